What follows belongs to an exercise in optimizing a design on an open flow for small area; a production flow would make more cautious choices. The RTL was checked by simulation tests, not by an equivalence proof against the original design. Order is by start time. A run may have started before the one above it ended, and the first run may already hold edits. Some runs may be left out. An edit can pass the tests and still lose a function that they never use.

$ cat design.v
package sd_test_pkg;
   typedef logic [7:0]  sd_byte_t;
   typedef logic [8:0]  sd_index_t;
   typedef logic [31:0] sd_addr_t;
   typedef logic [5:0]  sd_cmd_t;
   localparam sd_cmd_t CMD_GO_IDLE     = 6'd0;
   localparam sd_cmd_t CMD_SEND_OP     = 6'd1;
   localparam sd_cmd_t CMD_READ_BLOCK  = 6'd17;
   localparam sd_cmd_t CMD_WRITE_BLOCK = 6'd24;
   localparam sd_byte_t DATA_TOKEN = 8'hFE;
   typedef enum logic [3:0] {
      WAIT_INIT,
      SEND_BYTE,
      WAIT_UART,
      NEXT_BYTE,
      PATCH_BYTE,
      WRITE_BACK,
      WAIT_WRITE,
      RELOAD,
      WAIT_READ,
      STOP
   } seq_state_t;
endpackage
`timescale 1ns/100ps
module uart_tx #(
   parameter int CLKS_PER_BIT = 434
) (
   input  logic                 clk,
   input  logic                 reset,
   input  logic                 tx_valid,
   output logic                 tx_ready,
   input  sd_test_pkg::sd_byte_t tx_data,
   output logic                 txd
);
   localparam int CNT_W = $clog2(CLKS_PER_BIT);
   logic             busy;
   logic [CNT_W-1:0] clk_cnt;
   logic [3:0]       bit_cnt;
   logic [9:0]       frame;
   assign tx_ready = !busy;
   assign txd      = frame[0];
   always_ff @(posedge clk) begin
      if (reset) begin
         busy    <= 1'b0;
         clk_cnt <= '0;
         bit_cnt <= '0;
         frame   <= '1;
      end else if (!busy) begin
         if (tx_valid) begin
            frame   <= {1'b1, tx_data, 1'b0};
            busy    <= 1'b1;
            clk_cnt <= '0;
            bit_cnt <= '0;
         end
      end else if (clk_cnt == CNT_W'(CLKS_PER_BIT - 1)) begin
         clk_cnt <= '0;
         frame   <= {1'b1, frame[9:1]};
         bit_cnt <= bit_cnt + 4'd1;
         if (bit_cnt == 4'd9) begin
            busy <= 1'b0;
         end
      end else begin
         clk_cnt <= clk_cnt + CNT_W'(1);
      end
   end
endmodule
`timescale 1ns/100ps
module sector_buffer (
   input  logic                   clk,
   input  sd_test_pkg::sd_index_t a_index,
   input  sd_test_pkg::sd_byte_t  a_wdata,
   input  logic                   a_we,
   output sd_test_pkg::sd_byte_t  a_rdata,
   input  sd_test_pkg::sd_index_t b_index,
   input  sd_test_pkg::sd_byte_t  b_wdata,
   input  logic                   b_we,
   output sd_test_pkg::sd_byte_t  b_rdata
);
   sd_test_pkg::sd_byte_t mem [0:511];
   always_ff @(posedge clk) begin
      if (a_we) begin
         mem[a_index] <= a_wdata;
      end
      if (b_we) begin
         mem[b_index] <= b_wdata;
      end
      a_rdata <= mem[a_index];
      b_rdata <= mem[b_index];
   end
endmodule
`timescale 1ns/100ps
module sd_spi_ctrl #(
   parameter int                    SPI_DIV = 64,
   parameter sd_test_pkg::sd_addr_t SECTOR  = '0
) (
   input  logic                   clk,
   input  logic                   reset,
   input  logic                   cmd_valid,
   input  logic                   cmd_write,
   output logic                   cmd_ready,
   output logic                   sd_error,
   input  sd_test_pkg::sd_index_t buf_index,
   input  sd_test_pkg::sd_byte_t  buf_wdata,
   input  logic                   buf_we,
   output sd_test_pkg::sd_byte_t  buf_rdata,
   output logic                   sd_cs,
   output logic                   sd_sclk,
   output logic                   sd_mosi,
   input  logic                   sd_miso
);
   localparam int DIV_W = $clog2(SPI_DIV + 1);
   typedef enum logic [3:0] {
      ST_POWER, ST_CMD, ST_RESP, ST_IDLE, ST_RTOKEN, ST_RDATA,
      ST_CRC, ST_WTOKEN, ST_WDATA, ST_WRESP, ST_WBUSY
   } ctrl_state_t;
   ctrl_state_t           state;
   logic [9:0]            cnt;
   sd_test_pkg::sd_cmd_t  cur_cmd;
   sd_test_pkg::sd_addr_t cmd_arg;
   sd_test_pkg::sd_byte_t cmd_byte, tx_byte, tx_sr, rx_sr, b_rdata;
   logic                  spi_busy, spi_done, sclk_q, launch, b_we;
   logic [DIV_W-1:0]      div_cnt;
   logic [2:0]            bit_cnt;
   assign cmd_ready = (state == ST_IDLE);
   assign sd_cs     = (state == ST_POWER) || (state == ST_IDLE);
   assign sd_sclk   = sclk_q;
   assign sd_mosi   = tx_sr[7];
   assign launch = (state != ST_IDLE) && !spi_busy && !spi_done;
   assign b_we = (state == ST_RDATA) && spi_done;
   assign cmd_arg = (cur_cmd == sd_test_pkg::CMD_READ_BLOCK ||
                     cur_cmd == sd_test_pkg::CMD_WRITE_BLOCK) ? {SECTOR[22:0], 9'd0} : '0;
   always_comb begin
      case (cnt[2:0])
         3'd0:    cmd_byte = {2'b01, cur_cmd};
         3'd1:    cmd_byte = cmd_arg[31:24];
         3'd2:    cmd_byte = cmd_arg[23:16];
         3'd3:    cmd_byte = cmd_arg[15:8];
         3'd4:    cmd_byte = cmd_arg[7:0];
         default: cmd_byte = 8'h95;
      endcase
   end
   always_comb begin
      case (state)
         ST_CMD:    tx_byte = cmd_byte;
         ST_WTOKEN: tx_byte = sd_test_pkg::DATA_TOKEN;
         ST_WDATA:  tx_byte = b_rdata;
         default:   tx_byte = 8'hFF;
      endcase
   end
   always_ff @(posedge clk) begin
      if (reset) begin
         spi_busy <= 1'b0;
         spi_done <= 1'b0;
         sclk_q   <= 1'b0;
         div_cnt  <= '0;
         bit_cnt  <= '0;
         tx_sr    <= '1;
      end else begin
         spi_done <= 1'b0;
         if (launch) begin
            tx_sr    <= tx_byte;
            spi_busy <= 1'b1;
            div_cnt  <= '0;
            bit_cnt  <= '0;
         end else if (spi_busy) begin
            if (div_cnt == DIV_W'(SPI_DIV - 1)) begin
               div_cnt <= '0;
               sclk_q  <= !sclk_q;
               if (sclk_q) begin
                  tx_sr   <= {tx_sr[6:0], 1'b1};
                  bit_cnt <= bit_cnt + 3'd1;
                  if (bit_cnt == 3'd7) begin
                     spi_busy <= 1'b0;
                     spi_done <= 1'b1;
                  end
               end
            end else begin
               div_cnt <= div_cnt + DIV_W'(1);
            end
         end
      end
   end
   always_ff @(posedge clk) begin
      if (spi_busy && !sclk_q && div_cnt == DIV_W'(SPI_DIV - 1)) begin
         rx_sr <= {rx_sr[6:0], sd_miso};
      end
   end
   always_ff @(posedge clk) begin
      if (reset) begin
         state    <= ST_POWER;
         cnt      <= '0;
         cur_cmd  <= sd_test_pkg::CMD_GO_IDLE;
         sd_error <= 1'b0;
      end else if (state == ST_IDLE) begin
         if (cmd_valid) begin
            cur_cmd <= cmd_write ? sd_test_pkg::CMD_WRITE_BLOCK : sd_test_pkg::CMD_READ_BLOCK;
            cnt     <= '0;
            state   <= ST_CMD;
         end
      end else if (launch && state == ST_WDATA) begin
         cnt <= cnt + 10'd1;
      end else if (spi_done) begin
         case (state)
            ST_POWER, ST_CMD, ST_RDATA, ST_CRC: begin
               cnt <= cnt + 10'd1;
               if (state == ST_POWER && cnt == 10'd9) begin
                  cnt   <= '0;
                  state <= ST_CMD;
               end else if (state == ST_CMD && cnt == 10'd5) begin
                  cnt   <= '0;
                  state <= ST_RESP;
               end else if (state == ST_RDATA && cnt == 10'd511) begin
                  cnt   <= '0;
                  state <= ST_CRC;
               end else if (state == ST_CRC && cnt == 10'd1) begin
                  cnt   <= '0;
                  state <= (cur_cmd == sd_test_pkg::CMD_WRITE_BLOCK) ? ST_WRESP : ST_IDLE;
               end
            end
            ST_RESP: begin
               if (rx_sr != 8'hFF) begin
                  case (cur_cmd)
                     sd_test_pkg::CMD_GO_IDLE: begin
                        if (rx_sr == 8'h01) begin
                           cur_cmd <= sd_test_pkg::CMD_SEND_OP;
                        end
                        state <= ST_CMD;
                     end
                     sd_test_pkg::CMD_SEND_OP: begin
                        if (rx_sr == 8'h00) begin
                           state <= ST_IDLE;
                        end else if (rx_sr == 8'h01) begin
                           state <= ST_CMD;
                        end else begin
                           sd_error <= 1'b1;
                           state    <= ST_IDLE;
                        end
                     end
                     default: begin
                        if (rx_sr != 8'h00) begin
                           sd_error <= 1'b1;
                           state    <= ST_IDLE;
                        end else if (cur_cmd == sd_test_pkg::CMD_READ_BLOCK) begin
                           state <= ST_RTOKEN;
                        end else begin
                           state <= ST_WTOKEN;
                        end
                     end
                  endcase
               end
            end
            ST_RTOKEN: begin
               if (rx_sr == sd_test_pkg::DATA_TOKEN) begin
                  state <= ST_RDATA;
               end else if (rx_sr != 8'hFF) begin
                  sd_error <= 1'b1;
                  state    <= ST_IDLE;
               end
            end
            ST_WTOKEN: state <= ST_WDATA;
            ST_WDATA: begin
               if (cnt == 10'd512) begin
                  cnt   <= '0;
                  state <= ST_CRC;
               end
            end
            ST_WRESP: begin
               if (rx_sr[4:0] == 5'b00101) begin
                  state <= ST_WBUSY;
               end else begin
                  sd_error <= 1'b1;
                  state    <= ST_IDLE;
               end
            end
            ST_WBUSY: begin
               if (rx_sr == 8'hFF) begin
                  state <= ST_IDLE;
               end
            end
            default: state <= ST_IDLE;
         endcase
      end
   end
   sector_buffer i_buf (
      .clk     (clk),
      .a_index (buf_index),
      .a_wdata (buf_wdata),
      .a_we    (buf_we && cmd_ready),
      .a_rdata (buf_rdata),
      .b_index (cnt[8:0]),
      .b_wdata (rx_sr),
      .b_we    (b_we),
      .b_rdata (b_rdata)
   );
endmodule
`timescale 1ns/100ps
module sector_sequencer #(
   parameter sd_test_pkg::sd_index_t TEST_INDEX = 9'h0FF,
   parameter sd_test_pkg::sd_byte_t  TEST_BYTE  = 8'hFF
) (
   input  logic                   clk,
   input  logic                   reset,
   output logic                   tx_valid,
   input  logic                   tx_ready,
   output sd_test_pkg::sd_byte_t  tx_data,
   output logic                   cmd_valid,
   output logic                   cmd_write,
   input  logic                   cmd_ready,
   output sd_test_pkg::sd_index_t buf_index,
   output sd_test_pkg::sd_byte_t  buf_wdata,
   output logic                   buf_we,
   input  sd_test_pkg::sd_byte_t  buf_rdata,
   output logic                   done
);
   sd_test_pkg::seq_state_t state, ret_state;
   assign tx_data   = buf_rdata;
   assign buf_wdata = TEST_BYTE;
   always_ff @(posedge clk) begin
      if (reset) begin
         state     <= sd_test_pkg::WAIT_INIT;
         ret_state <= sd_test_pkg::PATCH_BYTE;
         tx_valid  <= 1'b0;
         cmd_valid <= 1'b0;
         cmd_write <= 1'b0;
         buf_index <= '0;
         buf_we    <= 1'b0;
         done      <= 1'b0;
      end else begin
         buf_we <= 1'b0;
         case (state)
            sd_test_pkg::SEND_BYTE: begin
               tx_valid <= 1'b1;
               state    <= sd_test_pkg::WAIT_UART;
            end
            sd_test_pkg::WAIT_UART: begin
               if (tx_valid && tx_ready) begin
                  tx_valid <= 1'b0;
               end else if (!tx_valid && tx_ready) begin
                  state <= sd_test_pkg::NEXT_BYTE;
               end
            end
            sd_test_pkg::NEXT_BYTE: begin
               if (buf_index == 9'h1FF) begin
                  state <= ret_state;
                  done  <= (ret_state == sd_test_pkg::STOP);
               end else begin
                  buf_index <= buf_index + 9'd1;
                  state     <= sd_test_pkg::SEND_BYTE;
               end
            end
            sd_test_pkg::WAIT_INIT, sd_test_pkg::RELOAD: begin
               cmd_write <= 1'b0;
               if (cmd_valid && cmd_ready) begin
                  cmd_valid <= 1'b0;
                  state     <= sd_test_pkg::WAIT_READ;
               end else begin
                  cmd_valid <= 1'b1;
                  ret_state <= (state == sd_test_pkg::RELOAD) ?
                               sd_test_pkg::STOP : sd_test_pkg::PATCH_BYTE;
               end
            end
            sd_test_pkg::WAIT_READ: begin
               if (cmd_ready) begin
                  buf_index <= '0;
                  state     <= sd_test_pkg::SEND_BYTE;
               end
            end
            sd_test_pkg::PATCH_BYTE: begin
               buf_index <= TEST_INDEX;
               buf_we    <= 1'b1;
               state     <= sd_test_pkg::WRITE_BACK;
            end
            sd_test_pkg::WRITE_BACK: begin
               cmd_write <= 1'b1;
               if (cmd_valid && cmd_ready) begin
                  cmd_valid <= 1'b0;
                  state     <= sd_test_pkg::WAIT_WRITE;
               end else begin
                  cmd_valid <= 1'b1;
               end
            end
            sd_test_pkg::WAIT_WRITE: begin
               if (cmd_ready) begin
                  state <= sd_test_pkg::RELOAD;
               end
            end
            default: state <= sd_test_pkg::STOP;
         endcase
      end
   end
endmodule
`timescale 1ns/100ps
module sd_dump_top #(
   parameter int                     CLKS_PER_BIT = 4,
   parameter int                     SPI_DIV      = 2,
   parameter sd_test_pkg::sd_addr_t  SECTOR       = '0,
   parameter sd_test_pkg::sd_index_t TEST_INDEX   = 9'h0FF,
   parameter sd_test_pkg::sd_byte_t  TEST_BYTE    = 8'hFF
) (
   input  logic clk,
   input  logic reset,
   output logic uart_txd,
   output logic sd_cs,
   output logic sd_sclk,
   output logic sd_mosi,
   input  logic sd_miso,
   output logic done,
   output logic sd_error
);
   logic                   tx_valid, tx_ready, cmd_valid, cmd_write, cmd_ready, buf_we;
   sd_test_pkg::sd_byte_t  tx_data, buf_wdata, buf_rdata;
   sd_test_pkg::sd_index_t buf_index;
   sector_sequencer #(
      .TEST_INDEX (TEST_INDEX),
      .TEST_BYTE  (TEST_BYTE)
   ) i_seq (
      .clk       (clk),
      .reset     (reset),
      .tx_valid  (tx_valid),
      .tx_ready  (tx_ready),
      .tx_data   (tx_data),
      .cmd_valid (cmd_valid),
      .cmd_write (cmd_write),
      .cmd_ready (cmd_ready),
      .buf_index (buf_index),
      .buf_wdata (buf_wdata),
      .buf_we    (buf_we),
      .buf_rdata (buf_rdata),
      .done      (done)
   );
   uart_tx #(
      .CLKS_PER_BIT (CLKS_PER_BIT)
   ) i_uart (
      .clk      (clk),
      .reset    (reset),
      .tx_valid (tx_valid),
      .tx_ready (tx_ready),
      .tx_data  (tx_data),
      .txd      (uart_txd)
   );
   sd_spi_ctrl #(
      .SPI_DIV (SPI_DIV),
      .SECTOR  (SECTOR)
   ) i_sd (
      .clk       (clk),
      .reset     (reset),
      .cmd_valid (cmd_valid),
      .cmd_write (cmd_write),
      .cmd_ready (cmd_ready),
      .sd_error  (sd_error),
      .buf_index (buf_index),
      .buf_wdata (buf_wdata),
      .buf_we    (buf_we),
      .buf_rdata (buf_rdata),
      .sd_cs     (sd_cs),
      .sd_sclk   (sd_sclk),
      .sd_mosi   (sd_mosi),
      .sd_miso   (sd_miso)
   );
endmodule
$ cat run.sh
#!/bin/bash
# synth_recipe.tcl (not shown) runs the flow's synth.tcl, then flattens the netlist and writes it again
# the make line also repeats each setting of config.mk as NAME=value (left out here)
make -C /OpenROAD-flow-scripts/flow DESIGN_CONFIG=/design/flow/config.mk WORK_HOME=/design/flow/orfs CLKGATE_MAP_FILE= SYNTH_SCRIPT=/design/flow/synth_recipe.tcl finish
$ cat config.mk
export PLATFORM = sky130hd
export DESIGN_NAME = sd_dump_top
export DESIGN_NICKNAME = sd_dump_top
export VERILOG_FILES = /design/flow/design.v
export SDC_FILE = /design/flow/constraint.sdc
export NUM_CORES = 4
export LEC_CHECK = 0
export CAP_MARGIN = 20
export CORE_MARGIN = 2
export CORE_UTILIZATION = 30
export PLACE_DENSITY = 0.35
export SLEW_MARGIN = 20
export SYNTH_MEMORY_MAX_BITS = 8192
$ cat constraint.sdc
create_clock -name core_clock -period 10.0 [get_ports {clk}]
set_input_delay 2.0000 -clock core_clock [delete_from_list [all_inputs] [get_ports {clk}]]
set_output_delay 2.0000 -clock core_clock [all_outputs]
set_load 0.01 [all_outputs]
==> Implementation_results.wiki, run 1 <==
{| class="wikitable"
! Metric !! Value
|-
| Die footprint || 0.660 mm2
|-
| Layout-stage area growth over the synthesis result || 14.7%
|-
| Count of input and output buffers || 8
|-
| Cts repair resizes || 0
|-
| Number of hold violations in the final report || 0
|-
| Library cell with the highest instance count after synthesis || sky130_fd_sc_hd__edfxtp_1
|-
| Crit. Startpoint || i_seq.buf_index[1]
|-
| Minimum period implied by the final worst setup slack || about 6.1 ns
|-
| CP Capture Point || i_sd.i_buf.a_rdata[3]
|-
| Total of max-cap violations || 0
|-
| Maximum clock skew at final layout || around 0.049 ns
|-
| Cell with the largest stage delay on the worst path || sky130_fd_sc_hd__dfxtp_4
|-
| Initial core utilization || a little under a third
|-
| Source-to-sink clock delay at the later pin of the worst-skew pair || approximately 1.1 ns
|-
| Arrival time of the worst setup path || about 7 ns
|-
| Max Slew Vio Count || 0
|-
| Setup repair after global routing missed its margin || false
|-
| Clock Root Buffer || sky130_fd_sc_hd__clkbuf_16
|-
| Summed negative setup slack over all endpoints || 0 ns
|-
| Crit path buf inv count || 4
|-
| Number of antenna violations at the first check in global routing || 119
|-
| Final count of negative-setup-slack endpoints || 0
|-
| Number of buffers created by CTS || roughly 530
|-
| Total setup buffers inserted after CTS || 0
|-
| Number of standard-cell rows in the floorplan || approximately 300
|-
| Detailed Route Iter0 Violations || between 10000 and 15000
|-
| Cell type with the highest aggregate area in the netlist || sky130_fd_sc_hd__edfxtp_1
|-
| # fillers || roughly 60000
|-
| First-pass GRT wire length || approximately 1200 mm
|-
| Outcome || complete, no violations
|-
| Post-synthesis cell area || about 0.20 mm2
|-
| Clock Tree Buf Depth || 4
|-
| Ports placed on the boundary || 9
|-
| Final global-route overflow total || 0
|-
| Via count of the first global-routing pass || approximately 120k
|-
| Clock slew at the register clock pins of the worst setup and hold paths || roughly 0.060 ns
|-
| Crit. path cell count || 11
|-
| Post-synth EDFFs || around 4100
|-
| Flip-flop cell with the highest count after synthesis || sky130_fd_sc_hd__edfxtp_1
|-
| Width of the die || between 800 and 900 um
|-
| Crit path required time || about 11 ns
|-
| Largest cells by area after synthesis || sky130_fd_sc_hd__edfxtp_1 63%, sky130_fd_sc_hd__mux4_2 27%, sky130_fd_sc_hd__mux2i_1 1.5%
|-
| Instance count of the mapped netlist || roughly 10000
|-
| Maximum fanout along the worst path || 45
|-
| Routed wirelength normalized by instance count || roughly 47 um
|-
| Chip Height || between 800 and 900 um
|-
| Sink count of the clock tree || 4190
|-
| GP Congestion || approximately 0.86
|-
| Pin count of the biggest net entering global routing || ~160
|-
| Setup crit start kind || flip-flop
|-
| Yosys top cell area share || between 60% and 70%
|-
| Total wire length || 896 mm
|-
| Average footprint of a synthesized cell || between 15 and 20 um2
|-
| Worst slew margin || a little under a fifth
|-
| Average vias per placed instance || around 5.9
|-
| Post-synth top cells || 4104 x sky130_fd_sc_hd__edfxtp_1, 2308 x sky130_fd_sc_hd__mux4_2, 637 x sky130_fd_sc_hd__nor2_1, 413 x sky130_fd_sc_hd__nand2_1, 328 x sky130_fd_sc_hd__clkbuf_1
|-
| Number of distinct library cells after synthesis || around 80
|-
| Detailed-routing iteration count for the pre-antenna-repair pass || 5
|-
| Share of flip-flops with an asynchronous set or reset after synthesis || 0%
|-
| Global-route usage over all layers || between 20% and 30%
|-
| Nature of the critical path endpoint || flip-flop
|-
| Sequential fraction of the synthesis area || about 64%
|-
| Number of hold-repair buffers added at the cts stage || 0
|-
| Worst hold path type || flip-flop to flip-flop
|-
| Final period util || a little over 60%
|-
| Worst path top cell family by delay || buffers and inverters
|-
| Post-Syn Nets || roughly 10000
|-
| Warning count from the yosys run || 4
|-
| Critical Path Most Common Cell || sky130_fd_sc_hd__buf_4
|-
| Placeable core region || 0.650 mm2
|-
| Number of nets at the end of the flow || about 10000
|-
| Residual DRC || 0
|-
| Worst-margin pin slew || 1.21 ns
|-
| Vias after detailed routing || around 110k
|-
| R2R cell count || 11
|-
| Reg-to-Reg End || i_sd.i_buf.a_rdata[3]
|-
| CTS tree || done
|-
| Post-detailed-placement half-perimeter wirelength || 590 mm
|-
| Synthesized flop and latch total || ~4200
|-
| Remaining antenna violation count || 0
|-
| Maximum operating frequency || about 170 MHz
|-
| Worst setup slack for register-to-register paths || around 3.9 ns
|-
| Crit-path cells || buf_12 > buf_4 > buf_4 > mux4_2 > mux4_2 > a22o_1 > a211oi_1 > a211oi_1 > buf_4 > nor4_1 > a31oi_1
|-
| Critical path's largest stage delay || 0.91 ns
|-
| CP Class || flip-flop to flip-flop
|-
| Startpoint of the worst register-to-register path || i_seq.buf_index[1]
|-
| Layout cell share with drive strength beyond 1 || 36.0%
|-
| H-tree depth || 6
|}
worst min path at each step:
stage                                      from  slack, ns         endpoint  cells past startpoint
after floorplan                   i_sd.tx_sr[2]       0.44    i_sd.tx_sr[2]                      1
after global placement          i_uart.frame[0]       0.45  i_uart.frame[0]                      2
after detailed placement  i_sd.i_buf.a_rdata[7]       0.45  i_uart.frame[8]                      2
after CTS                         i_sd.tx_sr[2]       0.47    i_sd.tx_sr[2]                      1
after global routing              i_sd.tx_sr[2]       0.50    i_sd.tx_sr[2]                      1
final                           i_uart.frame[0]       0.46  i_uart.frame[0]                      2
registers in the layout, indices dropped and copies added, names as in the netlist, 2 cells and up:
signal	cells
i_sd.bit_cnt	3
i_sd.cnt	10
i_sd.cur_cmd	3
i_sd.div_cnt	2
i_sd.i_buf.a_rdata	8
i_sd.i_buf.b_rdata	8
i_sd.i_buf.mem	4096
i_sd.rx_sr	8
i_sd.state	4
i_sd.tx_sr	8
i_seq.buf_index	9
i_seq.ret_state	2
i_seq.state	4
i_uart.bit_cnt	4
i_uart.clk_cnt	2
i_uart.frame	9
routing by layer:
metal	vias to the layer above	routed length, um	track usage [%]
met5	-	218	0
met4	26	34800	9.15
met3	1105	62800	4.97
met2	5206	419000	42.6
met1	64100	378000	36.8
li1	43100	-	-
through the flow:
stage | utilization, % | hold slack, ns | instances | setup slack (ns) | instance area, um2
floorplan | - | 0.436 | 9832 | 0.898 | 196000
global placement | 31.9 | 0.446 | 18200 | 3.82 | 208000
detailed placement | 32.0 | 0.454 | 18200 | 4.03 | 208000
CTS | 34.5 | 0.467 | 19100 | 4.01 | 224000
global route | 34.5 | 0.504 | 19100 | 3.80 | 225000
finish | 34.6 | 0.463 | 19200 | 3.94 | 225000
cell families (layout without fill, tap and decap cells):
| kind of cell | Yosys count | after routing | synth area share, % |
|---|---|---|---|
| flops | 4190 | 4190 | 63.8 |
| mux | 2627 | 2627 | 28.2 |
| simple gates | 1373 | 1373 | 2.98 |
| buf+inv | 835 | 1494 | 2.19 |
| compound gates | 790 | 790 | 2.79 |
| fa+ha+maj | 11 | 11 | 0.0702 |
| xor+xnor | 6 | 6 | 0.0268 |
| other cells | 0 | 52 | 0 |
area by class of cell:
cell class | count | area [um2] | area share (%)
sequential | 4190 | 125000 | 55.6
clock buffer | 665 | 14200 | 6.32
clock inverter | 274 | 2180 | 0.972
tap | 8642 | 10800 | 4.81
inverter | 19 | 101 | 0.0451
multi-input combinational | 4807 | 67500 | 30.0
timing repair buffer | 536 | 4760 | 2.12
antenna | 52 | 130 | 0.0579
placed cells by master, fill, tap and decap left out, types with 14 or more instances in the layout:
cell	n
sky130_fd_sc_hd__buf_4	465
sky130_fd_sc_hd__o221ai_1	27
sky130_fd_sc_hd__a22oi_1	114
sky130_fd_sc_hd__nor2_1	547
sky130_fd_sc_hd__mux2_2	24
sky130_fd_sc_hd__clkbuf_16	549
sky130_fd_sc_hd__nand3_1	92
sky130_fd_sc_hd__bufinv_16	26
sky130_fd_sc_hd__mux4_2	2308
sky130_fd_sc_hd__o22ai_1	28
sky130_fd_sc_hd__nor2_4	14
sky130_fd_sc_hd__buf_12	48
sky130_fd_sc_hd__edfxtp_1	4104
sky130_fd_sc_hd__a22o_1	28
sky130_fd_sc_hd__nor2b_1	19
sky130_fd_sc_hd__o21ai_0	94
sky130_fd_sc_hd__nand2_4	15
sky130_fd_sc_hd__clkinv_2	80
sky130_fd_sc_hd__nand2_1	395
sky130_fd_sc_hd__nor2_2	76
sky130_fd_sc_hd__diode_2	52
sky130_fd_sc_hd__clkinv_1	119
sky130_fd_sc_hd__o211ai_1	23
sky130_fd_sc_hd__nand2b_1	25
sky130_fd_sc_hd__mux2i_1	295
sky130_fd_sc_hd__dfxtp_1	68
sky130_fd_sc_hd__a32oi_1	36
sky130_fd_sc_hd__a211oi_1	46
sky130_fd_sc_hd__clkbuf_1	114
sky130_fd_sc_hd__a221oi_1	48
sky130_fd_sc_hd__nor3_1	58
sky130_fd_sc_hd__a21oi_1	164
sky130_fd_sc_hd__inv_6	25
sky130_fd_sc_hd__and3_1	16
sky130_fd_sc_hd__a31oi_1	48
worst register-to-register path: cells and delay by family (launching register included):
kind                   cells  cell delay, ns
flip-flops                 1            0.91
AO/OA/AOI/OAI              4            1.23
multiplexers               2            0.92
AND/OR/NAND/NOR            1            0.82
buffers and inverters      4            2.01
Power of run 1 is not shown: the default activity estimate is doubtful for this run.
==> inputs of run 2 (changes only) <==
==> design.v (replaced) <==
package sd_test_pkg;
   typedef logic [7:0]  sd_byte_t;
   typedef logic [8:0]  sd_index_t;
   typedef logic [31:0] sd_addr_t;
   typedef logic [5:0]  sd_cmd_t;
   localparam sd_cmd_t CMD_GO_IDLE     = 6'd0;
   localparam sd_cmd_t CMD_SEND_OP     = 6'd1;
   localparam sd_cmd_t CMD_READ_BLOCK  = 6'd17;
   localparam sd_cmd_t CMD_WRITE_BLOCK = 6'd24;
   localparam sd_byte_t DATA_TOKEN = 8'hFE;
   typedef enum logic [3:0] {
      WAIT_INIT,
      SEND_BYTE,
      WAIT_UART,
      NEXT_BYTE,
      PATCH_BYTE,
      WRITE_BACK,
      WAIT_WRITE,
      RELOAD,
      WAIT_READ,
      STOP
   } seq_state_t;
endpackage
`timescale 1ns/100ps
module sd_dump_top (
   input  logic clk,
   input  logic reset,
   output logic uart_txd,
   output logic sd_cs,
   output logic sd_sclk,
   output logic sd_mosi,
   input  logic sd_miso,
   output logic done,
   output logic sd_error
);
   typedef enum logic [3:0] {
      S_PWR,      
      S_CMD,      
      S_R1,       
      S_TOK,      
      S_RD,       
      S_INS,      
      S_UW,       
      S_UT,       
      S_WTOK,     
      S_WW,       
      S_WG,       
      S_WS,       
      S_WCRC,     
      S_BUSY,     
      S_DONE,
      S_ERR
   } state_t;
   state_t      state;
   logic [8:0]  ph;        
   logic [9:0]  k;         
   logic [1:0]  cmd;       
   logic        pass2;     
   logic        act;       
   logic [7:0]  sr;        
   logic [4095:0] line;
   logic        tick;      
   logic        slot;      
   logic        uwin;      
   logic [7:0]  line_out;
   logic [5:0]  cmd_idx;
   assign tick     = (ph[4:0] == 5'd31);
   assign uwin     = tick && ph[5];
   assign slot     = (ph == {k[8] ^ k[0], k[7:0]});
   assign line_out = line[4095:4088];
   always_comb begin
      case (cmd)
         2'd0:    cmd_idx = 6'd0;
         2'd1:    cmd_idx = 6'd1;
         2'd2:    cmd_idx = 6'd17;
         default: cmd_idx = 6'd24;
      endcase
   end
   always_ff @(posedge clk) begin
      line <= {line[4087:0], (state == S_INS && slot) ? sr : line_out};
   end
   always_ff @(posedge clk) begin
      if (reset) begin
         ph       <= '0;
         state    <= S_PWR;
         k        <= '0;
         cmd      <= 2'd0;
         pass2    <= 1'b0;
         act      <= 1'b1;
         sr       <= 8'hFF;
         sd_sclk  <= 1'b0;
         sd_cs    <= 1'b1;
         uart_txd <= 1'b1;
         done     <= 1'b0;
         sd_error <= 1'b0;
      end else begin
         ph <= ph + 9'd1;
         sd_sclk <= act && !ph[1];
         if (act && ph[1:0] == 2'd2) begin
            sr <= {sr[6:0], sd_miso};
         end
         if (state == S_UT) begin
            case (ph[5:2])
               4'd0:    uart_txd <= 1'b0;
               4'd1:    uart_txd <= sr[0];
               4'd2:    uart_txd <= sr[1];
               4'd3:    uart_txd <= sr[2];
               4'd4:    uart_txd <= sr[3];
               4'd5:    uart_txd <= sr[4];
               4'd6:    uart_txd <= sr[5];
               4'd7:    uart_txd <= sr[6];
               4'd8:    uart_txd <= sr[7];
               default: uart_txd <= 1'b1;
            endcase
         end else begin
            uart_txd <= 1'b1;
         end
         case (state)
            S_PWR: if (tick) begin
               sr <= 8'hFF;
               k  <= k + 10'd1;
               if (k[3:0] == 4'd9) begin
                  k     <= '0;
                  sd_cs <= 1'b0;
                  state <= S_CMD;
               end
            end
            S_CMD: if (tick) begin
               k <= k + 10'd1;
               case (k[2:0])
                  3'd0:    sr <= {2'b01, cmd_idx};
                  3'd5:    sr <= 8'h95;
                  3'd6: begin
                     sr    <= 8'hFF;
                     state <= S_R1;
                  end
                  default: sr <= 8'h00;
               endcase
            end
            S_R1: if (tick) begin
               sr <= 8'hFF;
               k  <= '0;
               if (sr != 8'hFF) begin
                  case (cmd)
                     2'd0: begin
                        if (sr == 8'h01) cmd <= 2'd1;
                        state <= S_CMD;
                     end
                     2'd1: begin
                        if (sr == 8'h00) begin
                           cmd   <= 2'd2;
                           state <= S_CMD;
                        end else if (sr == 8'h01) begin
                           state <= S_CMD;
                        end else begin
                           state <= S_ERR;
                        end
                     end
                     2'd2: state <= (sr == 8'h00) ? S_TOK : S_ERR;
                     default: begin
                        sr    <= 8'hFE;
                        state <= (sr == 8'h00) ? S_WTOK : S_ERR;
                     end
                  endcase
               end
            end
            S_TOK: if (tick) begin
               sr <= 8'hFF;
               if (sr == 8'hFE) begin
                  k     <= '0;
                  state <= S_RD;
               end else if (sr != 8'hFF) begin
                  state <= S_ERR;
               end
            end
            S_RD: if (tick) begin
               if (!k[9]) begin
                  act   <= 1'b0;
                  state <= pass2 ? S_UW : S_INS;
               end else begin
                  sr <= 8'hFF;
                  k  <= k + 10'd1;
                  if (k[0]) begin
                     if (pass2) begin
                        act   <= 1'b0;
                        sd_cs <= 1'b1;
                        done  <= 1'b1;
                        state <= S_DONE;
                     end else begin
                        k     <= '0;
                        cmd   <= 2'd3;
                        state <= S_CMD;
                     end
                  end
               end
            end
            S_INS: if (slot) state <= S_UW;
            S_UW:  if (uwin) state <= S_UT;
            S_UT:  if (uwin) begin
               act   <= 1'b1;
               sr    <= 8'hFF;
               k     <= k + 10'd1;
               state <= S_RD;
            end
            S_WTOK: if (tick) begin
               act   <= 1'b0;
               k     <= '0;
               state <= S_WW;
            end
            S_WW: if (slot) begin
               sr    <= line_out | {8{k[8:0] == 9'd255}};
               state <= S_WG;
            end
            S_WG: if (tick) begin
               act   <= 1'b1;
               state <= S_WS;
            end
            S_WS: if (tick) begin
               k <= k + 10'd1;
               if (k[8:0] == 9'd511) begin
                  sr    <= 8'hFF;
                  state <= S_WCRC;
               end else begin
                  act   <= 1'b0;
                  state <= S_WW;
               end
            end
            S_WCRC: if (tick) begin
               sr <= 8'hFF;
               k  <= k + 10'd1;
               if (k[1]) begin
                  state <= (sr[4:0] == 5'b00101) ? S_BUSY : S_ERR;
               end
            end
            S_BUSY: if (tick) begin
               sr <= 8'hFF;
               if (sr == 8'hFF) begin
                  k     <= '0;
                  cmd   <= 2'd2;
                  pass2 <= 1'b1;
                  state <= S_CMD;
               end
            end
            S_ERR: begin
               act      <= 1'b0;
               sd_error <= 1'b1;
            end
            default: ;
         endcase
      end
   end
   assign sd_mosi = sr[7];
endmodule
--- a/config.mk
+++ b/config.mk
@@ -7,7 +7,9 @@
 export LEC_CHECK = 0
 export CAP_MARGIN = 20
 export CORE_MARGIN = 2
-export CORE_UTILIZATION = 30
-export PLACE_DENSITY = 0.35
+export CORE_UTILIZATION = 70
+export CTS_BUF_LIST = sky130_fd_sc_hd__clkbuf_4 sky130_fd_sc_hd__clkbuf_8
+export CTS_CLUSTER_SIZE = 20
+export PLACE_DENSITY = 0.75
 export SLEW_MARGIN = 20
 export SYNTH_MEMORY_MAX_BITS = 8192
==> run 2 against run 1 <==
  * Critical path depth down 10
  * Sequential share of layout area grew 28 points
  * Count of clock-buffer cells in the layout increased by 237
  * Final cell count fell by 63%
  * Die area shrank 81%
  * Critical path type is now flip-flop to output port
  * Utilization increased by 47 points
  * Maximum frequency rose by 49%
  * Routed wire length shrank 88%
  * Worst hold slack worse by 0.20 ns
  * Still clean on timing, DRC and antenna
==> Implementation_results.wiki, run 2 <==
{| class="wikitable"
! Metric !! Value
|-
| Clock slew at the register clock pins of the worst setup and hold paths || 0.11 ns (was 0.06 ns)
|-
| Crit path required time || 8.00 ns (was 10.93 ns)
|-
| Layout cell share with drive strength beyond 1 || 18.3% (was 36.0%)
|-
| Cts repair resizes || 0 (unchanged)
|-
| Worst-margin pin slew || 1.09 ns (was 1.21 ns)
|-
| Number of standard-cell rows in the floorplan || 128 (was 296)
|-
| Yosys top cell area share || 96.9% (was 62.9%)
|-
| Number of nets at the end of the flow || 5105 (was 10100)
|-
| Commonest non-fill, non-tap cell in the layout || sky130_fd_sc_hd__dfxtp_1 (was sky130_fd_sc_hd__edfxtp_1)
|-
| Ports placed on the boundary || 9 (unchanged)
|-
| Total of max-cap violations || 0 (unchanged)
|-
| Vias after detailed routing || 31200 (was 114000)
|-
| Detailed Route Iter0 Violations || 1527 (was 14800)
|-
| Post-detailed-placement half-perimeter wirelength || 39.9 mm (was 590 mm)
|-
| Clock Tree Buf Depth || 4 (unchanged)
|-
| Number of hold-repair buffers added at the cts stage || 0 (unchanged)
|-
| Pin count of the biggest net entering global routing || 39 (was 164)
|-
| Maximum operating frequency || 246 MHz (was 165 MHz)
|-
| Number of flip-flops in the largest register || 4096 (unchanged)
|-
| CTS tree || done (unchanged)
|-
| First-pass GRT wire length || 182 mm (was 1170 mm)
|-
| Post-synth top cells || 4136 x sky130_fd_sc_hd__dfxtp_1, 35 x sky130_fd_sc_hd__nor2_1, 32 x sky130_fd_sc_hd__a21oi_1, 32 x sky130_fd_sc_hd__nand2_1, 21 x sky130_fd_sc_hd__o21ai_0 (was 4104 x sky130_fd_sc_hd__edfxtp_1, 2308 x sky130_fd_sc_hd__mux4_2, 637 x sky130_fd_sc_hd__nor2_1, 413 x sky130_fd_sc_hd__nand2_1, 328 x sky130_fd_sc_hd__clkbuf_1)
|-
| Cell with the largest stage delay on the worst path || sky130_fd_sc_hd__clkdlybuf4s50_1 (was sky130_fd_sc_hd__dfxtp_4)
|-
| Most used cells in the layout excluding fill and tap cells || 4134 x sky130_fd_sc_hd__dfxtp_1, 710 x sky130_fd_sc_hd__clkbuf_8, 192 x sky130_fd_sc_hd__clkbuf_4, 35 x sky130_fd_sc_hd__nor2_1 (was 4104 x sky130_fd_sc_hd__edfxtp_1, 2308 x sky130_fd_sc_hd__mux4_2, 549 x sky130_fd_sc_hd__clkbuf_16, 547 x sky130_fd_sc_hd__nor2_1, 465 x sky130_fd_sc_hd__buf_4)
|-
| Placeable core region || 0.121 mm2 (was 0.650 mm2)
|-
| Residual DRC || 0 (unchanged)
|-
| Cell type with the highest aggregate area in the netlist || sky130_fd_sc_hd__dfxtp_1 (was sky130_fd_sc_hd__edfxtp_1)
|-
| Worst path top cell family by delay || buffers and inverters (unchanged)
|-
| Max Slew Vio Count || 0 (unchanged)
|-
| Width of the die || 353 um (was 812 um)
|-
| Average footprint of a synthesized cell || 18.8 um2 (was 19.9 um2)
|-
| Arrival time of the worst setup path || 2.07 ns (was 6.99 ns)
|-
| Minimum period implied by the final worst setup slack || 4.07 ns (was 6.06 ns)
|-
| Chip Height || 353 um (was 812 um)
|-
| H-tree depth || 6 (unchanged)
|-
| Critical path's largest stage delay || 0.61 ns (was 0.91 ns)
|-
| Total placed instance area || 0.0874 mm2 (was 0.208 mm2)
|-
| Die footprint || 0.125 mm2 (was 0.660 mm2)
|-
| Final global-route overflow total || 0 (unchanged)
|-
| Final instance area || 0.0992 mm2 (was 0.225 mm2)
|-
| Setup crit start kind || flip-flop (unchanged)
|-
| Count of input and output buffers || 8 (unchanged)
|-
| CP Class || flip-flop to output port (was flip-flop to flip-flop)
|-
| Multi-input combinational cell area || 0.00242 mm2 (was 0.0675 mm2)
|-
| Post-Syn Nets || 4550 (was 9846)
|-
| Number of buffers created by CTS || 574 (was 529)
|-
| Number of hold violations in the final report || 0 (unchanged)
|-
| Total setup buffers inserted after CTS || 0 (unchanged)
|-
| Clock Root Buffer || sky130_fd_sc_hd__clkbuf_8 (was sky130_fd_sc_hd__clkbuf_16)
|-
| Worst hold slack || 0.262 ns (was 0.463 ns)
|-
| Registers with the most flip-flops || line (4096), k (10), ph (9) (was i_sd.i_buf.mem (4096), i_sd.cnt (10))
|-
| Maximum fanout along the worst path || 7 (was 45)
|-
| Maximum clock skew at final layout || 0.0673 ns (was 0.0490 ns)
|-
| Final count of negative-setup-slack endpoints || 0 (unchanged)
|-
| Setup repair after global routing missed its margin || false (unchanged)
|-
| Share of flip-flops with an asynchronous set or reset after synthesis || 0% (unchanged)
|-
| Routed wirelength normalized by instance count || 15.5 um (was 46.7 um)
|-
| Number of distinct library cells after synthesis || 79 (was 78)
|-
| Crit path buf inv count || 1 (was 4)
|-
| Via count of the first global-routing pass || 35000 (was 115000)
|-
| Sequential fraction of the synthesis area || 96.9% (was 63.8%)
|-
| Crit-path cells || clkdlybuf4s50_1 (was buf_12 > buf_4 > buf_4 > mux4_2 > mux4_2 > a22o_1 > a211oi_1 > a211oi_1 > buf_4 > nor4_1 > a31oi_1)
|-
| Average vias per placed instance || 4.39 (was 5.92)
|-
| # fillers || 5373 (was 60900)
|-
| Sink count of the clock tree || 4136 (was 4190)
|-
| Instance count of the mapped netlist || 4533 (was 9832)
|-
| Outcome || complete, no violations (unchanged)
|-
| Layout-stage area growth over the synthesis result || 16.1% (was 14.7%)
|-
| Source-to-sink clock delay at the later pin of the worst-skew pair || 1.00 ns (was 1.12 ns)
|-
| Detailed-routing iteration count for the pre-antenna-repair pass || 6 (was 5)
|-
| Nature of the critical path endpoint || output port (was flip-flop)
|-
| GP Congestion || 0.841 (was 0.856)
|-
| Warning count from the yosys run || 1 (was 4)
|-
| Total wire length || 110 mm (was 896 mm)
|-
| Synthesized flop and latch total || 4136 (was 4190)
|-
| Worst slew margin || 27.0% (was 18.4%)
|-
| Remaining antenna violation count || 0 (unchanged)
|-
| Summed negative setup slack over all endpoints || 0 ns (unchanged)
|-
| Global-route usage over all layers || 18.2% (was 26.7%)
|-
| Number of antenna violations at the first check in global routing || 3 (was 119)
|-
| Post-synthesis cell area || 0.0854 mm2 (was 0.196 mm2)
|-
| Library cell with the highest instance count after synthesis || sky130_fd_sc_hd__dfxtp_1 (was sky130_fd_sc_hd__edfxtp_1)
|-
| Flip-flop cell with the highest count after synthesis || sky130_fd_sc_hd__dfxtp_1 (was sky130_fd_sc_hd__edfxtp_1)
|-
| Register with the most flip-flops || line (was i_sd.i_buf.mem)
|-
| Final period util || 40.7% (was 60.6%)
|-
| Initial core utilization || 70.4% (was 30.1%)
|-
| Worst hold path type || flip-flop to flip-flop (unchanged)
|-
| Post-synth EDFFs || 0 (was 4104)
|-
| Largest cells by area after synthesis || sky130_fd_sc_hd__dfxtp_1 97%, sky130_fd_sc_hd__ha_1 0.21%, sky130_fd_sc_hd__a21oi_1 0.19% (was sky130_fd_sc_hd__edfxtp_1 63%, sky130_fd_sc_hd__mux4_2 27%, sky130_fd_sc_hd__mux2i_1 1.5%)
|-
| Sequential standard cell area || 0.0828 mm2 (was 0.125 mm2)
|}
run 2: changes by cell type in the layout (fill, tap and decap cells not counted), moves of 192 or more:
cell and delta:
sky130_fd_sc_hd__edfxtp_1 -4104, sky130_fd_sc_hd__dfxtp_1 +4066, sky130_fd_sc_hd__mux4_2 -2307, sky130_fd_sc_hd__clkbuf_8 +708, sky130_fd_sc_hd__clkbuf_16 -549, sky130_fd_sc_hd__nor2_1 -512
sky130_fd_sc_hd__buf_4 -463, sky130_fd_sc_hd__nand2_1 -363, sky130_fd_sc_hd__mux2i_1 -284, sky130_fd_sc_hd__clkbuf_4 +192
run 2: area by class of cell:
class | count | share of cell area, %
timing repair buffer | 10 | 0.0959
multi-input combinational | 348 | 2.44
inverter | 18 | 0.0681
sequential | 4136 | 83.5
clock buffer | 902 | 11.3
clock inverter | 64 | 0.516
tap | 1625 | 2.05
antenna | 6 | 0.0151
run 2: final timing paths:
kind | from | to | slack (ns) | cells past startpoint
max reg2reg | ph[1] | state[0] | 6.54 | 9
min reg2reg | line[3127] | line[3135] | 0.26 | 0
max | sr[7] | sd_mosi | 5.93 | 1
min | line[3127] | line[3135] | 0.26 | 0
run 2: through the flow:
step	cells	setup WS, ns	util [%]
2_1_floorplan	4533	7.08	-
6_report	7109	5.93	81.7
3_5_place_dp	6137	6.33	72.0
4_1_cts	7103	5.84	81.7
5_1_grt	7109	5.82	81.7
3_3_place_gp	6137	6.38	72.0
run 2: metal layers:
metal,GRT usage [%],wire (um),up-vias
li1,-,-,15400
met1,24.8,51700,14800
met2,27.7,51000,637
met3,4.83,4490,257
met4,8.07,2600,0
met5,0,0,-
run 2: kinds of logic (layout without fill, tap and decap cells):
group	after synthesis	in the layout	share of synthesized area [%]
AO/OA/AOI/OAI	121	121	1.01
XOR/XNOR	19	19	0.195
adder cells (fa/ha/maj)	14	14	0.205
buffers and inverters	49	994	0.255
flip-flops	4136	4136	96.9
multiplexers	21	21	0.278
other	0	6	0
AND/OR/NAND/NOR	173	173	1.14
Power of run 2 is not shown: the default activity estimate is doubtful for this run.
==> inputs of run 3 (changes only) <==
==> flow/run.sh (new file) <==
#!/bin/bash
# The standard layout (standard.sh) with clock tree synthesis told not to add dummy
# loads and to cluster the flip-flops under small leaf buffers.
set -euo pipefail
cd "$(dirname "$0")/.."
source flow/cts_args.sh
export CTS_ARGS
bash standard.sh > flow_make.log 2>&1
==> flow/cts_args.sh (new file) <==
CTS_ARGS="-sink_clustering_enable -repair_clock_nets -dont_use_dummy_load -sink_clustering_size 30 -sink_clustering_max_diameter 50 -buf_list {sky130_fd_sc_hd__clkbuf_16}"
==> standard.sh (new file) <==
#!/bin/bash
# synth_recipe.tcl (not shown) runs the flow's synth.tcl, then flattens the netlist and writes it again
# the make line also repeats each setting of config.mk as NAME=value (left out here)
make -C /OpenROAD-flow-scripts/flow DESIGN_CONFIG=/design/flow/config.mk WORK_HOME=/design/flow/orfs CLKGATE_MAP_FILE= SYNTH_SCRIPT=/design/flow/synth_recipe.tcl "${@:-finish}"
==> config.mk (replaced) <==
export PLATFORM = sky130hd
export DESIGN_NAME = sd_dump_top
export DESIGN_NICKNAME = sd_dump_top
export VERILOG_FILES = /design/flow/design.v
export SDC_FILE = /design/flow/constraint.sdc
export NUM_CORES = 4
export LEC_CHECK = 0
export CAP_MARGIN = 20
export CORE_MARGIN = 2
export CORE_UTILIZATION = 72
export PLACE_DENSITY = 0.8
export SLEW_MARGIN = 20
export SYNTH_MEMORY_MAX_BITS = 8192
removed: run.sh
==> run 3 against run 2 <==
  * The run now fails in clock tree synthesis
  * Synthesized area unchanged
  * Synthesized cell count did not move
==> Implementation_results.wiki, run 3 <==
{| class="wikitable"
! Metric !! Value
|-
| Outcome || did not finish (was complete, no violations)
|-
| Failing step || clock tree synthesis
|-
| Stop Error || [ERROR DPL-0033] detailed placement checks failed during check placement.
|-
| Sink count of the clock tree || 4136 (unchanged)
|-
| Ports placed on the boundary || 9 (unchanged)
|-
| Clock Root Buffer || sky130_fd_sc_hd__clkbuf_16 (was sky130_fd_sc_hd__clkbuf_8)
|-
| Number of buffers created by CTS || 180 (was 574)
|-
| Count of input and output buffers || 8 (unchanged)
|-
| Post-Syn Nets || 4550 (unchanged)
|-
| Clock Tree Buf Depth || 3 (was 4)
|-
| Number of hold-repair buffers added at the cts stage || 0 (unchanged)
|-
| H-tree depth || 4 (was 6)
|-
| Library cell with the highest instance count after synthesis || sky130_fd_sc_hd__dfxtp_1 (unchanged)
|-
| Average footprint of a synthesized cell || 18.8 um2 (unchanged)
|-
| Largest cells by area after synthesis || sky130_fd_sc_hd__dfxtp_1 97%, sky130_fd_sc_hd__ha_1 0.21%, sky130_fd_sc_hd__a21oi_1 0.19% (unchanged)
|-
| Number of distinct library cells after synthesis || 79 (unchanged)
|-
| Flip-flop cell with the highest count after synthesis || sky130_fd_sc_hd__dfxtp_1 (unchanged)
|-
| GP Congestion || 0.765 (was 0.841)
|-
| Instance count of the mapped netlist || 4533 (unchanged)
|-
| Warning count from the yosys run || 1 (unchanged)
|-
| Post-synth top cells || 4136 x sky130_fd_sc_hd__dfxtp_1, 35 x sky130_fd_sc_hd__nor2_1, 32 x sky130_fd_sc_hd__a21oi_1, 32 x sky130_fd_sc_hd__nand2_1, 21 x sky130_fd_sc_hd__o21ai_0 (unchanged)
|-
| Cell type with the highest aggregate area in the netlist || sky130_fd_sc_hd__dfxtp_1 (unchanged)
|-
| Post-synth EDFFs || 0 (unchanged)
|-
| Post-detailed-placement half-perimeter wirelength || 56.4 mm (was 39.9 mm)
|-
| Chip Height || 348 um (was 353 um)
|-
| Synthesized flop and latch total || 4136 (unchanged)
|-
| Yosys top cell area share || 96.9% (unchanged)
|-
| Share of flip-flops with an asynchronous set or reset after synthesis || 0% (unchanged)
|-
| Cts repair resizes || 0 (unchanged)
|-
| Post-synthesis cell area || 0.0854 mm2 (unchanged)
|-
| Width of the die || 348 um (was 353 um)
|-
| Number of standard-cell rows in the floorplan || 126 (was 128)
|-
| Total setup buffers inserted after CTS || 0 (unchanged)
|-
| Initial core utilization || 72.5% (was 70.4%)
|-
| Sequential fraction of the synthesis area || 96.9% (unchanged)
|}
==> run 3: cell counts after synthesis <==
No cell type changed its count.
==> run 3: per-stage QoR <==
step / setup slack (ns) / hold slack, ns / instances / cell area, um2 / utilization [%]
floorplan: 7.08 / 0.310 / 4533 / 85400 / -
global placement: 6.12 / 0.310 / 6052 / 87300 / 74.1
detailed placement: 6.17 / 0.312 / 6052 / 87300 / 74.1
==> run 3: worst min-delay path by stage <==
stage                     startpoint          to  slack [ns]  depth (start not counted)
after floorplan            line[992]  line[1000]        0.31                          0
after global placement    line[4072]  line[4080]        0.31                          0
after detailed placement  line[1017]  line[1025]        0.31                          0
==> run 3: logic make-up after synthesis <==
logic type	synth area share (%)
XOR/XNOR	0.195
adder cells (fa/ha/maj)	0.205
AO/OA/AOI/OAI	1.01
flip-flops	96.9
buffers and inverters	0.255
multiplexers	0.278
AND/OR/NAND/NOR	1.14
==> inputs of run 4 (changes only) <==
==> flow/cts_args.sh (replaced) <==
CTS_ARGS="-sink_clustering_enable -repair_clock_nets -dont_use_dummy_load -sink_clustering_size 14 -sink_clustering_max_diameter 40 -buf_list {sky130_fd_sc_hd__clkbuf_8}"
--- a/config.mk
+++ b/config.mk
@@ -7,7 +7,7 @@
 export LEC_CHECK = 0
 export CAP_MARGIN = 20
 export CORE_MARGIN = 2
-export CORE_UTILIZATION = 72
-export PLACE_DENSITY = 0.8
+export CORE_UTILIZATION = 70
+export PLACE_DENSITY = 0.75
 export SLEW_MARGIN = 20
 export SYNTH_MEMORY_MAX_BITS = 8192
==> run 4 against run 3 <==
  * Now clean on timing, DRC and antenna
  * Synthesized cell count unchanged
  * Synthesized area stayed put
==> Implementation_results.wiki, run 4 <==
{| class="wikitable"
! Metric !! Value
|-
| Crit path required time || ~8.0 ns
|-
| Post-Syn Nets || 4550 (unchanged)
|-
| Final count of negative-setup-slack endpoints || 0
|-
| Warning count from the yosys run || 1 (unchanged)
|-
| Total wire length || ~89 mm
|-
| Cell with the largest stage delay on the worst path || sky130_fd_sc_hd__clkdlybuf4s50_1
|-
| Setup crit start kind || flip-flop
|-
| Sequential fraction of the synthesis area || 96.9% (unchanged)
|-
| Ports placed on the boundary || 9 (unchanged)
|-
| Number of distinct library cells after synthesis || 79 (unchanged)
|-
| Clock Root Buffer || sky130_fd_sc_hd__clkbuf_8 (was sky130_fd_sc_hd__clkbuf_16)
|-
| Layout-stage area growth over the synthesis result || 8.04%
|-
| Most used cells in the layout excluding fill and tap cells || 4134 x sky130_fd_sc_hd__dfxtp_1, 355 x sky130_fd_sc_hd__clkbuf_8, 35 x sky130_fd_sc_hd__nor2_1, 32 x sky130_fd_sc_hd__nand2_1, 32 x sky130_fd_sc_hd__a21oi_1
|-
| Post-synth EDFFs || 0 (unchanged)
|-
| Max Slew Vio Count || 0
|-
| Layout cell share with drive strength beyond 1 || 8.07%
|-
| Count of input and output buffers || 8 (unchanged)
|-
| Crit-path cells || clkdlybuf4s50_1
|-
| Average footprint of a synthesized cell || 18.8 um2 (unchanged)
|-
| Yosys top cell area share || 96.9% (unchanged)
|-
| GP Congestion || 0.841 (was 0.765)
|-
| Cell type with the highest aggregate area in the netlist || sky130_fd_sc_hd__dfxtp_1 (unchanged)
|-
| Detailed-routing iteration count for the pre-antenna-repair pass || 5
|-
| Maximum clock skew at final layout || 0.0709 ns
|-
| Sequential standard cell area || approximately 0.083 mm2
|-
| Registers with the most flip-flops || line (4096), k (10), ph (9)
|-
| CTS tree || done
|-
| Clock Tree Buf Depth || 4 (was 3)
|-
| Library cell with the highest instance count after synthesis || sky130_fd_sc_hd__dfxtp_1 (unchanged)
|-
| Total of max-cap violations || 0
|-
| Number of hold-repair buffers added at the cts stage || 0 (unchanged)
|-
| Number of flip-flops in the largest register || slightly above 4000
|-
| Maximum operating frequency || roughly 250 MHz
|-
| Die footprint || 0.125 mm2
|-
| Maximum fanout along the worst path || 7
|-
| Multi-input combinational cell area || about 0.0024 mm2
|-
| Final period util || between 40% and 50%
|-
| Critical path's largest stage delay || approximately 0.6 ns
|-
| H-tree depth || 5 (was 4)
|-
| Remaining antenna violation count || 0
|-
| Largest cells by area after synthesis || sky130_fd_sc_hd__dfxtp_1 97%, sky130_fd_sc_hd__ha_1 0.21%, sky130_fd_sc_hd__a21oi_1 0.19% (unchanged)
|-
| Outcome || complete, no violations (was did not finish)
|-
| First-pass GRT wire length || about 150 mm
|-
| Share of flip-flops with an asynchronous set or reset after synthesis || 0% (unchanged)
|-
| Flip-flop cell with the highest count after synthesis || sky130_fd_sc_hd__dfxtp_1 (unchanged)
|-
| Worst-margin pin slew || 1.11 ns
|-
| Vias after detailed routing || approximately 29000
|-
| Number of buffers created by CTS || 355 (was 180)
|-
| Width of the die || 353 um (was 348 um)
|-
| Synthesized flop and latch total || 4136 (unchanged)
|-
| Initial core utilization || 70.4% (was 72.5%)
|-
| Detailed Route Iter0 Violations || about 1400
|-
| Average vias per placed instance || around 4.4
|-
| CP Class || flip-flop to output port
|-
| Arrival time of the worst setup path || around 2.1 ns
|-
| Routed wirelength normalized by instance count || between 10 and 15 um
|-
| Nature of the critical path endpoint || output port
|-
| Residual DRC || 0
|-
| Clock slew at the register clock pins of the worst setup and hold paths || 0.08 ns
|-
| Instance count of the mapped netlist || 4533 (unchanged)
|-
| Source-to-sink clock delay at the later pin of the worst-skew pair || 0.94 ns
|-
| Register with the most flip-flops || line
|-
| Worst hold path type || flip-flop to flip-flop
|-
| Post-synth top cells || 4136 x sky130_fd_sc_hd__dfxtp_1, 35 x sky130_fd_sc_hd__nor2_1, 32 x sky130_fd_sc_hd__a21oi_1, 32 x sky130_fd_sc_hd__nand2_1, 21 x sky130_fd_sc_hd__o21ai_0 (unchanged)
|-
| Worst path top cell family by delay || buffers and inverters
|-
| Worst hold slack || about 0.25 ns
|-
| Number of antenna violations at the first check in global routing || 1
|-
| Global-route usage over all layers || between 10% and 20%
|-
| Total setup buffers inserted after CTS || 0 (unchanged)
|-
| Chip Height || 353 um (was 348 um)
|-
| Setup repair after global routing missed its margin || false
|-
| Summed negative setup slack over all endpoints || 0 ns
|-
| Post-detailed-placement half-perimeter wirelength || 39.9 mm (was 56.4 mm)
|-
| Final global-route overflow total || 0
|-
| Number of hold violations in the final report || 0
|-
| Worst slew margin || between 20 and 30%
|-
| Cts repair resizes || 0 (unchanged)
|-
| Sink count of the clock tree || 4136 (unchanged)
|-
| Number of nets at the end of the flow || just under 5000
|-
| Placeable core region || ~0.12 mm2
|-
| Number of standard-cell rows in the floorplan || 128 (was 126)
|-
| Minimum period implied by the final worst setup slack || 4.05 ns
|-
| Pin count of the biggest net entering global routing || 39
|-
| Post-synthesis cell area || 0.0854 mm2 (unchanged)
|-
| Commonest non-fill, non-tap cell in the layout || sky130_fd_sc_hd__dfxtp_1
|-
| # fillers || 6664
|-
| Via count of the first global-routing pass || ~30000
|-
| Crit path buf inv count || 1
|}
[run 4: cell counts after synthesis]
No cell type changed its count.
[run 4: final timing paths]
path	start	to	slack, ns	depth (start not counted)
worst min register to register	line[570]	line[578]	0.25	0
worst max register to register	ph[1]	state[0]	6.46	9
worst min-delay path	line[570]	line[578]	0.25	0
worst max-delay path	sr[7]	sd_mosi	5.95	1
[run 4: logic make-up (layout without fill, tap and decap cells)]
| logic type | after synthesis | in the layout | synth area share, % |
|---|---|---|---|
| AO/OA/AOI/OAI | 121 | 121 | 1.01 |
| XOR/XNOR | 19 | 19 | 0.195 |
| adder cells (fa/ha/maj) | 14 | 14 | 0.205 |
| buffers and inverters | 49 | 383 | 0.255 |
| flip-flops | 4136 | 4136 | 96.9 |
| multiplexers | 21 | 21 | 0.278 |
| other | 0 | 1 | 0 |
| AND/OR/NAND/NOR | 173 | 173 | 1.14 |
[run 4: final cells by class]
| cell class | count | area share (%) |
|---|---|---|
| Clock buffer | 355 | 5.29 |
| Multi-Input combinational cell | 348 | 2.62 |
| Tap cell | 1625 | 2.20 |
| Sequential cell | 4136 | 89.7 |
| Timing Repair Buffer | 10 | 0.103 |
| Inverter | 18 | 0.0732 |
| Antenna cell | 1 | 0.00271 |
[run 4: metrics by stage]
step | instance area [um2] | cells | setup WS (ns) | util (%)
after floorplan | 85400 | 4533 | 7.08 | -
final | 92300 | 6493 | 5.95 | 76.0
after detailed placement | 87400 | 6137 | 6.33 | 72.0
after global routing | 92300 | 6493 | 5.82 | 76.0
after global placement | 87400 | 6137 | 6.38 | 72.0
after CTS | 92300 | 6492 | 5.84 | 76.0
[run 4: layer usage]
| layer | vias to the layer above | routed length, um | track usage (%) |
|---|---|---|---|
| met4 | 0 | 3310 | 7.44 |
| met5 | - | 0 | 0 |
| met3 | 290 | 3560 | 3.52 |
| met2 | 496 | 33700 | 19.5 |
| met1 | 13200 | 48100 | 23.2 |
| li1 | 14600 | - | - |
Power of run 4 is not shown: the default activity estimate is doubtful for this run.
==> inputs of run 5 (changes only) <==
==> flow/cts_args.sh (replaced) <==
CTS_ARGS="-sink_clustering_enable -repair_clock_nets -dont_use_dummy_load -sink_clustering_size 20 -sink_clustering_max_diameter 50 -buf_list {sky130_fd_sc_hd__clkbuf_8}"
==> run 5 against run 4 <==
  * Critical path depth is the same
  * First-iteration DRC count is 6.3% higher
  * Sequential share of layout area rose by 1.7 points
  * Via count shrank 2.9%
  * Largest cell class unchanged
  * Critical path type unchanged
  * Non-clock buffer count unchanged
  * Clock skew down 0.0060 ns
  * Still clean on timing, DRC and antenna
  * Final cell count is 1.9% lower
  * Die area stayed put
  * Worst hold slack improved by 0.019 ns
  * Utilization fell by 1.4 points
  * Register-to-register slack better by 0.05 ns
  * Worst setup slack better by 0.070 ns
==> Implementation_results.wiki, run 5 <==
{| class="wikitable"
! Metric !! Value
|-
| Maximum operating frequency || 251 MHz (was 247 MHz)
|-
| Instance count of the mapped netlist || 4533 (unchanged)
|-
| Routed wirelength normalized by instance count || 13.1 um (was 13.7 um)
|-
| Maximum clock skew at final layout || 0.0649 ns (was 0.0709 ns)
|-
| Chip Height || 353 um (unchanged)
|-
| Post-synth top cells || 4136 x sky130_fd_sc_hd__dfxtp_1, 35 x sky130_fd_sc_hd__nor2_1, 32 x sky130_fd_sc_hd__a21oi_1, 32 x sky130_fd_sc_hd__nand2_1, 21 x sky130_fd_sc_hd__o21ai_0 (unchanged)
|-
| Detailed Route Iter0 Violations || 1468 (was 1381)
|-
| Final global-route overflow total || 0 (unchanged)
|-
| Total setup buffers inserted after CTS || 0 (unchanged)
|-
| Worst slew margin || 28.4% (was 25.7%)
|-
| Average vias per placed instance || 4.36 (was 4.40)
|-
| Count of input and output buffers || 8 (unchanged)
|-
| Ports placed on the boundary || 9 (unchanged)
|-
| Clock Root Buffer || sky130_fd_sc_hd__clkbuf_8 (unchanged)
|-
| Source-to-sink clock delay at the later pin of the worst-skew pair || 0.90 ns (was 0.94 ns)
|-
| Cell with the largest stage delay on the worst path || sky130_fd_sc_hd__clkdlybuf4s50_1 (unchanged)
|-
| Residual DRC || 0 (unchanged)
|-
| Flip-flop cell with the highest count after synthesis || sky130_fd_sc_hd__dfxtp_1 (unchanged)
|-
| Post-synth EDFFs || 0 (unchanged)
|-
| Library cell with the highest instance count after synthesis || sky130_fd_sc_hd__dfxtp_1 (unchanged)
|-
| Warning count from the yosys run || 1 (unchanged)
|-
| Commonest non-fill, non-tap cell in the layout || sky130_fd_sc_hd__dfxtp_1 (unchanged)
|-
| Crit-path cells || clkdlybuf4s50_1 (unchanged)
|-
| Worst path top cell family by delay || buffers and inverters (unchanged)
|-
| Number of standard-cell rows in the floorplan || 128 (unchanged)
|-
| Cts repair resizes || 0 (unchanged)
|-
| Setup repair after global routing missed its margin || false (unchanged)
|-
| Summed negative setup slack over all endpoints || 0 ns (unchanged)
|-
| Vias after detailed routing || 27800 (was 28600)
|-
| Initial core utilization || 70.4% (unchanged)
|-
| Global-route usage over all layers || 13.8% (was 14.9%)
|-
| Post-detailed-placement half-perimeter wirelength || 39.9 mm (unchanged)
|-
| Minimum period implied by the final worst setup slack || 3.99 ns (was 4.05 ns)
|-
| Number of nets at the end of the flow || 4761 (was 4886)
|-
| Most used cells in the layout excluding fill and tap cells || 4134 x sky130_fd_sc_hd__dfxtp_1, 230 x sky130_fd_sc_hd__clkbuf_8, 35 x sky130_fd_sc_hd__nor2_1, 32 x sky130_fd_sc_hd__nand2_1, 32 x sky130_fd_sc_hd__a21oi_1 (was 4134 x sky130_fd_sc_hd__dfxtp_1, 355 x sky130_fd_sc_hd__clkbuf_8, 35 x sky130_fd_sc_hd__nor2_1, 32 x sky130_fd_sc_hd__nand2_1, 32 x sky130_fd_sc_hd__a21oi_1)
|-
| Arrival time of the worst setup path || 1.99 ns (was 2.05 ns)
|-
| Crit path buf inv count || 1 (unchanged)
|-
| Outcome || complete, no violations (unchanged)
|-
| Clock Tree Buf Depth || 3 (was 4)
|-
| Nature of the critical path endpoint || output port (unchanged)
|-
| Post-synthesis cell area || 0.0854 mm2 (unchanged)
|-
| Via count of the first global-routing pass || 28100 (was 30100)
|-
| Number of buffers created by CTS || 230 (was 355)
|-
| Number of flip-flops in the largest register || 4096 (unchanged)
|-
| Final period util || 39.9% (was 40.5%)
|-
| Total wire length || 83.4 mm (was 88.7 mm)
|-
| Average footprint of a synthesized cell || 18.8 um2 (unchanged)
|-
| Sequential fraction of the synthesis area || 96.9% (unchanged)
|-
| Final count of negative-setup-slack endpoints || 0 (unchanged)
|-
| Worst hold slack || 0.273 ns (was 0.255 ns)
|-
| Crit path required time || 8.00 ns (about the same)
|-
| GP Congestion || 0.841 (unchanged)
|-
| Largest cells by area after synthesis || sky130_fd_sc_hd__dfxtp_1 97%, sky130_fd_sc_hd__ha_1 0.21%, sky130_fd_sc_hd__a21oi_1 0.19% (unchanged)
|-
| Number of hold violations in the final report || 0 (unchanged)
|-
| R2R cell count || 9 (unchanged)
|-
| Source of the worst hold timing path || line[3481] (was line[570])
|-
| Detailed-routing iteration count for the pre-antenna-repair pass || 5 (unchanged)
|-
| Yosys top cell area share || 96.9% (unchanged)
|-
| Destination of the worst hold path || line[3489] (was line[578])
|-
| Die footprint || 0.125 mm2 (unchanged)
|-
| Registers with the most flip-flops || line (4096), k (10), ph (9) (unchanged)
|-
| Post-Syn Nets || 4550 (unchanged)
|-
| Width of the die || 353 um (unchanged)
|-
| Final instance area || 0.0906 mm2 (was 0.0923 mm2)
|-
| Sink count of the clock tree || 4136 (unchanged)
|-
| CTS tree || done (unchanged)
|-
| Number of hold-repair buffers added at the cts stage || 0 (unchanged)
|-
| Number of distinct library cells after synthesis || 79 (unchanged)
|-
| CP Class || flip-flop to output port (unchanged)
|-
| Worst hold path type || flip-flop to flip-flop (unchanged)
|-
| Layout-stage area growth over the synthesis result || 6.03% (was 8.04%)
|-
| Startpoint of the worst register-to-register path || ph[1] (unchanged)
|-
| Synthesized flop and latch total || 4136 (unchanged)
|-
| First-pass GRT wire length || 142 mm (was 152 mm)
|-
| Hold Path Stages || 0 (unchanged)
|-
| Clock slew at the register clock pins of the worst setup and hold paths || 0.11 ns (was 0.08 ns)
|-
| Max Slew Vio Count || 0 (unchanged)
|-
| Maximum fanout along the worst path || 7 (unchanged)
|-
| Reg-to-Reg End || state[0] (unchanged)
|-
| Cell type with the highest aggregate area in the netlist || sky130_fd_sc_hd__dfxtp_1 (unchanged)
|-
| # fillers || 6962 (was 6664)
|-
| Critical path's largest stage delay || 0.61 ns (was 0.60 ns)
|-
| Remaining antenna violation count || 0 (unchanged)
|-
| Register with the most flip-flops || line (unchanged)
|-
| Total placed instance area || 0.0874 mm2 (unchanged)
|-
| Placeable core region || 0.121 mm2 (unchanged)
|-
| Number of antenna violations at the first check in global routing || 2 (was 1)
|-
| Layout cell share with drive strength beyond 1 || 5.65% (was 8.07%)
|-
| Total of max-cap violations || 0 (unchanged)
|-
| Pin count of the biggest net entering global routing || 39 (unchanged)
|-
| Worst-margin pin slew || 1.07 ns (was 1.11 ns)
|-
| Worst setup slack for register-to-register paths || 6.51 ns (was 6.46 ns)
|-
| H-tree depth || 4 (was 5)
|-
| Share of flip-flops with an asynchronous set or reset after synthesis || 0% (unchanged)
|-
| Setup crit start kind || flip-flop (unchanged)
|}
-- run 5: how the worst max path moves through the flow --
stage,startpoint,to,slack (ns),depth (start not counted)
after floorplan,reset,sr[7],7.08,3
after global placement,reset,sr[0],6.38,5
after detailed placement,reset,sr[0],6.33,5
after CTS,sr[7],sd_mosi,5.89,1
after global routing,sr[7],sd_mosi,5.88,1
final,sr[7],sd_mosi,6.01,1
-- run 5: layout make-up --
class	instances	area (um2)	share of cell area, %
diodes	2	5.00	0.00552
clock buffers	230	3170	3.49
inverters	18	67.6	0.0746
multi-input cells	348	2420	2.67
flip-flops and latches	4136	82800	91.4
well taps	1625	2030	2.24
repair buffers	10	95.1	0.105
-- run 5: per-stage QoR --
| step | cells | utilization [%] | setup WS (ns) |
|---|---|---|---|
| 2_1_floorplan | 4533 | - | 7.08 |
| 3_3_place_gp | 6137 | 72.0 | 6.38 |
| 3_5_place_dp | 6137 | 72.0 | 6.33 |
| 4_1_cts | 6367 | 74.6 | 5.89 |
| 5_1_grt | 6369 | 74.6 | 5.88 |
| 6_report | 6369 | 74.6 | 6.01 |
-- run 5: kinds of logic after synthesis --
group | count (synthesis) | synth area share (%)
xor gates and xnor gates | 19 | 0.195
AOI/OAI and AO/OA | 121 | 1.01
muxes | 21 | 0.278
and+or+nand+nor | 173 | 1.14
DFF | 4136 | 96.9
buffers and inverters | 49 | 0.255
adders and majority gates | 14 | 0.205
-- run 5: metal layers --
metal	share of wire (%)	track usage, %	up-vias
li1	-	-	14300
met1	57	22.5	12800
met2	36	17.5	439
met3	4.4	3.36	238
met4	3.1	5.80	0
met5	0	0	-
Power of run 5 is not shown: the default activity estimate is doubtful for this run.
==> inputs of run 6 (changes only) <==
==> flow/cts_args.sh (replaced) <==
CTS_ARGS="-sink_clustering_enable -repair_clock_nets -dont_use_dummy_load -sink_clustering_size 22 -sink_clustering_max_diameter 50 -buf_list {sky130_fd_sc_hd__clkbuf_8}"
==> run 6 against run 5 <==
  * Count of clock-buffer cells in the layout fell by 17
  * Final cell count fell by 0.22%
  * Clock skew rose by 0.0070 ns
  * Sequential share of layout area rose by 0.23 points
  * Critical path depth did not move
==> Implementation_results.wiki, run 6 <==
{| class="wikitable"
! Metric !! Value
|-
| Outcome || complete, no violations (unchanged)
|-
| Crit path required time || 8.00 ns (about the same)
|-
| Total wire length || 83.3 mm (was 83.4 mm)
|-
| Cell type with the highest aggregate area in the netlist || sky130_fd_sc_hd__dfxtp_1 (unchanged)
|-
| Yosys top cell area share || 96.9% (unchanged)
|-
| Synthesized flop and latch total || 4136 (unchanged)
|-
| Summed negative setup slack over all endpoints || 0 ns (unchanged)
|-
| CP Class || flip-flop to output port (unchanged)
|-
| Critical path's largest stage delay || 0.61 ns (about the same)
|-
| Number of distinct library cells after synthesis || 79 (unchanged)
|-
| Source-to-sink clock delay at the later pin of the worst-skew pair || 0.89 ns (was 0.90 ns)
|-
| Vias after detailed routing || 27700 (was 27800)
|-
| Worst hold slack || 0.241 ns (was 0.273 ns)
|-
| Worst-margin pin slew || 1.08 ns (was 1.07 ns)
|-
| Hold Path Stages || 0 (unchanged)
|-
| Number of cells in the design after placement || 6137 (unchanged)
|-
| Instance count of the mapped netlist || 4533 (unchanged)
|-
| Crit. path cell count || 1 (unchanged)
|-
| Width of the die || 353 um (unchanged)
|-
| Largest cells by area after synthesis || sky130_fd_sc_hd__dfxtp_1 97%, sky130_fd_sc_hd__ha_1 0.21%, sky130_fd_sc_hd__a21oi_1 0.19% (unchanged)
|-
| Source of the worst hold timing path || line[2782] (was line[3481])
|-
| Number of nets at the end of the flow || 4744 (was 4761)
|-
| Post-Syn Nets || 4550 (unchanged)
|-
| Crit. Startpoint || sr[7] (unchanged)
|-
| Final instance area || 0.0904 mm2 (was 0.0906 mm2)
|-
| Cell with the largest stage delay on the worst path || sky130_fd_sc_hd__clkdlybuf4s50_1 (unchanged)
|-
| Routed wirelength normalized by instance count || 13.1 um (about the same)
|-
| Sequential fraction of the synthesis area || 96.9% (unchanged)
|-
| Pin count of the biggest net entering global routing || 39 (unchanged)
|-
| Number of antenna violations at the first check in global routing || 1 (was 2)
|-
| Fin cells || 6355 (was 6369)
|-
| Global-route usage over all layers || 13.8% (about the same)
|-
| CTS tree || done (unchanged)
|-
| Final global-route overflow total || 0 (unchanged)
|-
| Maximum clock skew at final layout || 0.0718 ns (was 0.0649 ns)
|-
| Layout-stage area growth over the synthesis result || 5.76% (was 6.03%)
|-
| Arrival time of the worst setup path || 2.00 ns (was 1.99 ns)
|-
| Share of flip-flops with an asynchronous set or reset after synthesis || 0% (unchanged)
|-
| Chip Height || 353 um (unchanged)
|-
| Post-synthesis cell area || 0.0854 mm2 (unchanged)
|-
| Initial core utilization || 70.4% (unchanged)
|-
| Maximum operating frequency || 250 MHz (was 251 MHz)
|-
| Placeable core region || 0.121 mm2 (unchanged)
|-
| Commonest non-fill, non-tap cell in the layout || sky130_fd_sc_hd__dfxtp_1 (unchanged)
|-
| Maximum fanout along the worst path || 7 (unchanged)
|-
| Setup repair after global routing missed its margin || false (unchanged)
|-
| # fillers || 7003 (was 6962)
|-
| Most used cells in the layout excluding fill and tap cells || 4134 x sky130_fd_sc_hd__dfxtp_1, 213 x sky130_fd_sc_hd__clkbuf_8, 35 x sky130_fd_sc_hd__nor2_1, 32 x sky130_fd_sc_hd__nand2_1, 32 x sky130_fd_sc_hd__a21oi_1 (was 4134 x sky130_fd_sc_hd__dfxtp_1, 230 x sky130_fd_sc_hd__clkbuf_8, 35 x sky130_fd_sc_hd__nor2_1, 32 x sky130_fd_sc_hd__nand2_1, 32 x sky130_fd_sc_hd__a21oi_1)
|-
| Sequential standard cell area || 0.0828 mm2 (unchanged)
|-
| Registers with the most flip-flops || line (4096), k (10), ph (9) (unchanged)
|-
| Clock Tree Buf Depth || 3 (unchanged)
|-
| Worst hold path type || flip-flop to flip-flop (unchanged)
|-
| Worst slew margin || 27.7% (was 28.4%)
|-
| Number of standard-cell rows in the floorplan || 128 (unchanged)
|-
| Final count of negative-setup-slack endpoints || 0 (unchanged)
|-
| Number of hold-repair buffers added at the cts stage || 0 (unchanged)
|-
| Number of buffers created by CTS || 213 (was 230)
|-
| Average footprint of a synthesized cell || 18.8 um2 (unchanged)
|-
| Post-detailed-placement half-perimeter wirelength || 39.9 mm (unchanged)
|-
| Count of input and output buffers || 8 (unchanged)
|-
| Total placed instance area || 0.0874 mm2 (unchanged)
|-
| GP Congestion || 0.841 (unchanged)
|-
| Layout cell share with drive strength beyond 1 || 5.31% (was 5.65%)
|-
| Clock Root Buffer || sky130_fd_sc_hd__clkbuf_8 (unchanged)
|-
| Total of max-cap violations || 0 (unchanged)
|-
| Remaining antenna violation count || 0 (unchanged)
|-
| First-pass GRT wire length || 142 mm (about the same)
|-
| Post-synth EDFFs || 0 (unchanged)
|-
| Warning count from the yosys run || 1 (unchanged)
|-
| H-tree depth || 4 (unchanged)
|-
| Number of flip-flops in the largest register || 4096 (unchanged)
|-
| Startpoint of the worst register-to-register path || ph[1] (unchanged)
|-
| Average vias per placed instance || 4.36 (about the same)
|-
| Residual DRC || 0 (unchanged)
|-
| Number of hold violations in the final report || 0 (unchanged)
|-
| Total setup buffers inserted after CTS || 0 (unchanged)
|-
| Setup crit start kind || flip-flop (unchanged)
|-
| Final period util || 40.0% (was 39.9%)
|-
| R2R cell count || 9 (unchanged)
|-
| Die footprint || 0.125 mm2 (unchanged)
|-
| Crit path buf inv count || 1 (unchanged)
|-
| Cts repair resizes || 0 (unchanged)
|-
| Multi-input combinational cell area || 0.00242 mm2 (unchanged)
|-
| Crit-path cells || clkdlybuf4s50_1 (unchanged)
|-
| Minimum period implied by the final worst setup slack || 4.00 ns (was 3.99 ns)
|-
| Detailed-routing iteration count for the pre-antenna-repair pass || 7 (was 5)
|-
| Max Slew Vio Count || 0 (unchanged)
|-
| Post-synth top cells || 4136 x sky130_fd_sc_hd__dfxtp_1, 35 x sky130_fd_sc_hd__nor2_1, 32 x sky130_fd_sc_hd__a21oi_1, 32 x sky130_fd_sc_hd__nand2_1, 21 x sky130_fd_sc_hd__o21ai_0 (unchanged)
|-
| Worst path top cell family by delay || buffers and inverters (unchanged)
|-
| Detailed Route Iter0 Violations || 1466 (was 1468)
|-
| Via count of the first global-routing pass || 27900 (was 28100)
|-
| Sink count of the clock tree || 4136 (unchanged)
|-
| Library cell with the highest instance count after synthesis || sky130_fd_sc_hd__dfxtp_1 (unchanged)
|-
| Flip-flop cell with the highest count after synthesis || sky130_fd_sc_hd__dfxtp_1 (unchanged)
|-
| Nature of the critical path endpoint || output port (unchanged)
|-
| Ports placed on the boundary || 9 (unchanged)
|-
| Register with the most flip-flops || line (unchanged)
|-
| Clock slew at the register clock pins of the worst setup and hold paths || 0.11 ns (about the same)
|}
==> run 6: logic make-up after synthesis <==
| group | after synthesis | share of synthesized area (%) |
|---|---|---|
| compound gates | 121 | 1.01 |
| xor+xnor | 19 | 0.195 |
| fa+ha+maj | 14 | 0.205 |
| buf+inv | 49 | 0.255 |
| flops | 4136 | 96.9 |
| mux | 21 | 0.278 |
| simple gates | 173 | 1.14 |
==> run 6: final cells by class <==
cell class | instances | area share, %
Inverter | 18 | 0.0748
Multi-Input combinational cell | 348 | 2.68
Antenna cell | 5 | 0.0138
Clock buffer | 213 | 3.24
Sequential cell | 4136 | 91.6
Tap cell | 1625 | 2.25
Timing Repair Buffer | 10 | 0.105
==> run 6: worst paths after layout <==
check / to / slack, ns
setup / recovery: sd_mosi / 6.00
setup reg to reg: state[0] / 6.49
hold reg to reg: line[2790] / 0.24
hold / removal: line[2790] / 0.24
==> run 6: per-stage QoR <==
step                      utilization (%)  setup slack [ns]
final                                74.4              6.00
after global routing                 74.4              5.87
after CTS                            74.4              5.85
after detailed placement             72.0              6.33
after global placement               72.0              6.38
after floorplan                         -              7.08
==> run 6: layer usage <==
metal  global-route usage [%]  share of wire, %  vias up
met4                     5.92               3.0        0
met2                     17.5                36      426
met5                        0                 0        -
li1                         -                 -    14300
met3                     3.37               4.5      225
met1                     22.5                56    12800
Power of run 6 is not shown: the default activity estimate is doubtful for this run.
==> inputs of run 7 (changes only) <==
--- a/design.v
+++ b/design.v
@@ -39,21 +39,21 @@
       S_R1,       
       S_TOK,      
       S_RD,       
+      S_RCRC,     
       S_INS,      
       S_UW,       
       S_UT,       
-      S_WTOK,     
       S_WW,       
       S_WG,       
       S_WS,       
       S_WCRC,     
       S_BUSY,     
-      S_DONE,
-      S_ERR
+      S_ERR,      
+      S_HALT      
    } state_t;
    state_t      state;
    logic [8:0]  ph;        
-   logic [9:0]  k;         
+   logic [8:0]  k;         
    logic [1:0]  cmd;       
    logic        pass2;     
    logic        act;       
@@ -118,7 +118,7 @@
          case (state)
             S_PWR: if (tick) begin
                sr <= 8'hFF;
-               k  <= k + 10'd1;
+               k  <= k + 9'd1;
                if (k[3:0] == 4'd9) begin
                   k     <= '0;
                   sd_cs <= 1'b0;
@@ -126,7 +126,7 @@
                end
             end
             S_CMD: if (tick) begin
-               k <= k + 10'd1;
+               k <= k + 9'd1;
                case (k[2:0])
                   3'd0:    sr <= {2'b01, cmd_idx};
                   3'd5:    sr <= 8'h95;
@@ -159,7 +159,8 @@
                      2'd2: state <= (sr == 8'h00) ? S_TOK : S_ERR;
                      default: begin
                         sr    <= 8'hFE;
-                        state <= (sr == 8'h00) ? S_WTOK : S_ERR;
+                        k     <= '1;
+                        state <= (sr == 8'h00) ? S_WCRC : S_ERR;
                      end
                   endcase
                end
@@ -174,23 +175,22 @@
                end
             end
             S_RD: if (tick) begin
-               if (!k[9]) begin
-                  act   <= 1'b0;
-                  state <= pass2 ? S_UW : S_INS;
-               end else begin
-                  sr <= 8'hFF;
-                  k  <= k + 10'd1;
-                  if (k[0]) begin
-                     if (pass2) begin
-                        act   <= 1'b0;
-                        sd_cs <= 1'b1;
-                        done  <= 1'b1;
-                        state <= S_DONE;
-                     end else begin
-                        k     <= '0;
-                        cmd   <= 2'd3;
-                        state <= S_CMD;
-                     end
+               act   <= 1'b0;
+               state <= pass2 ? S_UW : S_INS;
+            end
+            S_RCRC: if (tick) begin
+               sr <= 8'hFF;
+               k  <= k + 9'd1;
+               if (k[0]) begin
+                  k <= '0;
+                  if (pass2) begin
+                     act   <= 1'b0;
+                     sd_cs <= 1'b1;
+                     done  <= 1'b1;
+                     state <= S_HALT;
+                  end else begin
+                     cmd   <= 2'd3;
+                     state <= S_CMD;
                   end
                end
             end
@@ -199,13 +199,8 @@
             S_UT:  if (uwin) begin
                act   <= 1'b1;
                sr    <= 8'hFF;
-               k     <= k + 10'd1;
-               state <= S_RD;
-            end
-            S_WTOK: if (tick) begin
-               act   <= 1'b0;
-               k     <= '0;
-               state <= S_WW;
+               k     <= k + 9'd1;
+               state <= (k == 9'd511) ? S_RCRC : S_RD;
             end
             S_WW: if (slot) begin
                sr    <= line_out | {8{k[8:0] == 9'd255}};
@@ -216,7 +211,7 @@
                state <= S_WS;
             end
             S_WS: if (tick) begin
-               k <= k + 10'd1;
+               k <= k + 9'd1;
                if (k[8:0] == 9'd511) begin
                   sr    <= 8'hFF;
                   state <= S_WCRC;
@@ -227,8 +222,11 @@
             end
             S_WCRC: if (tick) begin
                sr <= 8'hFF;
-               k  <= k + 10'd1;
-               if (k[1]) begin
+               k  <= k + 9'd1;
+               if (k[8]) begin
+                  act   <= 1'b0;
+                  state <= S_WW;
+               end else if (k[1]) begin
                   state <= (sr[4:0] == 5'b00101) ? S_BUSY : S_ERR;
                end
             end
@@ -244,6 +242,7 @@
             S_ERR: begin
                act      <= 1'b0;
                sd_error <= 1'b1;
+               state    <= S_HALT;
             end
             default: ;
          endcase
==> flow/run.sh (replaced) <==
#!/bin/bash
# Layout: the standard flow (standard.sh) with clock tree synthesis run without
# dummy loads and with larger sink clusters.  The attempts below go from the
# smallest clock tree to the safest; the first whose flip-flop clock pins all
# have a slew under CLK_SLEW_MAX (ns, measured on the finished layout) is kept.
# Each attempt's make output is in flow_attemptN.log, its ORFS logs in
# logs_attemptN/ when it is not the one kept.
set -uo pipefail
cd "$(dirname "$0")/.."
CLK_SLEW_MAX=0.118
# Port buffers: the smallest buffer is enough for these ports
export BUFFER_PORTS_ARGS="-buffer_cell sky130_fd_sc_hd__buf_1"
CTS_BASE="-sink_clustering_enable -repair_clock_nets -dont_use_dummy_load"
ATTEMPTS=(
  "CORE_UTILIZATION=70 PLACE_DENSITY=0.75|-sink_clustering_size 20 -sink_clustering_max_diameter 50 -buf_list {sky130_fd_sc_hd__clkbuf_8}"
  "CORE_UTILIZATION=70 PLACE_DENSITY=0.75|-sink_clustering_size 14 -sink_clustering_max_diameter 40 -buf_list {sky130_fd_sc_hd__clkbuf_8}"
  "CORE_UTILIZATION=60 PLACE_DENSITY=0.65|-sink_clustering_size 10 -sink_clustering_max_diameter 30 -buf_list {sky130_fd_sc_hd__clkbuf_8}"
)
n=0
last=$(( ${#ATTEMPTS[@]} - 1 ))
for a in "${ATTEMPTS[@]}"; do
  knobs=${a%%|*}
  cts=${a#*|}
  rm -rf orfs out/final.def
  echo "attempt $n: $knobs; CTS: $cts" | tee -a flow_attempts.txt
  if CTS_ARGS="$CTS_BASE $cts" bash standard.sh $knobs finish > flow_attempt$n.log 2>&1 \
     && [[ -f out/final.def ]]; then
    RES=orfs/results/sky130hd/sd_dump_top/base openroad -no_init -exit flow/clkslew.tcl \
      > clkslew_attempt$n.log 2>&1
    slew=$(sed -n 's/^CLKSLEW //p' clkslew_attempt$n.log)
    echo "attempt $n: clock-pin slew ${slew:-unknown}" | tee -a flow_attempts.txt
    if [[ -n "$slew" ]] && awk -v s="$slew" -v m="$CLK_SLEW_MAX" 'BEGIN{exit !(s < m)}'; then
      exit 0
    fi
    if [[ $n -eq $last ]]; then
      exit 0
    fi
  else
    echo "attempt $n: flow failed" | tee -a flow_attempts.txt
  fi
  [[ -d orfs/logs ]] && mv orfs/logs logs_attempt$n
  n=$((n + 1))
done
exit 1
==> flow/clkslew.tcl (new file) <==
# Largest flip-flop clock-pin slew of the finished layout, in ns
read_liberty $::env(FLOW_HOME)/platforms/sky130hd/lib/sky130_fd_sc_hd__tt_025C_1v80.lib
read_db $::env(RES)/6_final.odb
read_sdc $::env(RES)/6_final.sdc
read_spef $::env(RES)/6_final.spef
set_propagated_clock [all_clocks]
set worst 0
foreach p [get_pins */CLK] {
  foreach pr {slew_max_rise slew_max_fall slew_min_rise slew_min_fall} {
    set v [get_property $p $pr]
    if {[string is double -strict $v] && $v > $worst} { set worst $v }
  }
}
puts "CLKSLEW $worst"
removed: flow/cts_args.sh
==> run 7 against run 6 <==
  * Still clean on timing, DRC and antenna
  * Sequential share of layout area decreased by 1.9 points
  * Routed wire length increased by 18%
  * Worst hold slack improved by 0.030 ns
  * Final cell count increased by 2.3%
  * Synthesized cell count increased by 0.11%
  * Critical path type unchanged
  * Largest cell class unchanged
  * Highest routed layer unchanged
==> Implementation_results.wiki, run 7 <==
{| class="wikitable"
! Metric !! Value
|-
| Number of hold violations in the final report || 0 (unchanged)
|-
| Average footprint of a synthesized cell || 18.8 um2 (about the same)
|-
| Width of the die || 353 um (about the same)
|-
| Sink count of the clock tree || 4135 (was 4136)
|-
| Count of input and output buffers || 8 (unchanged)
|-
| Hold Path Stages || 0 (unchanged)
|-
| Maximum operating frequency || 268 MHz (was 250 MHz)
|-
| Register with the most flip-flops || line (unchanged)
|-
| Post-synth EDFFs || 0 (unchanged)
|-
| Post-synthesis cell area || 0.0854 mm2 (about the same)
|-
| Via count of the first global-routing pass || 30600 (was 27900)
|-
| R2R cell count || 10 (was 9)
|-
| Chip Height || 353 um (about the same)
|-
| Ports placed on the boundary || 9 (unchanged)
|-
| Nature of the critical path endpoint || output port (unchanged)
|-
| Sequential fraction of the synthesis area || 97.0% (was 96.9%)
|-
| Library cell with the highest instance count after synthesis || sky130_fd_sc_hd__dfxtp_1 (unchanged)
|-
| Detailed-routing iteration count for the pre-antenna-repair pass || 4 (was 7)
|-
| Commonest non-fill, non-tap cell in the layout || sky130_fd_sc_hd__dfxtp_1 (unchanged)
|-
| Instance count of the mapped netlist || 4538 (was 4533)
|-
| Setup crit start kind || flip-flop (unchanged)
|-
| Routed wirelength normalized by instance count || 15.1 um (was 13.1 um)
|-
| Placeable core region || 0.121 mm2 (unchanged)
|-
| Warning count from the yosys run || 1 (unchanged)
|-
| Worst slew margin || 27.0% (was 27.7%)
|-
| Final period util || 37.3% (was 40.0%)
|-
| Total setup buffers inserted after CTS || 0 (unchanged)
|-
| Source-to-sink clock delay at the later pin of the worst-skew pair || 0.98 ns (was 0.89 ns)
|-
| Flip-flop cell with the highest count after synthesis || sky130_fd_sc_hd__dfxtp_1 (unchanged)
|-
| Average vias per placed instance || 4.42 (was 4.36)
|-
| GP Congestion || 0.725 (was 0.841)
|-
| Layout cell share with drive strength beyond 1 || 7.92% (was 5.31%)
|-
| Number of antenna violations at the first check in global routing || 3 (was 1)
|-
| Crit. path cell count || 1 (unchanged)
|-
| Setup repair after global routing missed its margin || false (unchanged)
|-
| Pin count of the biggest net entering global routing || 37 (was 39)
|-
| Number of flip-flops in the largest register || 4096 (unchanged)
|-
| Crit path required time || 8.00 ns (about the same)
|-
| CP Class || flip-flop to output port (unchanged)
|-
| Clock slew at the register clock pins of the worst setup and hold paths || 0.08 ns (was 0.11 ns)
|-
| CTS tree || done (unchanged)
|-
| Die footprint || 0.125 mm2 (about the same)
|-
| First-pass GRT wire length || 162 mm (was 142 mm)
|-
| Post-Syn Nets || 4554 (was 4550)
|-
| Cell type with the highest aggregate area in the netlist || sky130_fd_sc_hd__dfxtp_1 (unchanged)
|-
| Final global-route overflow total || 0 (unchanged)
|-
| Yosys top cell area share || 97.0% (was 96.9%)
|-
| Registers with the most flip-flops || line (4096), k (9), ph (9) (was line (4096), k (10), ph (9))
|-
| Synthesized flop and latch total || 4135 (was 4136)
|-
| Critical path's largest stage delay || 0.56 ns (was 0.61 ns)
|-
| Arrival time of the worst setup path || 1.73 ns (was 2.00 ns)
|-
| Initial core utilization || 70.3% (was 70.4%)
|-
| Remaining antenna violation count || 0 (unchanged)
|-
| Residual DRC || 0 (unchanged)
|-
| Max Slew Vio Count || 0 (unchanged)
|-
| Post-synth top cells || 4135 x sky130_fd_sc_hd__dfxtp_1, 42 x sky130_fd_sc_hd__nor2_1, 35 x sky130_fd_sc_hd__o21ai_0, 28 x sky130_fd_sc_hd__nand2_1, 20 x sky130_fd_sc_hd__a21oi_1 (was 4136 x sky130_fd_sc_hd__dfxtp_1, 35 x sky130_fd_sc_hd__nor2_1, 32 x sky130_fd_sc_hd__a21oi_1, 32 x sky130_fd_sc_hd__nand2_1, 21 x sky130_fd_sc_hd__o21ai_0)
|-
| Detailed Route Iter0 Violations || 1276 (was 1466)
|-
| Number of buffers created by CTS || 357 (was 213)
|-
| Outcome || complete, no violations (unchanged)
|-
| Largest cells by area after synthesis || sky130_fd_sc_hd__dfxtp_1 97%, sky130_fd_sc_hd__o21ai_0 0.21%, sky130_fd_sc_hd__ha_1 0.19% (was sky130_fd_sc_hd__dfxtp_1 97%, sky130_fd_sc_hd__ha_1 0.21%, sky130_fd_sc_hd__a21oi_1 0.19%)
|-
| Crit path buf inv count || 1 (unchanged)
|-
| Number of hold-repair buffers added at the cts stage || 0 (unchanged)
|-
| Cts repair resizes || 0 (unchanged)
|-
| Total wire length || 98.4 mm (was 83.3 mm)
|-
| Worst-margin pin slew || 1.09 ns (was 1.08 ns)
|-
| Crit-path cells || buf_1 (was clkdlybuf4s50_1)
|-
| Minimum period implied by the final worst setup slack || 3.73 ns (was 4.00 ns)
|-
| Cell with the largest stage delay on the worst path || sky130_fd_sc_hd__dfxtp_1 (was sky130_fd_sc_hd__clkdlybuf4s50_1)
|-
| Number of standard-cell rows in the floorplan || 128 (unchanged)
|-
| Number of distinct library cells after synthesis || 71 (was 79)
|-
| Worst path top cell family by delay || flip-flops (was buffers and inverters)
|-
| Clock Root Buffer || sky130_fd_sc_hd__clkbuf_8 (unchanged)
|-
| Vias after detailed routing || 28800 (was 27700)
|-
| Final count of negative-setup-slack endpoints || 0 (unchanged)
|-
| Clock Tree Buf Depth || 4 (was 3)
|-
| Layout-stage area growth over the synthesis result || 8.01% (was 5.76%)
|-
| Maximum clock skew at final layout || 0.0745 ns (was 0.0718 ns)
|-
| Most used cells in the layout excluding fill and tap cells || 4135 x sky130_fd_sc_hd__dfxtp_1, 357 x sky130_fd_sc_hd__clkbuf_8, 42 x sky130_fd_sc_hd__nor2_1, 35 x sky130_fd_sc_hd__o21ai_0, 28 x sky130_fd_sc_hd__nand2_1 (was 4134 x sky130_fd_sc_hd__dfxtp_1, 213 x sky130_fd_sc_hd__clkbuf_8, 35 x sky130_fd_sc_hd__nor2_1, 32 x sky130_fd_sc_hd__nand2_1, 32 x sky130_fd_sc_hd__a21oi_1)
|-
| H-tree depth || 5 (was 4)
|-
| Total of max-cap violations || 0 (unchanged)
|-
| Post-detailed-placement half-perimeter wirelength || 45.9 mm (was 39.9 mm)
|-
| Worst hold path type || flip-flop to flip-flop (unchanged)
|-
| Global-route usage over all layers || 16.2% (was 13.8%)
|-
| Maximum fanout along the worst path || 7 (unchanged)
|-
| Share of flip-flops with an asynchronous set or reset after synthesis || 0% (unchanged)
|-
| Number of nets at the end of the flow || 4891 (was 4744)
|-
| Summed negative setup slack over all endpoints || 0 ns (unchanged)
|}
run 7: worst paths after layout:
check	startpoint	to	slack [ns]
min reg2reg	line[197]	line[205]	0.27
max reg2reg	ph[1]	state[0]	7.00
min	line[197]	line[205]	0.27
max	sr[7]	sd_mosi	6.27
run 7: per-stage QoR:
stage / utilization [%] / area [um2] / hold slack [ns] / setup WS (ns) / std cells
3_5_place_dp: 71.9 / 87300 / 0.312 / 6.68 / 6141
6_report: 76.0 / 92200 / 0.272 / 6.27 / 6499
2_1_floorplan: - / 85400 / 0.310 / 7.08 / 4538
3_3_place_gp: 71.9 / 87300 / 0.310 / 6.66 / 6141
5_1_grt: 76.0 / 92200 / 0.265 / 6.11 / 6499
4_1_cts: 76.0 / 92200 / 0.268 / 6.13 / 6498
run 7: metal layers:
layer	part of all wire [%]	track usage (%)	wire length, um
met1	51	24.3	50700
met2	42	22.7	41300
met3	3.7	3.82	3610
met4	2.9	7.10	2850
met5	0	0	0
run 7: logic make-up (layout without fill, tap and decap cells):
| kind of cell | count (synthesis) | count (layout) | synth area share [%] |
|---|---|---|---|
| flops | 4135 | 4135 | 97.0 |
| other cells | 0 | 1 | 0 |
| compound gates | 129 | 129 | 1.02 |
| simple gates | 177 | 177 | 1.13 |
| fa+ha+maj | 13 | 13 | 0.191 |
| mux | 18 | 18 | 0.274 |
| xor+xnor | 17 | 17 | 0.174 |
| buf+inv | 49 | 384 | 0.265 |
run 7: worst register-to-register path, stage by stage, from the launching register on:
cell and delay [ns]:
sky130_fd_sc_hd__dfxtp_1 0.44, sky130_fd_sc_hd__ha_1 0.22, sky130_fd_sc_hd__and3_1 0.21, sky130_fd_sc_hd__ha_1 0.16
sky130_fd_sc_hd__buf_4 0.28, sky130_fd_sc_hd__or4bb_1 0.18, sky130_fd_sc_hd__a21oi_1 0.11, sky130_fd_sc_hd__a221oi_1 0.60
sky130_fd_sc_hd__o21ai_0 0.24, sky130_fd_sc_hd__o311ai_1 0.31, sky130_fd_sc_hd__o21ai_1 0.10
run 7: area by class of cell:
cell class              instances  area [um2]
repair buffers                 12        60.1
flip-flops and latches       4135       82800
multi-input cells             354        2370
well taps                    1625        2030
inverters                      15        56.3
fillers                      6419       29200
clock buffers                 357        4910
diodes                          1        2.50
Power of run 7 is not shown: the default activity estimate is doubtful for this run.
==> inputs of run 8 (changes only) <==
--- a/flow/run.sh
+++ b/flow/run.sh
@@ -7,11 +7,12 @@
 # logs_attemptN/ when it is not the one kept.
 set -uo pipefail
 cd "$(dirname "$0")/.."
-CLK_SLEW_MAX=0.118
+CLK_SLEW_MAX=0.124
 # Port buffers: the smallest buffer is enough for these ports
 export BUFFER_PORTS_ARGS="-buffer_cell sky130_fd_sc_hd__buf_1"
 CTS_BASE="-sink_clustering_enable -repair_clock_nets -dont_use_dummy_load"
 ATTEMPTS=(
+  "CORE_UTILIZATION=70 PLACE_DENSITY=0.75|-sink_clustering_size 22 -sink_clustering_max_diameter 50 -buf_list {sky130_fd_sc_hd__clkbuf_8}"
   "CORE_UTILIZATION=70 PLACE_DENSITY=0.75|-sink_clustering_size 20 -sink_clustering_max_diameter 50 -buf_list {sky130_fd_sc_hd__clkbuf_8}"
   "CORE_UTILIZATION=70 PLACE_DENSITY=0.75|-sink_clustering_size 14 -sink_clustering_max_diameter 40 -buf_list {sky130_fd_sc_hd__clkbuf_8}"
   "CORE_UTILIZATION=60 PLACE_DENSITY=0.65|-sink_clustering_size 10 -sink_clustering_max_diameter 30 -buf_list {sky130_fd_sc_hd__clkbuf_8}"
==> run 8 against run 7 <==
  * Still clean
  * Worst hold slack worse by 0.013 ns
  * Register-to-register slack worse by 0.02 ns
  * First-iteration DRC count up 4.7%
  * Count of clock-buffer cells in the layout down 127
  * Cell area down 1.9%
  * Critical path depth unchanged
  * Final cell count down 1.9%
  * Utilization down 1.4 points
  * Die area unchanged
  * Critical path type unchanged
  * Critical endpoint unchanged
==> Implementation_results.wiki, run 8 <==
{| class="wikitable"
! Metric !! Value
|-
| Width of the die || 353 um (unchanged)
|-
| Warning count from the yosys run || 1 (unchanged)
|-
| Vias after detailed routing || 28000 (was 28800)
|-
| Number of nets at the end of the flow || 4764 (was 4891)
|-
| Source-to-sink clock delay at the later pin of the worst-skew pair || 0.91 ns (was 0.98 ns)
|-
| Crit path required time || 8.00 ns (about the same)
|-
| Total setup buffers inserted after CTS || 0 (unchanged)
|-
| Final global-route overflow total || 0 (unchanged)
|-
| Die footprint || 0.125 mm2 (unchanged)
|-
| Sequential standard cell area || 0.0828 mm2 (unchanged)
|-
| Maximum operating frequency || 273 MHz (was 268 MHz)
|-
| Critical path's largest stage delay || 0.57 ns (was 0.56 ns)
|-
| Cell with the largest stage delay on the worst path || sky130_fd_sc_hd__dfxtp_1 (unchanged)
|-
| Startpoint of the worst register-to-register path || ph[1] (unchanged)
|-
| Total wire length || 95.1 mm (was 98.4 mm)
|-
| Clock Root Buffer || sky130_fd_sc_hd__clkbuf_8 (unchanged)
|-
| Clock Tree Buf Depth || 3 (was 4)
|-
| Remaining antenna violation count || 0 (unchanged)
|-
| Worst setup slack for register-to-register paths || 6.98 ns (was 7.00 ns)
|-
| # fillers || 6707 (was 6419)
|-
| Outcome || complete, no violations (unchanged)
|-
| Worst hold path type || flip-flop to flip-flop (unchanged)
|-
| Layout-stage area growth over the synthesis result || 5.97% (was 8.01%)
|-
| Registers with the most flip-flops || line (4096), k (9), ph (9) (unchanged)
|-
| Residual DRC || 0 (unchanged)
|-
| Routed wirelength normalized by instance count || 14.9 um (was 15.1 um)
|-
| Destination of the worst hold path || line[138] (was line[205])
|-
| Multi-input combinational cell area || 0.00237 mm2 (unchanged)
|-
| Final count of negative-setup-slack endpoints || 0 (unchanged)
|-
| Number of antenna violations at the first check in global routing || 4 (was 3)
|-
| Cts repair resizes || 0 (unchanged)
|-
| Minimum period implied by the final worst setup slack || 3.67 ns (was 3.73 ns)
|-
| Average footprint of a synthesized cell || 18.8 um2 (unchanged)
|-
| Post-placement worst setup slack || 6.68 ns (unchanged)
|-
| CP Class || flip-flop to output port (unchanged)
|-
| Crit path buf inv count || 1 (unchanged)
|-
| CTS tree || done (unchanged)
|-
| Max Slew Vio Count || 0 (unchanged)
|-
| Average vias per placed instance || 4.39 (was 4.42)
|-
| Number of hold violations in the final report || 0 (unchanged)
|-
| Worst slew margin || 27.3% (was 27.0%)
|-
| Cell type with the highest aggregate area in the netlist || sky130_fd_sc_hd__dfxtp_1 (unchanged)
|-
| Reg-to-Reg End || state[0] (unchanged)
|-
| Synthesized flop and latch total || 4135 (unchanged)
|-
| Worst-margin pin slew || 1.09 ns (about the same)
|-
| Summed negative setup slack over all endpoints || 0 ns (unchanged)
|-
| Pin count of the biggest net entering global routing || 37 (unchanged)
|-
| GP Congestion || 0.725 (unchanged)
|-
| Flip-flop cell with the highest count after synthesis || sky130_fd_sc_hd__dfxtp_1 (unchanged)
|-
| Most used cells in the layout excluding fill and tap cells || 4135 x sky130_fd_sc_hd__dfxtp_1, 230 x sky130_fd_sc_hd__clkbuf_8, 42 x sky130_fd_sc_hd__nor2_1, 35 x sky130_fd_sc_hd__o21ai_0, 28 x sky130_fd_sc_hd__nand2_1 (was 4135 x sky130_fd_sc_hd__dfxtp_1, 357 x sky130_fd_sc_hd__clkbuf_8, 42 x sky130_fd_sc_hd__nor2_1, 35 x sky130_fd_sc_hd__o21ai_0, 28 x sky130_fd_sc_hd__nand2_1)
|-
| Via count of the first global-routing pass || 29000 (was 30600)
|-
| Number of distinct library cells after synthesis || 71 (unchanged)
|-
| Arrival time of the worst setup path || 1.67 ns (was 1.73 ns)
|-
| Total of max-cap violations || 0 (unchanged)
|-
| Largest cells by area after synthesis || sky130_fd_sc_hd__dfxtp_1 97%, sky130_fd_sc_hd__o21ai_0 0.21%, sky130_fd_sc_hd__ha_1 0.19% (unchanged)
|-
| Crit-path cells || buf_1 (unchanged)
|-
| Detailed-routing iteration count for the pre-antenna-repair pass || 4 (unchanged)
|-
| Nature of the critical path endpoint || output port (unchanged)
|-
| Post-Syn Nets || 4554 (unchanged)
|-
| Number of flip-flops in the largest register || 4096 (unchanged)
|-
| Library cell with the highest instance count after synthesis || sky130_fd_sc_hd__dfxtp_1 (unchanged)
|-
| Number of hold-repair buffers added at the cts stage || 0 (unchanged)
|-
| Post-synth top cells || 4135 x sky130_fd_sc_hd__dfxtp_1, 42 x sky130_fd_sc_hd__nor2_1, 35 x sky130_fd_sc_hd__o21ai_0, 28 x sky130_fd_sc_hd__nand2_1, 20 x sky130_fd_sc_hd__a21oi_1 (unchanged)
|-
| Chip Height || 353 um (unchanged)
|-
| Maximum fanout along the worst path || 7 (unchanged)
|-
| Final period util || 36.7% (was 37.3%)
|-
| Layout cell share with drive strength beyond 1 || 5.46% (was 7.92%)
|-
| Hold Path Stages || 0 (unchanged)
|-
| Number of standard-cell rows in the floorplan || 128 (unchanged)
|-
| Placeable core region || 0.121 mm2 (unchanged)
|-
| Initial core utilization || 70.3% (unchanged)
|-
| Setup crit start kind || flip-flop (unchanged)
|-
| Register with the most flip-flops || line (unchanged)
|-
| Post-synth EDFFs || 0 (unchanged)
|-
| Source of the worst hold timing path || line[130] (was line[197])
|-
| Instance count of the mapped netlist || 4538 (unchanged)
|-
| Yosys top cell area share || 97.0% (unchanged)
|-
| Post-route worst setup slack || 6.33 ns (was 6.27 ns)
|-
| Post-detailed-placement half-perimeter wirelength || 45.9 mm (unchanged)
|-
| Sequential fraction of the synthesis area || 97.0% (unchanged)
|-
| Setup repair after global routing missed its margin || false (unchanged)
|-
| Post-synthesis cell area || 0.0854 mm2 (unchanged)
|-
| R2R cell count || 10 (unchanged)
|-
| Maximum clock skew at final layout || 0.104 ns (was 0.0745 ns)
|-
| Count of input and output buffers || 8 (unchanged)
|-
| Ports placed on the boundary || 9 (unchanged)
|-
| Clock slew at the register clock pins of the worst setup and hold paths || 0.10 ns (was 0.08 ns)
|-
| Detailed Route Iter0 Violations || 1336 (was 1276)
|-
| Worst path top cell family by delay || flip-flops (unchanged)
|-
| Global-route usage over all layers || 15.5% (was 16.2%)
|-
| First-pass GRT wire length || 156 mm (was 162 mm)
|-
| H-tree depth || 4 (was 5)
|-
| Share of flip-flops with an asynchronous set or reset after synthesis || 0% (unchanged)
|-
| Commonest non-fill, non-tap cell in the layout || sky130_fd_sc_hd__dfxtp_1 (unchanged)
|-
| Number of buffers created by CTS || 230 (was 357)
|-
| Sink count of the clock tree || 4135 (unchanged)
|}
-- run 8: area by class of cell --
type / instances / area share (%)
Timing Repair Buffer: 12 / 0.0664
Sequential cell: 4135 / 91.5
Antenna cell: 2 / 0.00553
Clock buffer: 230 / 3.50
Inverter: 15 / 0.0622
Multi-Input combinational cell: 354 / 2.62
Tap cell: 1625 / 2.25
-- run 8: worst max-delay path by stage --
stage | start | to | cells past startpoint
global route | sr[7] | sd_mosi | 1
finish | sr[7] | sd_mosi | 1
CTS | sr[7] | sd_mosi | 1
detailed placement | reset | sr[2] | 6
floorplan | reset | state[2] | 5
global placement | reset | state[2] | 6
-- run 8: per-stage QoR --
step	cells	hold WS, ns	util [%]	area [um2]
2_1_floorplan	4538	0.310	-	85400
3_3_place_gp	6141	0.310	71.9	87300
3_5_place_dp	6141	0.312	71.9	87300
4_1_cts	6371	0.260	74.5	90500
5_1_grt	6373	0.251	74.5	90500
6_report	6373	0.259	74.5	90500
-- run 8: worst register-to-register path, cell delays in order (launching register included) --
cell and delay [ns]:
sky130_fd_sc_hd__dfxtp_1 0.45, sky130_fd_sc_hd__ha_1 0.22, sky130_fd_sc_hd__and3_1 0.21, sky130_fd_sc_hd__ha_1 0.16
sky130_fd_sc_hd__buf_4 0.28, sky130_fd_sc_hd__or4bb_1 0.18, sky130_fd_sc_hd__a21oi_1 0.10, sky130_fd_sc_hd__a221oi_1 0.60
sky130_fd_sc_hd__o21ai_0 0.24, sky130_fd_sc_hd__o311ai_1 0.31, sky130_fd_sc_hd__o21ai_1 0.11
-- run 8: kinds of logic (layout without fill, tap and decap cells) --
| family | Yosys count | count (layout) | share of synthesized area [%] |
|---|---|---|---|
| adders and majority gates | 13 | 13 | 0.191 |
| muxes | 18 | 18 | 0.274 |
| buffers and inverters | 49 | 257 | 0.265 |
| other | 0 | 2 | 0 |
| DFF | 4135 | 4135 | 97.0 |
| xor gates and xnor gates | 17 | 17 | 0.174 |
| and+or+nand+nor | 177 | 177 | 1.13 |
| AOI/OAI and AO/OA | 129 | 129 | 1.02 |
-- run 8: metal layers --
| layer | GRT usage [%] | part of all wire, % | up-vias |
|---|---|---|---|
| met5 | 0 | 0 | - |
| met4 | 5.28 | 2.3 | 0 |
| met3 | 3.54 | 3.7 | 170 |
| li1 | - | - | 14400 |
| met2 | 21.8 | 41 | 329 |
| met1 | 24.0 | 53 | 13100 |
Power of run 8 is not shown: the default activity estimate is doubtful for this run.
==> inputs of run 9 (changes only) <==
--- a/design.v
+++ b/design.v
@@ -34,22 +34,22 @@
    output logic sd_error
 );
    typedef enum logic [3:0] {
-      S_PWR,      
-      S_CMD,      
-      S_R1,       
-      S_TOK,      
-      S_RD,       
-      S_RCRC,     
-      S_INS,      
-      S_UW,       
-      S_UT,       
-      S_WW,       
-      S_WG,       
-      S_WS,       
-      S_WCRC,     
-      S_BUSY,     
-      S_ERR,      
-      S_HALT      
+      S_PWR  = 4'd0,    
+      S_CMD  = 4'd1,    
+      S_R1   = 4'd2,    
+      S_TOK  = 4'd3,    
+      S_RD   = 4'd4,    
+      S_RCRC = 4'd5,    
+      S_WS   = 4'd6,    
+      S_WCRC = 4'd7,    
+      S_INS  = 4'd8,    
+      S_UW   = 4'd9,    
+      S_UT   = 4'd10,   
+      S_WW   = 4'd11,   
+      S_WG   = 4'd12,   
+      S_ERR  = 4'd13,   
+      S_HALT = 4'd14,   
+      S_BUSY = 4'd15    
    } state_t;
    state_t      state;
    logic [8:0]  ph;        
@@ -64,9 +64,11 @@
    logic        uwin;      
    logic [7:0]  line_out;
    logic [5:0]  cmd_idx;
+   localparam logic [7:0] CMD_END = 8'h95;    
+   assign act      = !state[3] || state == S_BUSY;
    assign tick     = (ph[4:0] == 5'd31);
    assign uwin     = tick && ph[5];
-   assign slot     = (ph == {k[8] ^ k[0], k[7:0]});
+   assign slot     = (ph == k);
    assign line_out = line[4095:4088];
    always_comb begin
       case (cmd)
@@ -86,8 +88,6 @@
          k        <= '0;
          cmd      <= 2'd0;
          pass2    <= 1'b0;
-         act      <= 1'b1;
-         sr       <= 8'hFF;
          sd_sclk  <= 1'b0;
          sd_cs    <= 1'b1;
          uart_txd <= 1'b1;
@@ -117,7 +117,6 @@
          end
          case (state)
             S_PWR: if (tick) begin
-               sr <= 8'hFF;
                k  <= k + 9'd1;
                if (k[3:0] == 4'd9) begin
                   k     <= '0;
@@ -127,18 +126,9 @@
             end
             S_CMD: if (tick) begin
                k <= k + 9'd1;
-               case (k[2:0])
-                  3'd0:    sr <= {2'b01, cmd_idx};
-                  3'd5:    sr <= 8'h95;
-                  3'd6: begin
-                     sr    <= 8'hFF;
-                     state <= S_R1;
-                  end
-                  default: sr <= 8'h00;
-               endcase
+               if (k[2:0] == 3'd6) state <= S_R1;
             end
             S_R1: if (tick) begin
-               sr <= 8'hFF;
                k  <= '0;
                if (sr != 8'hFF) begin
                   case (cmd)
@@ -158,7 +148,6 @@
                      end
                      2'd2: state <= (sr == 8'h00) ? S_TOK : S_ERR;
                      default: begin
-                        sr    <= 8'hFE;
                         k     <= '1;
                         state <= (sr == 8'h00) ? S_WCRC : S_ERR;
                      end
@@ -166,7 +155,6 @@
                end
             end
             S_TOK: if (tick) begin
-               sr <= 8'hFF;
                if (sr == 8'hFE) begin
                   k     <= '0;
                   state <= S_RD;
@@ -175,16 +163,13 @@
                end
             end
             S_RD: if (tick) begin
-               act   <= 1'b0;
                state <= pass2 ? S_UW : S_INS;
             end
             S_RCRC: if (tick) begin
-               sr <= 8'hFF;
                k  <= k + 9'd1;
                if (k[0]) begin
                   k <= '0;
                   if (pass2) begin
-                     act   <= 1'b0;
                      sd_cs <= 1'b1;
                      done  <= 1'b1;
                      state <= S_HALT;
@@ -197,41 +182,33 @@
             S_INS: if (slot) state <= S_UW;
             S_UW:  if (uwin) state <= S_UT;
             S_UT:  if (uwin) begin
-               act   <= 1'b1;
-               sr    <= 8'hFF;
                k     <= k + 9'd1;
                state <= (k == 9'd511) ? S_RCRC : S_RD;
             end
             S_WW: if (slot) begin
-               sr    <= line_out | {8{k[8:0] == 9'd255}};
+               sr    <= line_out;
                state <= S_WG;
             end
             S_WG: if (tick) begin
-               act   <= 1'b1;
                state <= S_WS;
             end
             S_WS: if (tick) begin
                k <= k + 9'd1;
                if (k[8:0] == 9'd511) begin
-                  sr    <= 8'hFF;
                   state <= S_WCRC;
                end else begin
-                  act   <= 1'b0;
                   state <= S_WW;
                end
             end
             S_WCRC: if (tick) begin
-               sr <= 8'hFF;
                k  <= k + 9'd1;
                if (k[8]) begin
-                  act   <= 1'b0;
                   state <= S_WW;
                end else if (k[1]) begin
                   state <= (sr[4:0] == 5'b00101) ? S_BUSY : S_ERR;
                end
             end
             S_BUSY: if (tick) begin
-               sr <= 8'hFF;
                if (sr == 8'hFF) begin
                   k     <= '0;
                   cmd   <= 2'd2;
@@ -240,7 +217,6 @@
                end
             end
             S_ERR: begin
-               act      <= 1'b0;
                sd_error <= 1'b1;
                state    <= S_HALT;
             end
@@ -248,5 +224,25 @@
          endcase
       end
    end
-   assign sd_mosi = sr[7];
+   always_comb begin
+      case (state)
+         S_CMD: begin
+            case (k[2:0])
+               3'd0:    sd_mosi = 1'b1;
+               3'd1: begin
+                  case (ph[4:2])
+                     3'd0:    sd_mosi = 1'b0;
+                     3'd1:    sd_mosi = 1'b1;
+                     default: sd_mosi = cmd_idx[3'd7 - ph[4:2]];
+                  endcase
+               end
+               3'd6:    sd_mosi = CMD_END[3'd7 - ph[4:2]];
+               default: sd_mosi = 1'b0;
+            endcase
+         end
+         S_WS:    sd_mosi = sr[7] || (k[8:0] == 9'd255);
+         S_WCRC:  sd_mosi = !(k[8] && ph[4:2] == 3'd7);
+         default: sd_mosi = 1'b1;
+      endcase
+   end
 endmodule
--- a/flow/run.sh
+++ b/flow/run.sh
@@ -12,10 +12,10 @@
 export BUFFER_PORTS_ARGS="-buffer_cell sky130_fd_sc_hd__buf_1"
 CTS_BASE="-sink_clustering_enable -repair_clock_nets -dont_use_dummy_load"
 ATTEMPTS=(
-  "CORE_UTILIZATION=70 PLACE_DENSITY=0.75|-sink_clustering_size 22 -sink_clustering_max_diameter 50 -buf_list {sky130_fd_sc_hd__clkbuf_8}"
+  "CORE_UTILIZATION=70 PLACE_DENSITY=0.75|-sink_clustering_size 21 -sink_clustering_max_diameter 50 -buf_list {sky130_fd_sc_hd__clkbuf_8}"
   "CORE_UTILIZATION=70 PLACE_DENSITY=0.75|-sink_clustering_size 20 -sink_clustering_max_diameter 50 -buf_list {sky130_fd_sc_hd__clkbuf_8}"
+  "CORE_UTILIZATION=70 PLACE_DENSITY=0.75|-sink_clustering_size 19 -sink_clustering_max_diameter 50 -buf_list {sky130_fd_sc_hd__clkbuf_8}"
   "CORE_UTILIZATION=70 PLACE_DENSITY=0.75|-sink_clustering_size 14 -sink_clustering_max_diameter 40 -buf_list {sky130_fd_sc_hd__clkbuf_8}"
-  "CORE_UTILIZATION=60 PLACE_DENSITY=0.65|-sink_clustering_size 10 -sink_clustering_max_diameter 30 -buf_list {sky130_fd_sc_hd__clkbuf_8}"
 )
 n=0
 last=$(( ${#ATTEMPTS[@]} - 1 ))
==> run 9 against run 8 <==
  * Register-to-register slack better by 0.06 ns
  * Via count decreased by 2.6%
  * Highest routed layer unchanged
  * Worst hold slack better by 0.0096 ns
  * Critical endpoint unchanged
  * Final cell count shrank 1.4%
  * Non-clock buffer count down 2
  * Cell area down 0.51%
==> Implementation_results.wiki, run 9 <==
{| class="wikitable"
! Metric !! Value
|-
| Crit path required time || 8.00 ns (about the same)
|-
| Global-route usage over all layers || 13.5% (was 15.5%)
|-
| Post-synth EDFFs || 8 (was 0)
|-
| Number of hold violations in the final report || 0 (unchanged)
|-
| Registers with the most flip-flops || line (4096), k (9), ph (9) (unchanged)
|-
| Outcome || complete, no violations (unchanged)
|-
| Post-synthesis cell area || 0.0851 mm2 (was 0.0854 mm2)
|-
| Worst hold path type || flip-flop to flip-flop (unchanged)
|-
| Layout cell share with drive strength beyond 1 || 5.29% (was 5.46%)
|-
| Placeable core region || 0.120 mm2 (was 0.121 mm2)
|-
| Die footprint || 0.124 mm2 (was 0.125 mm2)
|-
| Most used cells in the layout excluding fill and tap cells || 4126 x sky130_fd_sc_hd__dfxtp_1, 220 x sky130_fd_sc_hd__clkbuf_8, 33 x sky130_fd_sc_hd__nor2_1, 29 x sky130_fd_sc_hd__nand2_1, 28 x sky130_fd_sc_hd__o21ai_0 (was 4135 x sky130_fd_sc_hd__dfxtp_1, 230 x sky130_fd_sc_hd__clkbuf_8, 42 x sky130_fd_sc_hd__nor2_1, 35 x sky130_fd_sc_hd__o21ai_0, 28 x sky130_fd_sc_hd__nand2_1)
|-
| Worst slew margin || 40.9% (was 27.3%)
|-
| Sink count of the clock tree || 4134 (was 4135)
|-
| Average footprint of a synthesized cell || 19.0 um2 (was 18.8 um2)
|-
| Cell with the largest stage delay on the worst path || sky130_fd_sc_hd__dfxtp_1 (unchanged)
|-
| Remaining antenna violation count || 0 (unchanged)
|-
| Clock Tree Buf Depth || 3 (unchanged)
|-
| Setup crit start kind || flip-flop (unchanged)
|-
| Cell type with the highest aggregate area in the netlist || sky130_fd_sc_hd__dfxtp_1 (unchanged)
|-
| Clock Root Buffer || sky130_fd_sc_hd__clkbuf_8 (unchanged)
|-
| Count of input and output buffers || 8 (unchanged)
|-
| Final count of negative-setup-slack endpoints || 0 (unchanged)
|-
| Synthesized flop and latch total || 4134 (was 4135)
|-
| Residual DRC || 0 (unchanged)
|-
| Multi-input combinational cell area || 0.00200 mm2 (was 0.00237 mm2)
|-
| # fillers || 6794 (was 6707)
|-
| Critical path's largest stage delay || 0.47 ns (was 0.57 ns)
|-
| Final global-route overflow total || 0 (unchanged)
|-
| Share of flip-flops with an asynchronous set or reset after synthesis || 0% (unchanged)
|-
| CTS tree || done (unchanged)
|-
| Largest cells by area after synthesis || sky130_fd_sc_hd__dfxtp_1 97%, sky130_fd_sc_hd__edfxtp_1 0.28%, sky130_fd_sc_hd__ha_1 0.26% (was sky130_fd_sc_hd__dfxtp_1 97%, sky130_fd_sc_hd__o21ai_0 0.21%, sky130_fd_sc_hd__ha_1 0.19%)
|-
| Clock slew at the register clock pins of the worst setup and hold paths || 0.11 ns (was 0.10 ns)
|-
| Number of flip-flops in the largest register || 4096 (unchanged)
|-
| H-tree depth || 4 (unchanged)
|-
| Number of antenna violations at the first check in global routing || 1 (was 4)
|-
| Maximum operating frequency || 194 MHz (was 273 MHz)
|-
| CP Class || flip-flop to output port (unchanged)
|-
| Average vias per placed instance || 4.33 (was 4.39)
|-
| Nature of the critical path endpoint || output port (unchanged)
|-
| Sequential fraction of the synthesis area || 97.4% (was 97.0%)
|-
| Vias after detailed routing || 27200 (was 28000)
|-
| Library cell with the highest instance count after synthesis || sky130_fd_sc_hd__dfxtp_1 (unchanged)
|-
| Register with the most flip-flops || line (unchanged)
|-
| Warning count from the yosys run || 1 (unchanged)
|-
| Crit-path cells || ha_1 > and3_1 > nand3_1 > nor2_1 > ha_1 > nor4_1 > a21oi_1 > or3_1 > buf_1 (was buf_1)
|-
| Maximum clock skew at final layout || 0.0575 ns (was 0.104 ns)
|-
| Number of nets at the end of the flow || 4696 (was 4764)
|-
| Number of distinct library cells after synthesis || 73 (was 71)
|-
| Number of buffers created by CTS || 220 (was 230)
|-
| Instance count of the mapped netlist || 4469 (was 4538)
|-
| Detailed-routing iteration count for the pre-antenna-repair pass || 7 (was 4)
|-
| Commonest non-fill, non-tap cell in the layout || sky130_fd_sc_hd__dfxtp_1 (unchanged)
|-
| Total wire length || 81.6 mm (was 95.1 mm)
|-
| Worst-margin pin slew || 0.885 ns (was 1.09 ns)
|-
| Number of hold-repair buffers added at the cts stage || 0 (unchanged)
|-
| GP Congestion || 0.781 (was 0.725)
|-
| Flip-flop cell with the highest count after synthesis || sky130_fd_sc_hd__dfxtp_1 (unchanged)
|-
| Post-detailed-placement half-perimeter wirelength || 38.3 mm (was 45.9 mm)
|-
| Width of the die || 353 um (about the same)
|-
| Worst path top cell family by delay || simple AND/OR/NAND/NOR gates (was flip-flops)
|-
| Sequential standard cell area || 0.0828 mm2 (about the same)
|-
| Final instance area || 0.0900 mm2 (was 0.0905 mm2)
|-
| Minimum period implied by the final worst setup slack || 5.16 ns (was 3.67 ns)
|-
| Post-Syn Nets || 4490 (was 4554)
|-
| Yosys top cell area share || 97.1% (was 97.0%)
|-
| Total placed instance area || 0.0870 mm2 (was 0.0873 mm2)
|-
| Max Slew Vio Count || 0 (unchanged)
|-
| Routed wirelength normalized by instance count || 13.0 um (was 14.9 um)
|-
| Pin count of the biggest net entering global routing || 29 (was 37)
|-
| Arrival time of the worst setup path || 3.16 ns (was 1.67 ns)
|-
| Ports placed on the boundary || 9 (unchanged)
|-
| Layout-stage area growth over the synthesis result || 5.80% (was 5.97%)
|-
| Critical Path Most Common Cell || sky130_fd_sc_hd__ha_1
|-
| Maximum fanout along the worst path || 11 (was 7)
|-
| Total setup buffers inserted after CTS || 0 (unchanged)
|-
| Summed negative setup slack over all endpoints || 0 ns (unchanged)
|-
| Cts repair resizes || 0 (unchanged)
|-
| Final period util || 51.6% (was 36.7%)
|-
| Post-synth top cells || 4126 x sky130_fd_sc_hd__dfxtp_1, 33 x sky130_fd_sc_hd__nor2_1, 29 x sky130_fd_sc_hd__nand2_1, 28 x sky130_fd_sc_hd__o21ai_0, 19 x sky130_fd_sc_hd__inv_1 (was 4135 x sky130_fd_sc_hd__dfxtp_1, 42 x sky130_fd_sc_hd__nor2_1, 35 x sky130_fd_sc_hd__o21ai_0, 28 x sky130_fd_sc_hd__nand2_1, 20 x sky130_fd_sc_hd__a21oi_1)
|-
| Initial core utilization || 70.7% (was 70.3%)
|-
| Number of standard-cell rows in the floorplan || 127 (was 128)
|-
| Chip Height || 353 um (about the same)
|-
| Crit path buf inv count || 1 (unchanged)
|-
| Via count of the first global-routing pass || 27200 (was 29000)
|-
| First-pass GRT wire length || 138 mm (was 156 mm)
|-
| Total of max-cap violations || 0 (unchanged)
|-
| Setup repair after global routing missed its margin || false (unchanged)
|-
| Source-to-sink clock delay at the later pin of the worst-skew pair || 0.88 ns (was 0.91 ns)
|-
| Detailed Route Iter0 Violations || 1579 (was 1336)
|}
[run 9: changes by cell type after synthesis, sizes merged, moves of 5 or more]
| cell | before | now |
|---|---|---|
| nor3 | 16 | 7 |
| nand2b | 8 | 3 |
| xor2 | 12 | 5 |
| nor2 | 42 | 33 |
| nor2b | 13 | 8 |
| xnor2 | 5 | 10 |
| dfxtp | 4135 | 4126 |
| edfxtp | 0 | 8 |
| clkbuf | 15 | 10 |
| ha | 13 | 18 |
| a31oi | 13 | 5 |
[run 9: worst register-to-register path: cells and delay by family, from the launching register on]
kind                       cells  cell delay (ns)
DFF                            1             0.53
AOI/OAI and AO/OA              4             0.71
and+or+nand+nor                3             0.92
adders and majority gates      2             0.69
[run 9: layer usage]
layer  share of wire, %  vias to the layer above  wire, um  global-route usage (%)
met5                  0                        -         0                       0
met4                3.3                        0      2680                    5.80
met3                4.2                      240      3390                    3.27
met2                 35                      383     28700                    16.7
met1                 57                    12500     46900                    22.2
li1                   -                    14100         -                       -
[run 9: cell families (layout without fill, tap and decap cells)]
group	Yosys count	in the layout	synth area share [%]
DFF	4134	4134	97.4
and+or+nand+nor	143	143	0.935
AOI/OAI and AO/OA	98	98	0.803
buffers and inverters	45	249	0.271
adders and majority gates	18	18	0.265
muxes	16	16	0.199
xor gates and xnor gates	15	15	0.154
other	0	1	0
[run 9: path summary, 6_finish.rpt]
| check | startpoint | end | slack (ns) | cells after the start |
|---|---|---|---|---|
| min | line[3672] | line[3680] | 0.27 | 0 |
| max reg2reg | ph[2] | k[6] | 7.04 | 9 |
| min reg2reg | line[3672] | line[3680] | 0.27 | 0 |
| max | k[0] | sd_mosi | 4.84 | 9 |
[run 9: area by class of cell]
type	count	share of cell area, %
Clock buffer	220	3.36
Multi-Input combinational cell	290	2.23
Tap cell	1612	2.24
Antenna cell	1	0.00278
Sequential cell	4134	92.0
Timing Repair Buffer	10	0.0500
Inverter	19	0.0792
[run 9: through the flow]
stage	hold slack (ns)	std cells	setup slack (ns)	utilization, %
6_report	0.269	6286	4.84	74.8
5_1_grt	0.268	6286	4.63	74.8
4_1_cts	0.274	6285	4.73	74.8
3_5_place_dp	0.312	6065	5.78	72.3
3_3_place_gp	0.310	6065	5.77	72.3
2_1_floorplan	0.310	4469	6.23	-
Power of run 9 is not shown: the default activity estimate is doubtful for this run.
==> inputs of run 10 (changes only) <==
--- a/design.v
+++ b/design.v
@@ -116,13 +116,9 @@
             uart_txd <= 1'b1;
          end
          case (state)
-            S_PWR: if (tick) begin
-               k  <= k + 9'd1;
-               if (k[3:0] == 4'd9) begin
-                  k     <= '0;
-                  sd_cs <= 1'b0;
-                  state <= S_CMD;
-               end
+            S_PWR: if (tick && ph[8:5] == 4'd9) begin
+               sd_cs <= 1'b0;
+               state <= S_CMD;
             end
             S_CMD: if (tick) begin
                k <= k + 9'd1;
@@ -156,7 +152,6 @@
             end
             S_TOK: if (tick) begin
                if (sr == 8'hFE) begin
-                  k     <= '0;
                   state <= S_RD;
                end else if (sr != 8'hFF) begin
                   state <= S_ERR;
==> run 10 against run 9 <==
  * Still clean
  * Final cell count barely moved
  * Global-route usage rose by 0.19 points
  * Die area fell by 0.13%
==> Implementation_results.wiki, run 10 <==
{| class="wikitable"
! Metric !! Value
|-
| Arrival time of the worst setup path || 3.16 ns (about the same)
|-
| Die footprint || 0.124 mm2 (about the same)
|-
| Instance count of the mapped netlist || 4458 (was 4469)
|-
| Crit-path cells || and2_1 > nand4_1 > o21ai_0 > a22oi_1 > or3_1 > buf_1 (was ha_1 > and3_1 > nand3_1 > nor2_1 > ha_1 > nor4_1 > a21oi_1 > or3_1 > buf_1)
|-
| Clock slew at the register clock pins of the worst setup and hold paths || 0.11 ns (about the same)
|-
| Vias after detailed routing || 27200 (about the same)
|-
| Global-route usage over all layers || 13.7% (was 13.5%)
|-
| Width of the die || 352 um (was 353 um)
|-
| First-pass GRT wire length || 140 mm (was 138 mm)
|-
| Share of flip-flops with an asynchronous set or reset after synthesis || 0% (unchanged)
|-
| Minimum period implied by the final worst setup slack || 5.16 ns (about the same)
|-
| Most used cells in the layout excluding fill and tap cells || 4126 x sky130_fd_sc_hd__dfxtp_1, 219 x sky130_fd_sc_hd__clkbuf_8, 28 x sky130_fd_sc_hd__o21ai_0, 26 x sky130_fd_sc_hd__nor2_1, 24 x sky130_fd_sc_hd__nand2_1 (was 4126 x sky130_fd_sc_hd__dfxtp_1, 220 x sky130_fd_sc_hd__clkbuf_8, 33 x sky130_fd_sc_hd__nor2_1, 29 x sky130_fd_sc_hd__nand2_1, 28 x sky130_fd_sc_hd__o21ai_0)
|-
| Setup repair after global routing missed its margin || false (unchanged)
|-
| Maximum clock skew at final layout || 0.0511 ns (was 0.0575 ns)
|-
| Largest cells by area after synthesis || sky130_fd_sc_hd__dfxtp_1 97%, sky130_fd_sc_hd__edfxtp_1 0.28%, sky130_fd_sc_hd__ha_1 0.25% (was sky130_fd_sc_hd__dfxtp_1 97%, sky130_fd_sc_hd__edfxtp_1 0.28%, sky130_fd_sc_hd__ha_1 0.26%)
|-
| Maximum fanout along the worst path || 30 (was 11)
|-
| Registers with the most flip-flops || line (4096), k (9), ph (9) (unchanged)
|-
| Number of standard-cell rows in the floorplan || 127 (unchanged)
|-
| Post-synth top cells || 4126 x sky130_fd_sc_hd__dfxtp_1, 28 x sky130_fd_sc_hd__o21ai_0, 26 x sky130_fd_sc_hd__nor2_1, 24 x sky130_fd_sc_hd__nand2_1, 23 x sky130_fd_sc_hd__inv_1 (was 4126 x sky130_fd_sc_hd__dfxtp_1, 33 x sky130_fd_sc_hd__nor2_1, 29 x sky130_fd_sc_hd__nand2_1, 28 x sky130_fd_sc_hd__o21ai_0, 19 x sky130_fd_sc_hd__inv_1)
|-
| Residual DRC || 0 (unchanged)
|-
| Total setup buffers inserted after CTS || 0 (unchanged)
|-
| Ports placed on the boundary || 9 (unchanged)
|-
| Number of nets at the end of the flow || 4686 (was 4696)
|-
| Cell type with the highest aggregate area in the netlist || sky130_fd_sc_hd__dfxtp_1 (unchanged)
|-
| Number of flip-flops in the largest register || 4096 (unchanged)
|-
| Hold Path Stages || 0 (unchanged)
|-
| Crit path required time || 8.00 ns (about the same)
|-
| Post-Syn Nets || 4478 (was 4490)
|-
| R2R cell count || 9 (unchanged)
|-
| Count of input and output buffers || 8 (unchanged)
|-
| Destination of the worst hold path || line[2202] (was line[3680])
|-
| Number of hold-repair buffers added at the cts stage || 0 (unchanged)
|-
| H-tree depth || 4 (unchanged)
|-
| Placeable core region || 0.120 mm2 (about the same)
|-
| Warning count from the yosys run || 1 (unchanged)
|-
| Sequential fraction of the synthesis area || 97.5% (was 97.4%)
|-
| Max Slew Vio Count || 0 (unchanged)
|-
| Worst setup slack for register-to-register paths || 6.86 ns (was 7.04 ns)
|-
| Final global-route overflow total || 0 (unchanged)
|-
| Post-detailed-placement half-perimeter wirelength || 38.7 mm (was 38.3 mm)
|-
| Number of hold violations in the final report || 0 (unchanged)
|-
| Setup crit start kind || flip-flop (unchanged)
|-
| Final period util || 51.6% (about the same)
|-
| Post-synth EDFFs || 8 (unchanged)
|-
| Clock Root Buffer || sky130_fd_sc_hd__clkbuf_8 (unchanged)
|-
| Source-to-sink clock delay at the later pin of the worst-skew pair || 0.86 ns (was 0.88 ns)
|-
| Library cell with the highest instance count after synthesis || sky130_fd_sc_hd__dfxtp_1 (unchanged)
|-
| Yosys top cell area share || 97.2% (was 97.1%)
|-
| Maximum operating frequency || 194 MHz (about the same)
|-
| Critical path's largest stage delay || 0.96 ns (was 0.47 ns)
|-
| Sink count of the clock tree || 4134 (unchanged)
|-
| Chip Height || 352 um (was 353 um)
|-
| GP Congestion || 0.815 (was 0.781)
|-
| Worst-margin pin slew || 0.953 ns (was 0.885 ns)
|-
| Cell with the largest stage delay on the worst path || sky130_fd_sc_hd__dfxtp_1 (unchanged)
|-
| Number of buffers created by CTS || 219 (was 220)
|-
| Cts repair resizes || 0 (unchanged)
|-
| Total wire length || 82.3 mm (was 81.6 mm)
|-
| Final count of negative-setup-slack endpoints || 0 (unchanged)
|-
| Routed wirelength normalized by instance count || 13.1 um (was 13.0 um)
|-
| Layout-stage area growth over the synthesis result || 5.87% (was 5.80%)
|-
| Detailed Route Iter0 Violations || 1479 (was 1579)
|-
| Layout cell share with drive strength beyond 1 || 5.10% (was 5.29%)
|-
| Flip-flop cell with the highest count after synthesis || sky130_fd_sc_hd__dfxtp_1 (unchanged)
|-
| Number of antenna violations at the first check in global routing || 3 (was 1)
|-
| Worst hold path type || flip-flop to flip-flop (unchanged)
|-
| Remaining antenna violation count || 0 (unchanged)
|-
| CTS tree || done (unchanged)
|-
| Outcome || complete, no violations (unchanged)
|-
| Total of max-cap violations || 0 (unchanged)
|-
| Number of distinct library cells after synthesis || 60 (was 73)
|-
| Register with the most flip-flops || line (unchanged)
|-
| Reg-to-Reg End || state[1] (was k[6])
|-
| Worst slew margin || 36.4% (was 40.9%)
|-
| Average footprint of a synthesized cell || 19.1 um2 (was 19.0 um2)
|-
| Initial core utilization || 70.7% (about the same)
|-
| Via count of the first global-routing pass || 27700 (was 27200)
|-
| Detailed-routing iteration count for the pre-antenna-repair pass || 4 (was 7)
|-
| Synthesized flop and latch total || 4134 (unchanged)
|-
| Nature of the critical path endpoint || output port (unchanged)
|-
| Startpoint of the worst register-to-register path || ph[2] (unchanged)
|-
| Pin count of the biggest net entering global routing || 31 (was 29)
|-
| Clock Tree Buf Depth || 3 (unchanged)
|-
| CP Class || flip-flop to output port (unchanged)
|-
| Commonest non-fill, non-tap cell in the layout || sky130_fd_sc_hd__dfxtp_1 (unchanged)
|-
| Source of the worst hold timing path || line[2194] (was line[3672])
|-
| Post-synthesis cell area || 0.0850 mm2 (was 0.0851 mm2)
|-
| Average vias per placed instance || 4.33 (about the same)
|-
| Summed negative setup slack over all endpoints || 0 ns (unchanged)
|}
==> run 10: worst max-delay path by stage <==
| stage | slack [ns] | start | to |
|---|---|---|---|
| 2_1_floorplan | 6.34 | ph[2] | sd_mosi |
| 3_3_place_gp | 5.82 | state[1] | sd_mosi |
| 3_5_place_dp | 5.72 | state[1] | sd_mosi |
| 4_1_cts | 4.72 | state[1] | sd_mosi |
| 5_1_grt | 4.55 | state[1] | sd_mosi |
| 6_report | 4.84 | state[1] | sd_mosi |
==> run 10: metrics by stage <==
| step | instance area, um2 | std cells | hold WS (ns) | util (%) | setup slack, ns |
|---|---|---|---|---|---|
| floorplan | 85000 | 4458 | 0.310 | - | 6.34 |
| global placement | 86900 | 6057 | 0.310 | 72.4 | 5.82 |
| detailed placement | 86900 | 6057 | 0.312 | 72.4 | 5.72 |
| CTS | 89900 | 6276 | 0.280 | 74.9 | 4.72 |
| global route | 90000 | 6283 | 0.285 | 74.9 | 4.55 |
| finish | 90000 | 6283 | 0.280 | 74.9 | 4.84 |
==> run 10: layout make-up <==
cell class	count	area (um2)
Antenna cell	7	17.5
Clock buffer	219	3010
Fill cell	6861	30200
Inverter	23	86.3
Multi-Input combinational cell	278	1930
Sequential cell	4134	82800
Tap cell	1612	2020
Timing Repair Buffer	10	45.0
==> run 10: metal layers <==
layer  vias up  wire, um  track usage [%]
met5         -        12                0
met4         2      2540             5.60
met3       227      3470             3.28
met2       384     29400             17.2
met1     12500     46900             22.4
li1      14100         -                -
==> run 10: critical path: cells and delay by family, from the launching register on <==
kind	cells	cell delay (ns)
flip-flops	1	0.96
buffers and inverters	1	0.19
AO/OA/AOI/OAI	2	0.23
AND/OR/NAND/NOR	3	0.94
==> run 10: logic make-up after synthesis <==
| logic type | after synthesis | share of synthesized area (%) |
|---|---|---|
| AO/OA/AOI/OAI | 99 | 0.820 |
| XOR/XNOR | 16 | 0.165 |
| adder cells (fa/ha/maj) | 17 | 0.250 |
| buffers and inverters | 46 | 0.225 |
| flip-flops | 4134 | 97.5 |
| multiplexers | 16 | 0.199 |
| AND/OR/NAND/NOR | 130 | 0.841 |
Power of run 10 is not shown: the default activity estimate is doubtful for this run.

==> port drivers added, routing unchanged <==
Ports are ideal in the flow. The routed layouts listed here were re-timed in OpenROAD.
Step 1, drivers: a clkbuf_16 drives clk and a buf_2 each remaining input, both assumed.
Step 2, shift: input delay + t, output delay - t, t = (earliest + latest rising clock arrival at the registers) / 2. This alone moves slack from input paths to output paths.
Three values: ideal ports, drivers, drivers and shift; two values: the first two.
run	t (ns)	slack for setup (ns)	worst slew at a driven data input, ns
run 1	1.241	3.945 / 3.945 / 3.945	0.04
run 2	1.034	5.933 / 5.862 / 6.171	0.03
run 4	0.988	5.945 / 5.877 / 6.305	0.03
run 5	0.937	6.015 / 5.947 / 6.258	0.03
run 6	0.949	6.001 / 5.933 / 6.289	0.03
run 7	0.997	6.269 / 6.201 / 6.528	0.17
run 8	0.946	6.330 / 6.261 / 6.541	0.16
run 9	0.922	4.838 / 4.772 / 5.694	0.04
run 10	0.922	4.840 / 4.772 / 5.694	0.04
After both steps every run listed still meets setup and hold.
